Context: an optimization exercise on an open-source flow, tuned for small area and a short achievable clock period. The choices shown serve that exercise and are no tape-out recipe. RTL that was checked went through simulation tests only; none was proved equivalent to the original. Order is by start time. A run may have started before the one above it ended, and the first run may already hold edits. Not every run is shown, and edits may drop behaviour that the tests do not exercise. No functional check of the RTL was part of runs 2 and 12. Power figures rest on the tool's default switching activity, not on a simulated workload.

==> design/flow/design.v <==
module mdu_ctrl #(
  parameter int MULT_CYCLES = 5,
  parameter int DIV_CYCLES  = 10
) (
  input  logic        clk,
  input  logic        reset,
  input  logic        start,
  input  logic [2:0]  md_op,
  input  logic [31:0] rs_val,
  input  logic [31:0] rt_val,
  input  logic        md_use,
  output logic        busy,
  output logic        stall,
  output logic [31:0] hi,
  output logic [31:0] lo
);
  typedef enum logic [1:0] {IDLE, MULT, DIV} state_t;
  localparam logic [4:0] MULT_CNT = 5'(MULT_CYCLES);
  localparam logic [4:0] DIV_CNT  = 5'(DIV_CYCLES);
  state_t      state;
  logic [4:0]  count;
  logic [31:0] pend_hi;
  logic [31:0] pend_lo;
  logic        pend_wr;
  logic        is_mul, is_div, is_mthi, is_mtlo, op_signed;
  logic [63:0] a_ext, b_ext, product;
  logic        a_neg, b_neg, div_zero;
  logic [31:0] a_mag, b_mag, b_safe, q_mag, r_mag, quot, rem;
  always_comb begin
    is_mul    = (md_op[2:1] == 2'b00);
    is_div    = (md_op[2:1] == 2'b01);
    is_mthi   = (md_op == 3'b100);
    is_mtlo   = (md_op == 3'b101);
    op_signed = ~md_op[0];
  end
  always_comb begin
    a_ext   = {{32{op_signed & rs_val[31]}}, rs_val};
    b_ext   = {{32{op_signed & rt_val[31]}}, rt_val};
    product = a_ext * b_ext;
  end
  always_comb begin
    a_neg    = op_signed & rs_val[31];
    b_neg    = op_signed & rt_val[31];
    a_mag    = a_neg ? (32'd0 - rs_val) : rs_val;
    b_mag    = b_neg ? (32'd0 - rt_val) : rt_val;
    div_zero = (rt_val == 32'd0);
    b_safe   = div_zero ? 32'd1 : b_mag;
    q_mag    = a_mag / b_safe;
    r_mag    = a_mag % b_safe;
    quot     = (a_neg ^ b_neg) ? (32'd0 - q_mag) : q_mag;
    rem      = a_neg ? (32'd0 - r_mag) : r_mag;
  end
  always_ff @(posedge clk) begin
    if (reset) begin
      state   <= IDLE;
      count   <= 5'd0;
      busy    <= 1'b0;
      hi      <= 32'd0;
      lo      <= 32'd0;
      pend_hi <= 32'd0;
      pend_lo <= 32'd0;
      pend_wr <= 1'b0;
    end else begin
      case (state)
        IDLE: begin
          if (start) begin
            if (is_mul) begin
              pend_hi <= product[63:32];
              pend_lo <= product[31:0];
              pend_wr <= 1'b1;
              count   <= MULT_CNT;
              state   <= MULT;
              busy    <= 1'b1;
            end else if (is_div) begin
              pend_hi <= rem;
              pend_lo <= quot;
              pend_wr <= ~div_zero;
              count   <= DIV_CNT;
              state   <= DIV;
              busy    <= 1'b1;
            end else if (is_mthi) begin
              hi <= rs_val;
            end else if (is_mtlo) begin
              lo <= rs_val;
            end
          end
        end
        MULT, DIV: begin
          if (count == 5'd1) begin
            if (pend_wr) begin
              hi <= pend_hi;
              lo <= pend_lo;
            end
            count <= 5'd0;
            state <= IDLE;
            busy  <= 1'b0;
          end else begin
            count <= count - 5'd1;
          end
        end
        default: begin
          state <= IDLE;
          busy  <= 1'b0;
          count <= 5'd0;
        end
      endcase
    end
  end
  assign stall = md_use & (start | busy);
endmodule
==> design/flow/run.sh <==
#!/bin/bash
# synth_recipe.tcl (not shown) runs the flow's synth.tcl, then flattens the netlist and writes it again
# the make line also repeats each setting of config.mk as NAME=value (left out here)
make -C /OpenROAD-flow-scripts/flow DESIGN_CONFIG=/design/flow/config.mk WORK_HOME=/design/flow/orfs CLKGATE_MAP_FILE= SYNTH_SCRIPT=/design/flow/synth_recipe.tcl finish
==> design/flow/config.mk <==
export PLATFORM = sky130hd
export DESIGN_NAME = mdu_ctrl
export DESIGN_NICKNAME = mdu_ctrl
export VERILOG_FILES = /design/flow/design.v
export SDC_FILE = /design/flow/constraint.sdc
export NUM_CORES = 4
export LEC_CHECK = 0
export CAP_MARGIN = 20
export CORE_MARGIN = 2
export CORE_UTILIZATION = 40
export SLEW_MARGIN = 20
==> design/flow/constraint.sdc <==
create_clock -name core_clock -period 110.0 [get_ports {clk}]
set_input_delay 22.0000 -clock core_clock [delete_from_list [all_inputs] [get_ports {clk}]]
set_output_delay 22.0000 -clock core_clock [all_outputs]
set_load 0.01 [all_outputs]
==> flow_summary.json, run 1 <==
{
  "cts_root_buffer": "clkbuf_16",
  "synth_top_cell_by_area": "fa_1",
  "syn_area_um2": 78100,
  "clk_pin_slew_ps": 60,
  "cts_tree": "built",
  "num_rows": 162,
  "hold_viol_final": 0,
  "nets": 13300,
  "post_synth_num_cell_types": 123,
  "clock_latency_ps": 470,
  "layout-drive-gt1-share_pct": 17.1,
  "synth_most_common_cell": "nand2_1",
  "vias": 82700,
  "syn-num-nets": 12100,
  "worstMarginPinSlew_ps": 1240,
  "yosys-top-cells-count": "nand2_1, inv_1, fa_1",
  "cp-end-kind": "flip-flop",
  "drt_first_pass_iters": 8,
  "worstPathRequired_ps": 110370,
  "dp_slack_ps": 1790,
  "gp_congestion": 1.11,
  "ys_warn_count": 1,
  "path_delay_family": "compound AO/OA/AOI/OAI gates",
  "numCtsBuffers": 17,
  "final.setup.worst_slack_ps": 4060,
  "synth_edf_count": 0,
  "dpl.hpwl_um": 312000,
  "ys_seq_area_share_pct": 3.51,
  "async_flop_share_pct": 0,
  "path_class": "input pin to flip-flop",
  "wl_per_cell_um": 27.6,
  "fin_crit_sh_pct": 96.3,
  "drv_slew": 0,
  "syn_inst": 10100,
  "cp.arrival_ps": 106310,
  "drt_wl_total_um": 385000,
  "clk_path_buf_depth": 2,
  "grt_pass1_vias": 84500,
  "finalSetupViolations": 0,
  "hold_class": "flip-flop to flip-flop",
  "yosys.area.top_type_share_pct": 28.9,
  "outcome": "finished clean",
  "nFillCells": 19300,
  "synth.avg_cell_area_um2": 7.70,
  "maxCapViolations": 0,
  "holdBufCountCts": 0,
  "synth_seq_cells": 137,
  "whs_ps": 457,
  "period_needed_ps": 105940,
  "start_util_pct": 40.2,
  "gr-total-overflow": 0,
  "fp.dieW_um": 446,
  "skew_ps": 20.0,
  "worst-path-max-fanout": 39,
  "die_y_um": 446,
  "drc": 0,
  "worstPathBufferInverterCount": 48,
  "synthTopCellsByArea": "fa_1, ha_1, nand2_1",
  "drtAntennaViolNets": 0,
  "grt_util_all_layers_pct": 38.4,
  "cpMaxStageDelayCell": "a311oi_1",
  "drt-initial-drc-count": 7698,
  "cpMostUsedCell": "buf_4",
  "via_per_inst": 5.92,
  "slowest_delay_ps": 830,
  "io_buffers": 136,
  "htree_levels": 4,
  "area_growth_pct": 19.9,
  "cts.sinks": 137,
  "grt_max_degree": 99,
  "core_um2": 194000,
  "antenna_found_initial": 30,
  "ioPinCount": 137,
  "cp-start-kind": "input pin",
  "max_freq_ghz": 0.00944,
  "die_area_um2": 199000,
  "grt_pass1_wl_um": 562000,
  "yosys_most_used_dff": "dfxtp_1",
  "maxSlewHeadroom_pct": 17.6
}
-- area by class of cell --
cell class                 instances  area [um^2]  share of cell area (%)
timing repair buffer            1726        13100                    14.0
tap                             2542         3180                    3.40
antenna                           13         32.5                  0.0348
multi-input combinational       8212        69000                    73.7
inverter                        1308         4910                    5.24
clock inverter                    14          188                   0.200
sequential                       137         2740                    2.93
clock buffer                      17          425                   0.454
-- per-layer routing --
| metal | GRT usage [%] | up-vias | share of wire (%) |
|---|---|---|---|
| li1 | - | 36400 | - |
| met1 | 46.7 | 41200 | 38 |
| met2 | 62.3 | 3957 | 45 |
| met3 | 6.41 | 1151 | 8.1 |
| met4 | 26.0 | 18 | 8.4 |
| met5 | 0 | - | 0.027 |
-- state kept, by name, indices dropped and copies added (netlist names) --
name	flops
pend_lo	32
count	5
pend_wr	1
busy	1
state	2
hi	32
lo	32
pend_hi	32
-- stage by stage --
stage,TNS [ps],util [%],area [um^2],instances
4_1_cts,0,48.0,93300,13900
2_1_floorplan,0,-,78100,10100
5_1_grt,-95.1,48.1,93600,14000
6_report,0,48.2,93600,14000
3_3_place_gp,0,47.7,92700,13900
3_5_place_dp,0,47.7,92700,13900
-- worst min-delay path, cell delays in order (launching register included) --
cell	delay, ps
dfxtp_1	310
nand2_1	50
a21oi_1	50
-- timing repair --
action,in CTS,in global routing
resized for setup,0,44
setup buffers,0,7
setup endpoints to repair,0,64
-- worst paths after layout --
check / from / to / slack, ps / cells after the start
min: pend_lo[5] / pend_lo[5] / 460 / 2
max: rt_val[1] / pend_hi[30] / 4060 / 351
min reg2reg: pend_lo[5] / pend_lo[5] / 460 / 2
max reg2reg: state[0] / hi[18] / 106820 / 8
-- cells by family after synthesis --
kind of cell | after synthesis | share of synthesized area (%)
XOR/XNOR | 569 | 6.38
adder cells (fa/ha/maj) | 1876 | 40.9
AND/OR/NAND/NOR | 3459 | 20.6
AO/OA/AOI/OAI | 2239 | 18.9
multiplexers | 69 | 0.952
flip-flops | 137 | 3.51
buffers and inverters | 1799 | 8.74
-- cell usage in the layout, fill, tap and decap left out, types with 73 or more instances in the layout --
cell type | synthesis | routed
a21oi_1 | 677 | 663
a211oi_1 | 129 | 128
nor2_1 | 784 | 774
nand2b_1 | 103 | 102
nor2b_1 | 83 | 80
o21ai_0 | 336 | 331
o211ai_1 | 89 | 89
buf_4 | 2 | 1579
o21a_1 | 126 | 126
inv_1 | 1302 | 1301
nor3_1 | 190 | 185
ha_1 | 750 | 749
fa_1 | 1126 | 1126
a31oi_1 | 116 | 114
a21o_1 | 203 | 203
and2_1 | 288 | 285
nand2_1 | 1439 | 1435
dfxtp_1 | 137 | 137
nand4_1 | 73 | 73
clkdlybuf4s50_1 | 0 | 78
xor2_1 | 224 | 220
nand3_1 | 146 | 146
xnor2_1 | 345 | 334
Power of run 1 is not shown: default switching activity piles up to over one toggle a cycle in this logic, so the estimate is an artifact.
==> run 2, diff against run 1 <==
==> design/flow/design.v (replaced) <==
module mdu_ctrl #(
  parameter int MULT_CYCLES = 5,
  parameter int DIV_CYCLES  = 10
) (
  input  logic        clk,
  input  logic        reset,
  input  logic        start,
  input  logic [2:0]  md_op,
  input  logic [31:0] rs_val,
  input  logic [31:0] rt_val,
  input  logic        md_use,
  output logic        busy,
  output logic        stall,
  output logic [31:0] hi,
  output logic [31:0] lo
);
  logic [3:0]  cnt;
  logic        is_div, sgn_r, a_neg_r, s_q_r, dcin_r, dz_r, e_r, bprev_r;
  logic [32:0] acc;     
  logic [31:0] breg;    
  logic [32:0] mreg;    
  wire op_mul   = (md_op[2:1] == 2'b00);
  wire op_div   = (md_op[2:1] == 2'b01);
  wire op_sgn   = ~md_op[0];
  wire go_mul   = start & ~busy & op_mul;
  wire go_div   = start & ~busy & op_div;
  wire fin_mul  = busy & ~is_div & (cnt == 4'd5);
  wire fin_div  = busy &  is_div & (cnt == 4'd10);
  wire a_neg_in = op_sgn & rs_val[31];
  wire d_neg_in = op_sgn & rt_val[31];
  wire s_q_in   = a_neg_in ^ d_neg_in;
  wire [31:0] n_in = rs_val ^ {32{a_neg_in}};
  wire [32:0] m_eff = busy ? mreg : {op_sgn & rt_val[31], rt_val ^ {32{op_div & ~d_neg_in}}};
  wire [31:0] bsrc  = busy ? breg : rs_val;
  wire [34:0] mx1 = {m_eff[32], m_eff[32], m_eff};
  wire [34:0] mx2 = {m_eff[32], m_eff, 1'b0};
  wire [2:0]  dg [3];
  wire [34:0] ma [3];
  wire [34:0] ms [3];
  assign dg[0] = {bsrc[1], bsrc[0], busy & bprev_r};
  assign dg[1] = fin_mul ? {sgn_r & bsrc[1], sgn_r & bsrc[1], bsrc[1]} : {bsrc[3], bsrc[2], bsrc[1]};
  assign dg[2] = {bsrc[5], bsrc[4], bsrc[3]};
  assign ma[0] = {acc[32], acc[32], acc};
  assign ma[1] = {{2{ms[0][34]}}, ms[0][34:2]};
  assign ma[2] = {{2{ms[1][34]}}, ms[1][34:2]};
  for (genvar r = 0; r < 3; r++) begin : mrow
    wire onex = dg[r][1] ^ dg[r][0];
    wire twox = (dg[r][2] & ~dg[r][1] & ~dg[r][0]) | (~dg[r][2] & dg[r][1] & dg[r][0]);
    wire [34:0] pp = ((mx1 & {35{onex}}) | (mx2 & {35{twox}})) ^ {35{dg[r][2]}};
    wire co;
    mdu_rca #(.W(35)) add (.a(ma[r]), .b(pp), .ci(dg[r][2]), .s(ms[r]), .co(co));
  end
  wire [31:0] dr [4];       
  wire        de [4];       
  wire        qb [3];
  assign dr[0] = acc[31:0];
  assign de[0] = e_r;
  for (genvar r = 0; r < 3; r++) begin : drow
    wire [31:0] da = {dr[r][30:0], breg[31-r]};
    wire [31:0] ds;
    wire        co;
    mdu_rca #(.W(32)) sub (.a(da), .b(mreg[31:0]), .ci(dcin_r), .s(ds), .co(co));
    wire ok = dr[r][31] | co;
    assign dr[r+1] = ok ? ds : da;
    assign de[r+1] = (de[r] & breg[31-r]) | (~ok & (&ds));
    assign qb[r]   = ok ^ s_q_r;
  end
  wire [3:0] dm     = d_neg_in ? (4'd0 - rt_val[3:0]) : rt_val[3:0];
  wire       dsmall = (d_neg_in ? (&rt_val[31:4]) : ~(|rt_val[31:4])) & (|rt_val[3:0]);
  wire [4:0] nr0 = {4'd0, n_in[31]};
  wire       nq2 = dsmall & (nr0 >= {1'b0, dm});
  wire [4:0] nr1 = {(nq2 ? nr0[3:0] - dm : nr0[3:0]), n_in[30]};
  wire       nq1 = dsmall & (nr1 >= {1'b0, dm});
  wire [4:0] nr2 = {(nq1 ? nr1[3:0] - dm : nr1[3:0]), n_in[29]};
  wire       nq0 = dsmall & (nr2 >= {1'b0, dm});
  wire [3:0] nr  = nq0 ? nr2[3:0] - dm : nr2[3:0];
  wire       ne  = dsmall & (nr == dm - 4'd1);
  wire [31:0] lo_pre = {breg[29:0], qb[0], qb[1]};
  wire        inc    = s_q_r ^ (a_neg_r & de[2]);
  wire [31:0] lo_div = lo_pre + {31'd0, inc};
  wire [31:0] hi_div = (dr[2] ^ {32{a_neg_r}}) & ~{32{a_neg_r & de[2]}};
  always_ff @(posedge clk) begin
    if (reset) begin
      busy   <= 1'b0;
      cnt    <= 4'd0;
      is_div <= 1'b0;
      acc    <= 33'd0;
      hi     <= 32'd0;
      lo     <= 32'd0;
    end else begin
      if (go_mul | go_div) begin
        busy   <= 1'b1;
        cnt    <= 4'd1;
        is_div <= op_div;
      end else if (fin_mul | fin_div) begin
        busy   <= 1'b0;
      end else if (busy) begin
        cnt    <= cnt + 4'd1;
      end
      if (go_mul || (busy && !is_div && !fin_mul))
        acc <= ms[2][34:2];
      else if (go_div)
        acc <= {29'd0, nr};
      else if (busy && is_div && !fin_div)
        acc <= {1'b0, dr[3]};
      else
        acc <= 33'd0;
      if (fin_mul) begin
        hi <= ms[1][31:0];
        lo <= {ms[0][1:0], breg[31:2]};
      end else if (fin_div) begin
        if (!dz_r) begin
          hi <= hi_div;
          lo <= lo_div;
        end
      end else if (start && !busy && md_op == 3'b100) begin
        hi <= rs_val;
      end else if (start && !busy && md_op == 3'b101) begin
        lo <= rs_val;
      end
    end
  end
  always_ff @(posedge clk) begin
    if (!busy) begin
      mreg    <= m_eff;
      sgn_r   <= op_sgn;
      a_neg_r <= a_neg_in;
      s_q_r   <= s_q_in;
      dcin_r  <= ~d_neg_in;
      dz_r    <= (rt_val == 32'd0);
      e_r     <= ne;
    end else begin
      e_r     <= de[3];
    end
    if (is_div & busy)
      breg <= {breg[28:0], qb[0], qb[1], qb[2]};
    else if (busy)
      breg <= {ms[2][1:0], ms[1][1:0], ms[0][1:0], breg[31:6]};
    else if (op_div)
      breg <= {n_in[28:0], nq2 ^ s_q_in, nq1 ^ s_q_in, nq0 ^ s_q_in};
    else
      breg <= {ms[2][1:0], ms[1][1:0], ms[0][1:0], rs_val[31:6]};
    bprev_r <= bsrc[5];
  end
  assign stall = md_use & (start | busy);
endmodule
module mdu_rca #(
  parameter int W = 32
) (
  input  logic [W-1:0] a,
  input  logic [W-1:0] b,
  input  logic         ci,
  output logic [W-1:0] s,
  output logic         co
);
  for (genvar j = 0; j < W; j++) begin : bit_
    wire cin;
    wire cout;
    if (j == 0) begin : first
      assign cin = ci;
    end else begin : rest
      assign cin = bit_[j-1].cout;
    end
    assign s[j] = a[j] ^ b[j] ^ cin;
    assign cout = (a[j] & b[j]) | (a[j] & cin) | (b[j] & cin);
  end
  assign co = bit_[W-1].cout;
endmodule
--- a/design/flow/config.mk
+++ b/design/flow/config.mk
@@ -8,4 +8,5 @@
 export CAP_MARGIN = 20
 export CORE_MARGIN = 2
-export CORE_UTILIZATION = 40
+export CORE_UTILIZATION = 70
+export PLACE_DENSITY = 0.8
 export SLEW_MARGIN = 20
==> flow_summary.json, run 2 <==
{
  "clock_latency_ps": 460,
  "rrSetupSlack_ps": 67030,
  "grt_max_degree": 77,
  "rr_worst_depth": 109,
  "cp-end-kind": "output port",
  "clk_path_buf_depth": 2,
  "ioPinCount": 137,
  "yosys.area.top_type_share_pct": 22.1,
  "drc": 0,
  "final_cell_mix": "nor2_1, inv_1, fa_1, xnor2_1, o21ai_0",
  "dpl.hpwl_um": 44300,
  "whs_ps": 461,
  "hold_path_depth": 2,
  "syn_inst": 2123,
  "drt-initial-drc-count": 2443,
  "numCtsBuffers": 17,
  "wl_per_cell_um": 23.9,
  "layout-drive-gt1-share_pct": 5.25,
  "nets": 2441,
  "clk_pin_slew_ps": 80,
  "hold_start": "lo[1]",
  "grt_pass1_vias": 16100,
  "die_y_um": 164,
  "nFillCells": 1779,
  "ff_latch_area_um2": 3880,
  "grt_pass1_wl_um": 92400,
  "cts_setup_buffers": 0,
  "yosys_most_used_dff": "dfxtp_1",
  "antenna_found_initial": 1,
  "finalSetupViolations": 0,
  "period_needed_ps": 45240,
  "fp.dieW_um": 164,
  "leakagePower_nw": 7.40,
  "die_area_um2": 26800,
  "drtAntennaViolNets": 0,
  "via_per_inst": 6.85,
  "syn_area_um2": 17900,
  "largestRegisters": "acc (33), mreg (33)",
  "cts_root_buffer": "clkbuf_16",
  "reg2reg_to": "e_r",
  "hold_end": "lo[1]",
  "multi_input_area_um2": 12700,
  "htree_levels": 4,
  "gr-total-overflow": 0,
  "num_rows": 58,
  "worstMarginPinSlew_ps": 1120,
  "cts_tree": "built",
  "drt_first_pass_iters": 10,
  "final_common_cell": "nor2_1",
  "ys_seq_area_share_pct": 21.7,
  "outcome": "finished clean",
  "core_um2": 25100,
  "synth_top_cell_by_area": "fa_1",
  "start_util_pct": 71.2,
  "cp.arrival_ps": 23240,
  "io_buffers": 136,
  "fin_crit_sh_pct": 41.1,
  "skew_ps": 16.5,
  "max_freq_ghz": 0.0221,
  "synth_most_common_cell": "nor2_1",
  "cts.sinks": 175,
  "cp-start-kind": "input pin",
  "ys_warn_count": 1,
  "gp_congestion": 1.04,
  "drt_wl_total_um": 59700,
  "synth_edf_count": 38,
  "worstPathRequired_ps": 88000,
  "worst-path-max-fanout": 5,
  "yosys-top-cells-count": "nor2_1, inv_1, fa_1",
  "power.density_nw_per_um2": 32.2,
  "ctsResizeCount": 0,
  "drv_slew": 0,
  "syn-num-nets": 2407,
  "rr_startpoint": "breg[31]",
  "hold_viol_final": 0,
  "grt_setup_unrepaired": "no",
  "area_growth_pct": 12.3,
  "vias": 17100,
  "holdBufCountCts": 0,
  "tns_ps": 0,
  "synthTopCellsByArea": "fa_1, dfxtp_1, xnor2_1",
  "post_synth_num_cell_types": 70,
  "maxSlewHeadroom_pct": 25.0,
  "peakVddDrop_uv": 35.4,
  "grt_util_all_layers_pct": 45.5,
  "async_flop_share_pct": 0,
  "path_class": "input pin to output port",
  "synth.avg_cell_area_um2": 8.42,
  "hold_class": "flip-flop to flip-flop",
  "maxCapViolations": 0,
  "synth_seq_cells": 175
}
[run 2: cell types whose count changed in the layout (fill, tap and decap cells not counted), moves of 157 or more]
cell / change
fa_1: -929
a21oi_1: -548
ha_1: -733
a21o_1: -201
nor2_1: -555
nand2_1: -1332
buf_4: -1549
and2_1: -280
inv_1: -1089
o21ai_0: -157
xor2_1: -192
[run 2: how the worst max path moves through the flow]
stage | start | to | slack, ps
floorplan | start | stall | 65820
global placement | start | stall | 64820
detailed placement | start | stall | 64800
CTS | start | stall | 64790
global route | start | stall | 64770
finish | start | stall | 64760
[run 2: metrics by stage]
step	instances	instance area (um^2)	utilization (%)	power [mW]	setup slack (ps)
global route	2500	20100	80.0	0.693	64770
finish	2501	20100	80.0	0.647	64760
CTS	2498	20000	79.7	0.631	64790
floorplan	2123	17900	-	0.410	65820
global placement	2466	19400	77.2	0.546	64820
detailed placement	2466	19400	77.2	0.559	64800
[run 2: cell families (layout without fill, tap and decap cells)]
kind of cell / after synthesis / in the layout / synth area share (%)
AOI/OAI and AO/OA: 580 / 580 / 19.8
and+or+nand+nor: 507 / 507 / 13.1
buffers and inverters: 367 / 414 / 7.82
adders and majority gates: 213 / 213 / 23.2
xor gates and xnor gates: 211 / 211 / 10.4
DFF: 175 / 175 / 21.7
muxes: 70 / 70 / 3.97
other: 0 / 1 / 0
[run 2: layout make-up]
type | count | share of cell area [%]
antenna | 1 | 0.0125
clock buffer | 17 | 2.12
clock inverter | 15 | 1.07
inverter | 214 | 4.00
multi-input combinational | 1581 | 63.3
sequential | 175 | 19.3
tap | 330 | 2.06
timing repair buffer | 168 | 8.11
[run 2: critical path, cell delays in order]
cell	delay, ps
clkdlybuf4s50_1	560
o21a_1	150
clkdlybuf4s50_1	530
[run 2: power breakdown]
part	total, mW	internal [mW]	switching, mW
clock	0.0674	0.0321	0.0353
sequential	0.0878	0.0746	0.0132
combinational	0.492	0.193	0.299
[run 2: routing by layer]
| layer | track usage [%] | wire (um) | vias to the layer above |
|---|---|---|---|
| met2 | 67.9 | 25700 | 1352 |
| met1 | 60.8 | 21600 | 8128 |
| li1 | - | - | 7394 |
| met4 | 19.1 | 3100 | 2 |
| met3 | 15.3 | 9310 | 251 |
| met5 | 0 | 11 | - |
==> run 3, diff against run 2 <==
--- a/design/flow/design.v
+++ b/design/flow/design.v
@@ -30,6 +30,6 @@
   wire d_neg_in = op_sgn & rt_val[31];
   wire s_q_in   = a_neg_in ^ d_neg_in;
-  wire [31:0] n_in = rs_val ^ {32{a_neg_in}};
-  wire [32:0] m_eff = busy ? mreg : {op_sgn & rt_val[31], rt_val ^ {32{op_div & ~d_neg_in}}};
+  wire [2:0]  n_top = rs_val[31:29] ^ {3{a_neg_in}};
+  wire [32:0] m_eff = busy ? mreg : {op_sgn & rt_val[31], rt_val ^ {32{op_div & ~s_q_in}}};
   wire [31:0] bsrc  = busy ? breg : rs_val;
   wire [34:0] mx1 = {m_eff[32], m_eff[32], m_eff};
@@ -48,6 +48,6 @@
     wire twox = (dg[r][2] & ~dg[r][1] & ~dg[r][0]) | (~dg[r][2] & dg[r][1] & dg[r][0]);
     wire [34:0] pp = ((mx1 & {35{onex}}) | (mx2 & {35{twox}})) ^ {35{dg[r][2]}};
-    wire co;
-    mdu_rca #(.W(35)) add (.a(ma[r]), .b(pp), .ci(dg[r][2]), .s(ms[r]), .co(co));
+    wire [35:0] sum = {ma[r], 1'b1} + {pp, dg[r][2]};
+    assign ms[r] = sum[35:1];
   end
   wire [31:0] dr [4];       
@@ -58,19 +58,19 @@
   for (genvar r = 0; r < 3; r++) begin : drow
     wire [31:0] da = {dr[r][30:0], breg[31-r]};
-    wire [31:0] ds;
-    wire        co;
-    mdu_rca #(.W(32)) sub (.a(da), .b(mreg[31:0]), .ci(dcin_r), .s(ds), .co(co));
-    wire ok = dr[r][31] | co;
+    wire [33:0] sum = {1'b0, da, 1'b1} + {1'b0, mreg[31:0], dcin_r};
+    wire [31:0] ds  = sum[32:1];
+    wire        co  = sum[33];
+    wire ok = a_neg_r ? ~(dr[r][31] & co) : (dr[r][31] | co);
     assign dr[r+1] = ok ? ds : da;
-    assign de[r+1] = (de[r] & breg[31-r]) | (~ok & (&ds));
+    assign de[r+1] = (de[r] & ~breg[31-r]) | (~ok & ~(|ds));
     assign qb[r]   = ok ^ s_q_r;
   end
   wire [3:0] dm     = d_neg_in ? (4'd0 - rt_val[3:0]) : rt_val[3:0];
   wire       dsmall = (d_neg_in ? (&rt_val[31:4]) : ~(|rt_val[31:4])) & (|rt_val[3:0]);
-  wire [4:0] nr0 = {4'd0, n_in[31]};
+  wire [4:0] nr0 = {4'd0, n_top[2]};
   wire       nq2 = dsmall & (nr0 >= {1'b0, dm});
-  wire [4:0] nr1 = {(nq2 ? nr0[3:0] - dm : nr0[3:0]), n_in[30]};
+  wire [4:0] nr1 = {(nq2 ? nr0[3:0] - dm : nr0[3:0]), n_top[1]};
   wire       nq1 = dsmall & (nr1 >= {1'b0, dm});
-  wire [4:0] nr2 = {(nq1 ? nr1[3:0] - dm : nr1[3:0]), n_in[29]};
+  wire [4:0] nr2 = {(nq1 ? nr1[3:0] - dm : nr1[3:0]), n_top[0]};
   wire       nq0 = dsmall & (nr2 >= {1'b0, dm});
   wire [3:0] nr  = nq0 ? nr2[3:0] - dm : nr2[3:0];
@@ -79,5 +79,5 @@
   wire        inc    = s_q_r ^ (a_neg_r & de[2]);
   wire [31:0] lo_div = lo_pre + {31'd0, inc};
-  wire [31:0] hi_div = (dr[2] ^ {32{a_neg_r}}) & ~{32{a_neg_r & de[2]}};
+  wire [31:0] hi_div = dr[2] & ~{32{a_neg_r & de[2]}};
   always_ff @(posedge clk) begin
     if (reset) begin
@@ -101,5 +101,5 @@
         acc <= ms[2][34:2];
       else if (go_div)
-        acc <= {29'd0, nr};
+        acc <= {1'b0, {28{a_neg_in}}, nr ^ {4{a_neg_in}}};
       else if (busy && is_div && !fin_div)
         acc <= {1'b0, dr[3]};
@@ -127,5 +127,5 @@
       a_neg_r <= a_neg_in;
       s_q_r   <= s_q_in;
-      dcin_r  <= ~d_neg_in;
+      dcin_r  <= ~s_q_in;
       dz_r    <= (rt_val == 32'd0);
       e_r     <= ne;
@@ -138,5 +138,5 @@
       breg <= {ms[2][1:0], ms[1][1:0], ms[0][1:0], breg[31:6]};
     else if (op_div)
-      breg <= {n_in[28:0], nq2 ^ s_q_in, nq1 ^ s_q_in, nq0 ^ s_q_in};
+      breg <= {rs_val[28:0], nq2 ^ s_q_in, nq1 ^ s_q_in, nq0 ^ s_q_in};
     else
       breg <= {ms[2][1:0], ms[1][1:0], ms[0][1:0], rs_val[31:6]};
@@ -145,24 +145,2 @@
   assign stall = md_use & (start | busy);
 endmodule
-module mdu_rca #(
-  parameter int W = 32
-) (
-  input  logic [W-1:0] a,
-  input  logic [W-1:0] b,
-  input  logic         ci,
-  output logic [W-1:0] s,
-  output logic         co
-);
-  for (genvar j = 0; j < W; j++) begin : bit_
-    wire cin;
-    wire cout;
-    if (j == 0) begin : first
-      assign cin = ci;
-    end else begin : rest
-      assign cin = bit_[j-1].cout;
-    end
-    assign s[j] = a[j] ^ b[j] ^ cin;
-    assign cout = (a[j] & b[j]) | (a[j] & cin) | (b[j] & cin);
-  end
-  assign co = bit_[W-1].cout;
-endmodule
==> design/flow/flow/run.sh (new file) <==
#!/bin/bash
# The standard layout with two changes:
#  - Yosys maps every adder's carry network to a ripple chain ($lcu in
#    ripple_lcu.v), which the standard synthesis then turns into
#    full-adder cells;
#  - ports are buffered with buf_2 rather than the default delay-buffer cell.
# Everything else (synthesis script, floorplan, power grid, CTS, routing)
# is standard.sh unchanged.  make's full output goes to standard_make.log;
# ORFS keeps each step's log under orfs/logs.
set -euo pipefail
here=$(cd "$(dirname "${BASH_SOURCE[0]}")" && pwd)
export SYNTH_OPERATIONS_ARGS="-extra-map $here/ripple_lcu.v"
export BUFFER_PORTS_ARGS="-buffer_cell sky130_fd_sc_hd__buf_2"
bash standard.sh > standard_make.log 2>&1
==> design/flow/flow/ripple_lcu.v (new file) <==
// Ripple carry chain for Yosys's $lcu, so that every adder maps to a chain
// of full-adder cells instead of a parallel-prefix network.
(* techmap_celltype = "$lcu" *)
module _80_lcu_ripple (P, G, CI, CO);
  parameter WIDTH = 2;

  (* force_downto *)
  input [WIDTH-1:0] P, G;
  input CI;

  (* force_downto *)
  output [WIDTH-1:0] CO;

  genvar i;
  generate
    for (i = 0; i < WIDTH; i = i + 1) begin : stage
      if (i == 0) begin : first
        assign CO[i] = G[i] | (P[i] & CI);
      end else begin : rest
        assign CO[i] = G[i] | (P[i] & CO[i-1]);
      end
    end
  endgenerate
endmodule
==> design/flow/standard.sh (new file) <==
#!/bin/bash
# synth_recipe.tcl (not shown) runs the flow's synth.tcl, then flattens the netlist and writes it again
# the make line also repeats each setting of config.mk as NAME=value (left out here)
make -C /OpenROAD-flow-scripts/flow DESIGN_CONFIG=/design/flow/config.mk WORK_HOME=/design/flow/orfs CLKGATE_MAP_FILE= SYNTH_SCRIPT=/design/flow/synth_recipe.tcl "${@:-finish}"
removed: design/flow/run.sh
==> flow_summary.json, run 3 <==
{
  "die_area_um2": 26500,
  "ioPinCount": 137,
  "finalSetupViolations": 0,
  "drt_first_pass_iters": 6,
  "synth_edf_count": 38,
  "tns_ps": 0,
  "cp.arrival_ps": 22390,
  "path_class": "input pin to output port",
  "synthTopCellsByArea": "fa_1, dfxtp_1, edfxtp_1",
  "drt-initial-drc-count": 1959,
  "skew_ps": 19.7,
  "dp_slack_ps": 65610,
  "gp_congestion": 0.966,
  "vias": 15900,
  "syn_area_um2": 17700,
  "cts_tree": "built",
  "period_needed_ps": 44390,
  "area_growth_pct": 8.53,
  "drc": 0,
  "worstPathRequired_ps": 88000,
  "ys_seq_area_share_pct": 22.0,
  "cts_setup_buffers": 0,
  "antenna_found_initial": 1,
  "synth_most_common_cell": "fa_1",
  "wl_per_cell_um": 23.8,
  "async_flop_share_pct": 0,
  "syn-num-nets": 2282,
  "rrSetupSlack_ps": 66500,
  "cts.sinks": 175,
  "die_y_um": 163,
  "grt_setup_unrepaired": "no",
  "rr_startpoint": "breg[31]",
  "numCtsBuffers": 17,
  "synth.avg_cell_area_um2": 9.01,
  "layout-drive-gt1-share_pct": 14.4,
  "hold_path_depth": 2,
  "final.setup.worst_slack_ps": 65610,
  "grt_pass1_wl_um": 86800,
  "holdBufCountCts": 0,
  "hold_class": "flip-flop to flip-flop",
  "clk_path_buf_depth": 2,
  "outcome": "finished clean",
  "grt_util_all_layers_pct": 43.1,
  "htree_levels": 4,
  "worstMarginPinSlew_ps": 1110,
  "via_per_inst": 6.74,
  "syn_inst": 1960,
  "synth_top_cell_by_area": "fa_1",
  "ctsResizeCount": 0,
  "hold_start": "hi[31]",
  "hold_end": "hi[31]",
  "cts_root_buffer": "clkbuf_16",
  "fin_crit_sh_pct": 40.4,
  "synth_seq_cells": 175,
  "drt_wl_total_um": 56100,
  "yosys-top-cells-count": "fa_1, inv_1, nand2_1",
  "cp-start-kind": "input pin",
  "largestRegisters": "acc (33), mreg (33)",
  "yosys_most_used_dff": "dfxtp_1",
  "start_util_pct": 70.7,
  "fp.dieW_um": 163,
  "final_common_cell": "fa_1",
  "rr_worst_depth": 110,
  "drv_slew": 0,
  "worst-path-max-fanout": 2,
  "core_um2": 25000,
  "maxSlewHeadroom_pct": 23.8,
  "drtAntennaViolNets": 0,
  "maxCapViolations": 0,
  "nets": 2334,
  "cp-end-kind": "output port",
  "n_antenna_cell": 0,
  "clock_latency_ps": 460,
  "reg2reg_to": "acc[25]",
  "dpl.hpwl_um": 41500,
  "gr-total-overflow": 0,
  "post_synth_num_cell_types": 74,
  "yosys.area.top_type_share_pct": 22.8,
  "grt_max_degree": 83,
  "num_rows": 58,
  "ys_warn_count": 1,
  "clk_pin_slew_ps": 90,
  "final_cell_mix": "fa_1, inv_1, nand2_1, nor2_1, a21oi_1",
  "io_buffers": 136,
  "max_freq_ghz": 0.0225,
  "grt_pass1_vias": 15700,
  "hold_viol_final": 0
}
[run 3: cell count changes after synthesis, sizes merged, moves of 30 or more]
| cell | previous run | this run |
|---|---|---|
| a311oi | 1 | 33 |
| xnor2 | 182 | 120 |
| a211oi | 58 | 6 |
| ha | 16 | 50 |
| o21ai | 176 | 56 |
| a31oi | 35 | 5 |
| nand2 | 105 | 177 |
| clkbuf | 129 | 89 |
| nor2 | 221 | 174 |
| mux2 | 7 | 62 |
[run 3: cells by family after synthesis]
logic type | synth area share [%]
compound gates | 15.5
fa+ha+maj | 26.4
buf+inv | 7.19
simple gates | 13.9
xor+xnor | 7.85
mux | 7.16
flops | 22.0
[run 3: cell type report]
| cell class | count | area (um^2) |
|---|---|---|
| Sequential cell | 175 | 3890 |
| Clock buffer | 18 | 450 |
| Tap cell | 330 | 413 |
| Fill cell | 1821 | 5800 |
| Multi-Input combinational cell | 1463 | 12600 |
| Inverter | 191 | 717 |
| Clock inverter | 14 | 180 |
| Timing Repair Buffer | 164 | 893 |
[run 3: critical path: stages]
cell	delay [ps]
buf_2	100
o21a_1	150
buf_2	130
[run 3: layer usage]
metal / global-route usage, % / vias up / share of wire [%]
li1: - / 6888 / -
met1: 54.5 / 7684 / 37
met2: 70.6 / 1086 / 47
met3: 9.09 / 213 / 11
met4: 21.4 / 2 / 5.1
met5: 0 / - / 0.023
[run 3: worst max-delay path by stage]
| stage | from | endpoint | depth (start not counted) |
|---|---|---|---|
| floorplan | start | stall | 1 |
| CTS | start | stall | 3 |
| global placement | start | stall | 3 |
| global route | breg[31] | acc[25] | 110 |
| finish | start | stall | 3 |
| detailed placement | start | stall | 3 |
[run 3: stage by stage]
step                cells  instance area, um^2  utilization (%)  hold WS (ps)
floorplan            1960                17700                -           476
global placement     2323                18500             74.2           440
detailed placement   2323                18500             74.2           445
CTS                  2355                19200             76.7           461
global route         2355                19200             76.7           505
finish               2355                19200             76.7           458
Power of run 3 is not shown: the default activity estimate is doubtful for this run.
==> run 4, diff against run 3 <==
--- a/design/flow/design.v
+++ b/design/flow/design.v
@@ -66,14 +66,16 @@
     assign qb[r]   = ok ^ s_q_r;
   end
-  wire [3:0] dm     = d_neg_in ? (4'd0 - rt_val[3:0]) : rt_val[3:0];
-  wire       dsmall = (d_neg_in ? (&rt_val[31:4]) : ~(|rt_val[31:4])) & (|rt_val[3:0]);
-  wire [4:0] nr0 = {4'd0, n_top[2]};
-  wire       nq2 = dsmall & (nr0 >= {1'b0, dm});
-  wire [4:0] nr1 = {(nq2 ? nr0[3:0] - dm : nr0[3:0]), n_top[1]};
-  wire       nq1 = dsmall & (nr1 >= {1'b0, dm});
-  wire [4:0] nr2 = {(nq1 ? nr1[3:0] - dm : nr1[3:0]), n_top[0]};
-  wire       nq0 = dsmall & (nr2 >= {1'b0, dm});
-  wire [3:0] nr  = nq0 ? nr2[3:0] - dm : nr2[3:0];
-  wire       ne  = dsmall & (nr == dm - 4'd1);
+  wire [2:0] dm     = d_neg_in ? (3'd0 - rt_val[2:0]) : rt_val[2:0];
+  wire       dsmall = (d_neg_in ? (&rt_val[31:3]) : ~(|rt_val[31:3])) & (|rt_val[2:0]);
+  wire [2:0] dms    = dsmall ? dm : 3'd1;
+  wire [2:0] nt     = n_top;
+  wire [2:0] nqs    = nt / dms;
+  wire [2:0] nrs    = nt % dms;
+  wire [2:0] nqv    = dsmall ? nqs : 3'd0;
+  wire       nq2    = nqv[2];
+  wire       nq1    = nqv[1];
+  wire       nq0    = nqv[0];
+  wire [3:0] nr     = {1'b0, dsmall ? nrs : nt};
+  wire       ne     = dsmall & (nrs == dm - 3'd1);
   wire [31:0] lo_pre = {breg[29:0], qb[0], qb[1]};
   wire        inc    = s_q_r ^ (a_neg_r & de[2]);
==> flow_summary.json, run 4 <==
{
  "cts.sinks": 175,
  "skew_ps": 17.1,
  "drt_wl_total_um": 55700,
  "drtAntennaViolNets": 0,
  "path_class": "input pin to output port",
  "hold_viol_final": 0,
  "syn_area_um2": 17200,
  "drt-initial-drc-count": 2186,
  "layout-drive-gt1-share_pct": 14.3,
  "drv_slew": 0,
  "numCtsBuffers": 17,
  "path_delay_family": "buffers and inverters",
  "io_buffers": 136,
  "cts_tree": "built",
  "yosys.area.top_type_share_pct": 23.0,
  "fin_crit_sh_pct": 40.4,
  "yosys-top-cells-count": "fa_1, nor2_1, inv_1",
  "drc": 0,
  "clk_path_buf_depth": 2,
  "rr_startpoint": "breg[31]",
  "final_cell_mix": "fa_1, nor2_1, inv_1, nand2_1",
  "synth.avg_cell_area_um2": 8.91,
  "synth_edf_count": 38,
  "worstMarginPinSlew_ps": 1130,
  "grt_pass1_wl_um": 87100,
  "hold_start": "lo[7]",
  "num_rows": 57,
  "place_inst": 2290,
  "area_growth_pct": 8.95,
  "wl_per_cell_um": 23.9,
  "crit_chain": "buf_2 -> o21a_1 -> buf_2",
  "worstPathBufferInverterCount": 2,
  "htree_levels": 4,
  "worstPathRequired_ps": 88000,
  "crit_start": "start",
  "dpl.hpwl_um": 40500,
  "cpMostUsedCell": "buf_2",
  "hold_class": "flip-flop to flip-flop",
  "synthTopCellsByArea": "fa_1, dfxtp_1, edfxtp_1",
  "cp.arrival_ps": 22390,
  "grt_setup_unrepaired": "no",
  "final_common_cell": "fa_1",
  "die_y_um": 161,
  "holdBufCountCts": 0,
  "max_freq_ghz": 0.0225,
  "synth_seq_cells": 175,
  "worst-path-max-fanout": 3,
  "tns_ps": 0,
  "grt_max_degree": 104,
  "finalSetupViolations": 0,
  "synth_top_cell_by_area": "fa_1",
  "ioPinCount": 137,
  "syn_inst": 1935,
  "outcome": "finished clean",
  "stdcell_count": 2326,
  "cts_setup_buffers": 0,
  "period_needed_ps": 44390,
  "post_synth_num_cell_types": 66,
  "ys_warn_count": 1,
  "async_flop_share_pct": 0,
  "start_util_pct": 71.1,
  "via_per_inst": 6.78,
  "cpMaxStageDelayCell": "o21a_1",
  "slowest_delay_ps": 150,
  "synth_most_common_cell": "fa_1",
  "nFillCells": 1744,
  "largestRegisters": "acc (33), mreg (33)",
  "fp.dieW_um": 161,
  "core_um2": 24200,
  "die_area_um2": 25900,
  "gr-total-overflow": 0,
  "nets": 2297,
  "maxCapViolations": 0,
  "ctsResizeCount": 0,
  "vias": 15800,
  "cts_root_buffer": "clkbuf_16",
  "whs_ps": 486,
  "yosys_most_used_dff": "dfxtp_1",
  "clk_pin_slew_ps": 90,
  "cp-end-kind": "output port",
  "clock_latency_ps": 450,
  "antenna_found_initial": 3,
  "grt_util_all_layers_pct": 43.9,
  "gp_congestion": 0.937,
  "final_util_pct": 77.5,
  "maxSlewHeadroom_pct": 24.5,
  "syn-num-nets": 2247,
  "ys_seq_area_share_pct": 22.5,
  "drt_first_pass_iters": 6,
  "cp-start-kind": "input pin",
  "grt_pass1_vias": 15300
}
==> run 4: final cells by class <==
class	count	area [um^2]	area share, %
Tap cell	324	405	2.16
Sequential cell	175	3890	20.7
Clock inverter	14	183	0.972
Timing Repair Buffer	163	890	4.73
Clock buffer	18	450	2.40
Antenna cell	4	10.0	0.0533
Inverter	186	698	3.72
Multi-Input combinational cell	1442	12300	65.3
==> run 4: worst paths after layout <==
check | end | slack, ps | depth (start not counted)
setup / recovery | stall | 65610 | 3
hold / removal | lo[7] | 490 | 2
setup reg to reg | acc[2] | 66930 | 111
hold reg to reg | lo[7] | 490 | 2
==> run 4: kinds of logic (layout without fill, tap and decap cells) <==
logic type | Yosys count | in the layout | synth area share [%]
AOI/OAI and AO/OA | 417 | 417 | 15.8
xor gates and xnor gates | 151 | 151 | 7.67
adders and majority gates | 241 | 241 | 26.1
buffers and inverters | 318 | 381 | 7.24
DFF | 175 | 175 | 22.5
muxes | 115 | 115 | 7.18
other | 0 | 4 | 0
and+or+nand+nor | 518 | 518 | 13.5
==> run 4: metal layers <==
layer	up-vias	track usage [%]	part of all wire, %
met5	-	0	0.023
met4	2	24.5	6.2
met3	278	8.94	11
met2	1088	70.0	46
met1	7590	56.5	37
li1	6819	-	-
==> run 4: worst min-delay path, stage by stage (launching register included) <==
cell and delay [ps]:
dfxtp_1 330, a21oi_1 60, nor2_1 70
==> run 4: through the flow <==
step | worst slack [ps] | cell area [um^2]
finish | 65610 | 18800
global route | 65570 | 18800
CTS | 65610 | 18800
detailed placement | 65610 | 18100
global placement | 65610 | 18100
floorplan | 65820 | 17200
Power of run 4 is not shown: the default activity estimate is doubtful for this run.
==> run 5, diff against run 4 <==
--- a/design/flow/design.v
+++ b/design/flow/design.v
@@ -124,6 +124,6 @@
   end
   always_ff @(posedge clk) begin
+    mreg <= m_eff;
     if (!busy) begin
-      mreg    <= m_eff;
       sgn_r   <= op_sgn;
       a_neg_r <= a_neg_in;
==> design/flow/flow/run.sh (replaced) <==
#!/bin/bash
# The standard layout with three changes:
#  - Yosys maps every adder's carry network to a ripple chain ($lcu in
#    ripple_lcu.v), which the standard synthesis then turns into
#    full-adder cells;
#  - synth skips its quick generic ABC pass (-noabc), so the full adders are
#    extracted from the adders as written rather than from ABC's
#    restructured logic (which leaves inverters around every adder cell);
#    the final technology mapping with ABC is unchanged;
#  - ports are buffered with buf_2 rather than the default delay-buffer cell.
# Everything else (synthesis script, floorplan, power grid, CTS, routing)
# is standard.sh unchanged.  make's full output goes to standard_make.log;
# ORFS keeps each step's log under orfs/logs.
set -euo pipefail
here=$(cd "$(dirname "${BASH_SOURCE[0]}")" && pwd)
export SYNTH_OPERATIONS_ARGS="-extra-map $here/ripple_lcu.v -noabc"
export BUFFER_PORTS_ARGS="-buffer_cell sky130_fd_sc_hd__buf_2"
bash standard.sh > standard_make.log 2>&1
==> flow_summary.json, run 5 <==
{
  "final_util_pct": 77.1,
  "grt_pass1_wl_um": 82800,
  "drtAntennaViolNets": 0,
  "io_buffers": 136,
  "cts_root_buffer": "clkbuf_16",
  "via_per_inst": 6.91,
  "antenna_found_initial": 0,
  "clk_path_buf_depth": 2,
  "ys_warn_count": 1,
  "dpl.hpwl_um": 38900,
  "die_y_um": 158,
  "crit_chain": "buf_2 -> o21a_1 -> buf_2",
  "synth_fa_ha_area_share_pct": 27.6,
  "final_common_cell": "nor2_1",
  "wl_per_cell_um": 24.6,
  "tns_ps": 0,
  "yosys.area.top_type_share_pct": 24.3,
  "drv_slew": 0,
  "core_um2": 23300,
  "path_class": "input pin to output port",
  "slowest_delay_ps": 160,
  "post_synth_num_cell_types": 60,
  "hold_class": "flip-flop to flip-flop",
  "finalSetupViolations": 0,
  "drt_wl_total_um": 53400,
  "whs_ps": 486,
  "fin_crit_sh_pct": 40.4,
  "ys_seq_area_share_pct": 21.4,
  "drc": 0,
  "fp.dieW_um": 158,
  "clock_latency_ps": 450,
  "cp.arrival_ps": 22400,
  "period_needed_ps": 44400,
  "die_area_um2": 24900,
  "synth_top_cell_by_area": "fa_1",
  "grt_max_degree": 86,
  "synthMuxAreaShare_pct": 9.06,
  "synth-simple-area-share_pct": 14.2,
  "syn-num-nets": 2110,
  "grt_pass1_vias": 14800,
  "cpMostUsedCell": "buf_2",
  "area_growth_pct": 8.50,
  "worstMarginPinSlew_ps": 1140,
  "max_freq_ghz": 0.0225,
  "worstPathBufferInverterCount": 2,
  "yosys_most_used_dff": "dfxtp_1",
  "synth-compound-area-share_pct": 15.1,
  "start_util_pct": 71.1,
  "syn_area_um2": 16600,
  "cp-start-kind": "input pin",
  "gp_congestion": 1.00,
  "worst-path-max-fanout": 3,
  "hold_viol_final": 0,
  "n_antenna_cell": 0,
  "synth_xor_area_share_pct": 7.92,
  "rrSetupSlack_ps": 66730,
  "ctsResizeCount": 0,
  "path_delay_family": "buffers and inverters",
  "synth_most_common_cell": "nor2_1",
  "drt_first_pass_iters": 6,
  "ioPinCount": 137,
  "synth_seq_cells": 175,
  "worstPathRequired_ps": 88000,
  "yosys-top-cells-count": "nor2_1, fa_1, dfxtp_1",
  "grt_util_all_layers_pct": 44.1,
  "final_cell_mix": "nor2_1, fa_1, dfxtp_1, buf_2, a21oi_1",
  "numCtsBuffers": 17,
  "async_flop_share_pct": 0,
  "syn_inst": 1794,
  "synth_edf_count": 5,
  "htree_levels": 4,
  "outcome": "finished clean",
  "drt-initial-drc-count": 1498,
  "skew_ps": 19.0,
  "cp-end-kind": "output port",
  "cts.sinks": 175,
  "cts_tree": "built",
  "maxSlewHeadroom_pct": 23.5,
  "maxCapViolations": 0,
  "layout-drive-gt1-share_pct": 16.2,
  "synth_comb_area_leader": "adder cells",
  "cts_setup_buffers": 0,
  "nets": 2157,
  "cpMaxStageDelayCell": "o21a_1",
  "num_rows": 56,
  "gr-total-overflow": 0,
  "clk_pin_slew_ps": 70,
  "holdBufCountCts": 0,
  "nFillCells": 1745,
  "synth.avg_cell_area_um2": 9.24,
  "vias": 15000,
  "grt_setup_unrepaired": "no",
  "largestRegisters": "acc (33), mreg (33)",
  "synthTopCellsByArea": "fa_1, dfxtp_1, mux2_2"
}
-- run 5: worst paths after layout --
check / startpoint / to / cells past startpoint
min: lo[13] / lo[13] / 2
max: start / stall / 3
max reg2reg: dcin_r / acc[17] / 106
min reg2reg: lo[13] / lo[13] / 2
-- run 5: final cells by class --
| cell class | instances | area [um^2] | share of cell area, % |
|---|---|---|---|
| clock buffer | 18 | 439 | 2.44 |
| multi-input combinational | 1427 | 12400 | 68.7 |
| clock inverter | 14 | 145 | 0.807 |
| sequential | 175 | 3560 | 19.8 |
| timing repair buffer | 162 | 878 | 4.88 |
| tap | 319 | 399 | 2.22 |
| inverter | 58 | 218 | 1.21 |
-- run 5: worst register-to-register path: cells and delay by family, from the launching register on --
family	cells	cell delay, ps
fa+ha+maj	94	38000
mux	4	1980
compound gates	3	1330
simple gates	4	880
flops	1	520
buf+inv	1	430
-- run 5: logic make-up (layout without fill, tap and decap cells) --
kind of cell,Yosys count,count (layout)
buffers and inverters,192,252
xor gates and xnor gates,150,150
and+or+nand+nor,508,508
muxes,138,138
adders and majority gates,246,246
DFF,175,175
AOI/OAI and AO/OA,385,385
-- run 5: stage by stage --
step / area [um^2] / worst slack [ps] / std cells
5_1_grt: 18000 / 65580 / 2173
3_5_place_dp: 17400 / 65600 / 2141
4_1_cts: 18000 / 65600 / 2173
3_3_place_gp: 17400 / 65610 / 2141
6_report: 18000 / 65600 / 2173
2_1_floorplan: 16600 / 65820 / 1794
-- run 5: per-layer routing --
metal	up-vias	part of all wire (%)	GRT usage, %
li1	6466	-	-
met1	7283	36	54.7
met2	1021	47	70.5
met3	244	12	12.5
met4	0	5.2	22.8
met5	-	0	0
Power of run 5 is not shown: the default activity estimate is doubtful for this run.
==> run 6, diff against run 5 <==
--- a/design/flow/config.mk
+++ b/design/flow/config.mk
@@ -9,4 +9,7 @@
 export CORE_MARGIN = 2
 export CORE_UTILIZATION = 70
+export CTS_BUF_LIST = sky130_fd_sc_hd__clkbuf_16
+export CTS_CLUSTER_DIAMETER = 100
+export CTS_CLUSTER_SIZE = 40
 export PLACE_DENSITY = 0.8
 export SLEW_MARGIN = 20
==> flow_summary.json, run 6 <==
{
  "outcome": "finished clean",
  "layout-drive-gt1-share_pct": 16.1,
  "nets": 2157,
  "ioPinCount": 137,
  "met2_wirelength_um": 25000,
  "skew_ps": 12.2,
  "final_common_cell": "nor2_1",
  "async_flop_share_pct": 0,
  "period_needed_ps": 44400,
  "drt-met1-wl_um": 19100,
  "worstMarginPinSlew_ps": 1220,
  "numCtsBuffers": 17,
  "rr_worst_depth": 106,
  "syn_inst": 1794,
  "vias": 15100,
  "grt_pass1_vias": 14800,
  "yosys-top-cells-count": "nor2_1, fa_1, dfxtp_1",
  "path_class": "input pin to output port",
  "ctsResizeCount": 0,
  "core_um2": 23300,
  "drt-initial-drc-count": 1596,
  "num_rows": 56,
  "ys_seq_area_share_pct": 21.4,
  "die_y_um": 158,
  "syn_area_um2": 16600,
  "maxCapViolations": 0,
  "hold_class": "flip-flop to flip-flop",
  "cp-start-kind": "input pin",
  "grt_setup_unrepaired": "no",
  "whs_ps": 486,
  "synth_most_common_cell": "nor2_1",
  "cp-end-kind": "output port",
  "grt_max_degree": 86,
  "gp_congestion": 1.00,
  "holdBufCountCts": 0,
  "start_util_pct": 71.1,
  "final_cell_mix": "nor2_1, fa_1, dfxtp_1, buf_2, a21oi_1",
  "grt_util_all_layers_pct": 44.2,
  "drtAntennaViolNets": 0,
  "cts_tree": "built",
  "clk_pin_slew_ps": 70,
  "dpl.hpwl_um": 38900,
  "tns_ps": 0,
  "maxSlewHeadroom_pct": 18.5,
  "gr-total-overflow": 0,
  "drt_first_pass_iters": 6,
  "fp.dieW_um": 158,
  "syn-num-nets": 2110,
  "cp.arrival_ps": 22400,
  "io_buffers": 136,
  "htree_levels": 4,
  "worst-path-max-fanout": 3,
  "cts_setup_buffers": 0,
  "dr_wl_met3_um": 6710,
  "fin_crit_sh_pct": 40.4,
  "wl_per_cell_um": 24.6,
  "synth_edf_count": 5,
  "drt_wl_total_um": 53500,
  "synth_top_cell_by_area": "fa_1",
  "drc": 0,
  "hold_path_depth": 2,
  "drv_slew": 0,
  "hold_viol_final": 0,
  "antenna_found_initial": 0,
  "ys_warn_count": 1,
  "final_util_pct": 77.1,
  "via_per_inst": 6.94,
  "clk_path_buf_depth": 2,
  "worstPathRequired_ps": 88000,
  "yosys.area.top_type_share_pct": 24.3,
  "area_growth_pct": 8.44,
  "largestRegisters": "acc (33), mreg (33)",
  "clock_latency_ps": 460,
  "multi_input_area_um2": 12400,
  "synth.avg_cell_area_um2": 9.24,
  "post_synth_num_cell_types": 60,
  "cts.sinks": 175,
  "max_freq_ghz": 0.0225,
  "die_area_um2": 24900,
  "synth_seq_cells": 175,
  "n_antenna_cell": 0,
  "synthTopCellsByArea": "fa_1, dfxtp_1, mux2_2",
  "ff_latch_area_um2": 3560,
  "cts_root_buffer": "clkbuf_16",
  "grt_pass1_wl_um": 82800,
  "top_layer": "met4",
  "yosys_most_used_dff": "dfxtp_1",
  "finalSetupViolations": 0,
  "nFillCells": 1747
}
run 6: cell counts after synthesis:
Identical to the previous run, type by type.
run 6: worst paths after layout:
check	startpoint	to	slack [ps]
min reg2reg	lo[13]	lo[13]	490
max	start	stall	65600
min	lo[13]	lo[13]	490
max reg2reg	dcin_r	acc[17]	66750
run 6: worst max-delay path, cell delays in order:
cell and delay, ps:
buf_2 110, o21a_1 160, buf_2 130
run 6: through the flow:
| step | worst slack [ps] | cells | instance area, um^2 |
|---|---|---|---|
| finish | 65600 | 2173 | 18000 |
| global route | 65580 | 2173 | 18000 |
| CTS | 65600 | 2173 | 18000 |
| detailed placement | 65600 | 2141 | 17400 |
| global placement | 65610 | 2141 | 17400 |
| floorplan | 65820 | 1794 | 16600 |
run 6: layout make-up:
cell class / instances / share of cell area, %
well taps: 319 / 2.22
flip-flops and latches: 175 / 19.8
clock buffers: 17 / 2.37
repair buffers: 162 / 4.88
multi-input cells: 1427 / 68.7
clock inverters: 15 / 0.828
inverters: 58 / 1.21
run 6: per-layer routing:
metal  track usage [%]  vias up
met1              54.5     7346
li1                  -     6463
met2              70.5     1031
met4              22.9        0
met3              13.2      240
met5                 0        -
run 6: cells by family after synthesis:
family / share of synthesized area [%]
muxes: 9.06
xor gates and xnor gates: 7.92
and+or+nand+nor: 14.2
DFF: 21.4
AOI/OAI and AO/OA: 15.1
adders and majority gates: 27.6
buffers and inverters: 4.69
Power of run 6 is not shown: the default activity estimate is doubtful for this run.
==> run 7, diff against run 6 <==
--- a/design/flow/flow/run.sh
+++ b/design/flow/flow/run.sh
@@ -8,5 +8,5 @@
 #    restructured logic (which leaves inverters around every adder cell);
 #    the final technology mapping with ABC is unchanged;
-#  - ports are buffered with buf_2 rather than the default delay-buffer cell.
+#  - ports are buffered with buf_1 rather than the default delay-buffer cell.
 # Everything else (synthesis script, floorplan, power grid, CTS, routing)
 # is standard.sh unchanged.  make's full output goes to standard_make.log;
@@ -15,4 +15,4 @@
 here=$(cd "$(dirname "${BASH_SOURCE[0]}")" && pwd)
 export SYNTH_OPERATIONS_ARGS="-extra-map $here/ripple_lcu.v -noabc"
-export BUFFER_PORTS_ARGS="-buffer_cell sky130_fd_sc_hd__buf_2"
+export BUFFER_PORTS_ARGS="-buffer_cell sky130_fd_sc_hd__buf_1"
 bash standard.sh > standard_make.log 2>&1
--- a/design/flow/config.mk
+++ b/design/flow/config.mk
@@ -9,7 +9,4 @@
 export CORE_MARGIN = 2
 export CORE_UTILIZATION = 70
-export CTS_BUF_LIST = sky130_fd_sc_hd__clkbuf_16
-export CTS_CLUSTER_DIAMETER = 100
-export CTS_CLUSTER_SIZE = 40
 export PLACE_DENSITY = 0.8
 export SLEW_MARGIN = 20
==> flow_summary.json, run 7 <==
{
  "ioPinCount": 137,
  "skew_ps": 13.0,
  "area_growth_pct": 7.51,
  "rr_startpoint": "dcin_r",
  "whs_ps": 491,
  "wl_per_cell_um": 24.6,
  "hold_class": "flip-flop to flip-flop",
  "slowest_delay_ps": 140,
  "path_class": "input pin to output port",
  "cts.sinks": 175,
  "cp-end-kind": "output port",
  "crit_start": "start",
  "core_um2": 23300,
  "drv_slew": 0,
  "cts_root_buffer": "clkbuf_16",
  "period_needed_ps": 44390,
  "ys_warn_count": 1,
  "grt_setup_unrepaired": "no",
  "worstMarginPinSlew_ps": 1190,
  "clk_pin_slew_ps": 70,
  "final_common_cell": "nor2_1",
  "cp-start-kind": "input pin",
  "drt_first_pass_iters": 7,
  "grt_pass1_wl_um": 82400,
  "antenna_found_initial": 1,
  "io_buffers": 136,
  "worst-path-max-fanout": 3,
  "synth_most_common_cell": "nor2_1",
  "grt_pass1_vias": 14800,
  "maxSlewHeadroom_pct": 20.4,
  "async_flop_share_pct": 0,
  "gr-total-overflow": 0,
  "cpMaxStageDelayCell": "buf_1",
  "via_per_inst": 6.90,
  "cts_setup_buffers": 0,
  "tns_ps": 0,
  "largestRegisters": "acc (33), mreg (33)",
  "holdBufCountCts": 0,
  "die_y_um": 158,
  "grt_max_degree": 77,
  "gp_congestion": 0.978,
  "hold_viol_final": 0,
  "finalSetupViolations": 0,
  "yosys.area.top_type_share_pct": 24.3,
  "synth_top_cell_by_area": "fa_1",
  "dpl.hpwl_um": 38600,
  "start_util_pct": 71.1,
  "synth_seq_cells": 175,
  "crit_chain": "buf_1 -> o21a_1 -> buf_1",
  "drt-initial-drc-count": 1597,
  "drtAntennaViolNets": 0,
  "synth.avg_cell_area_um2": 9.24,
  "layout-drive-gt1-share_pct": 8.90,
  "ctsResizeCount": 0,
  "vias": 15000,
  "syn_inst": 1794,
  "htree_levels": 4,
  "clk_path_buf_depth": 2,
  "hold_start": "lo[11]",
  "num_rows": 56,
  "cts_tree": "built",
  "cpMostUsedCell": "buf_1",
  "syn_area_um2": 16600,
  "numCtsBuffers": 17,
  "nets": 2156,
  "yosys-top-cells-count": "nor2_1, fa_1, dfxtp_1",
  "maxCapViolations": 0,
  "die_area_um2": 24900,
  "synthTopCellsByArea": "fa_1, dfxtp_1, mux2_2",
  "final_cell_mix": "nor2_1, fa_1, dfxtp_1, buf_1, a21oi_1",
  "syn-num-nets": 2110,
  "ys_seq_area_share_pct": 21.4,
  "synth_edf_count": 5,
  "max_freq_ghz": 0.0225,
  "cp.arrival_ps": 22390,
  "clock_latency_ps": 450,
  "grt_util_all_layers_pct": 43.9,
  "yosys_most_used_dff": "dfxtp_1",
  "fp.dieW_um": 158,
  "worstPathRequired_ps": 88000,
  "drc": 0,
  "post_synth_num_cell_types": 60,
  "drt_wl_total_um": 53400,
  "outcome": "finished clean",
  "fin_crit_sh_pct": 40.4
}
run 7: changes by cell type in the layout (fill, tap and decap cells not counted):
| cell | delta |
|---|---|
| o32a_2 | +1 |
| diode_2 | +1 |
| buf_4 | -2 |
| inv_8 | -1 |
| clkinv_8 | +3 |
| clkinv_1 | -1 |
| o21ai_2 | +1 |
| o32a_1 | -1 |
| clkinv_4 | -1 |
| o21ai_4 | -1 |
| clkbuf_4 | +1 |
| buf_1 | +135 |
| buf_2 | -135 |
run 7: final timing paths:
kind | endpoint | slack (ps) | cells after the start
worst max-delay path | stall | 65610 | 3
worst min-delay path | lo[11] | 490 | 2
worst max register to register | acc[1] | 66520 | 106
worst min register to register | lo[11] | 490 | 2
run 7: kinds of logic after synthesis:
family | after synthesis | synth area share (%)
compound gates | 385 | 15.1
xor+xnor | 150 | 7.92
fa+ha+maj | 246 | 27.6
buf+inv | 192 | 4.69
flops | 175 | 21.4
mux | 138 | 9.06
simple gates | 508 | 14.2
run 7: metal layers:
metal | vias to the layer above | global-route usage (%) | part of all wire [%]
met3 | 291 | 11.4 | 12
met1 | 7208 | 55.0 | 37
li1 | 6472 | - | -
met4 | 2 | 22.2 | 5.7
met5 | - | 1.45 | 0.095
met2 | 1022 | 70.2 | 46
run 7: layout make-up:
type / instances / area [um^2]
Timing Repair Buffer: 161 / 702
Inverter: 58 / 218
Multi-Input combinational cell: 1427 / 12300
Sequential cell: 175 / 3560
Tap cell: 319 / 399
Fill cell: 1742 / 5500
Antenna cell: 1 / 2.50
Clock buffer: 17 / 425
Clock inverter: 15 / 174
run 7: stage by stage:
stage	setup WS, ps	instances	utilization (%)	area [um^2]
4_1_cts	65610	2172	76.4	17800
3_3_place_gp	65630	2140	73.8	17200
2_1_floorplan	65820	1794	-	16600
5_1_grt	65500	2172	76.4	17800
6_report	65610	2173	76.4	17800
3_5_place_dp	65620	2140	73.8	17200
run 7: worst max-delay path: cells and delay by family:
kind / cells / cell delay (ps)
compound gates: 1 / 120
buf+inv: 2 / 270
Power of run 7 is not shown: the default activity estimate is doubtful for this run.
==> run 8, diff against run 7 <==
==> design/flow/flow/run.sh (replaced) <==
#!/bin/bash
# The standard layout with four changes:
#  - Yosys maps every adder's carry network to a ripple chain ($lcu in
#    ripple_lcu.v), which the standard synthesis then turns into
#    full-adder cells;
#  - synth skips its quick generic ABC pass (-noabc), so the full adders are
#    extracted from the adders as written rather than from ABC's
#    restructured logic (which leaves inverters around every adder cell);
#  - after synthesis, the plain logic between the full adders and the
#    flip-flops is mapped again with Yosys's default ABC script, which finds
#    a smaller netlist than ORFS's speed script (remap.ys; flip-flops, full
#    and half adders and tie cells are kept as they are, names included);
#  - ports are buffered with buf_1 rather than the default delay-buffer cell.
# Everything else (floorplan, power grid, placement, CTS, routing) is
# standard.sh unchanged.  Each tool's full output goes to its own log here:
# synth_make.log, remap.log, layout_make.log; ORFS keeps each step's log
# under orfs/logs.
set -euo pipefail
here=$(cd "$(dirname "${BASH_SOURCE[0]}")" && pwd)
work=$(pwd)
res="$work/orfs/results/${FLOW_PLATFORM}/mdu_ctrl/base"
lib="$FLOW_HOME/platforms/${FLOW_PLATFORM}/lib/sky130_fd_sc_hd__tt_025C_1v80.lib"
export SYNTH_OPERATIONS_ARGS="-extra-map $here/ripple_lcu.v -noabc"
export BUFFER_PORTS_ARGS="-buffer_cell sky130_fd_sc_hd__buf_1"

# 1. standard synthesis (with the two settings above) up to the netlist
bash standard.sh "$res/1_2_yosys.v" > synth_make.log 2>&1

# 2. re-map the plain logic
cp "$res/1_2_yosys.v" "$work/1_2_yosys_orfs.v"
dont_use=""
for c in probe_p_8 probec_p_8 lpflow_bleeder_1 \
         lpflow_clkbufkapwr_1 lpflow_clkbufkapwr_16 lpflow_clkbufkapwr_2 \
         lpflow_clkbufkapwr_4 lpflow_clkbufkapwr_8 lpflow_clkinvkapwr_1 \
         lpflow_clkinvkapwr_16 lpflow_clkinvkapwr_2 lpflow_clkinvkapwr_4 \
         lpflow_clkinvkapwr_8 lpflow_decapkapwr_12 lpflow_decapkapwr_3 \
         lpflow_decapkapwr_4 lpflow_decapkapwr_6 lpflow_decapkapwr_8 \
         lpflow_inputiso0n_1 lpflow_inputiso0p_1 lpflow_inputiso1n_1 \
         lpflow_inputiso1p_1 lpflow_inputisolatch_1 lpflow_isobufsrc_1 \
         lpflow_isobufsrc_16 lpflow_isobufsrc_2 lpflow_isobufsrc_4 \
         lpflow_isobufsrc_8 lpflow_isobufsrckapwr_16 \
         lpflow_lsbuf_lh_hl_isowell_tap_1 lpflow_lsbuf_lh_hl_isowell_tap_2 \
         lpflow_lsbuf_lh_hl_isowell_tap_4 lpflow_lsbuf_lh_isowell_4 \
         lpflow_lsbuf_lh_isowell_tap_1 lpflow_lsbuf_lh_isowell_tap_2 \
         lpflow_lsbuf_lh_isowell_tap_4; do
  dont_use="$dont_use -dont_use sky130_fd_sc_hd__$c"
done
cat > "$work/remap.ys" <<EOF
read_liberty -ignore_miss_func $lib
read_verilog $work/1_2_yosys_orfs.v
hierarchy -check -top ${FLOW_TOP}
setattr -mod -set keep_hierarchy 1 sky130_fd_sc_hd__fa_* sky130_fd_sc_hd__ha_* sky130_fd_sc_hd__df* sky130_fd_sc_hd__edf* sky130_fd_sc_hd__sdf* sky130_fd_sc_hd__conb_*
flatten
opt -purge
abc -liberty $lib $dont_use
opt_clean -purge
hilomap -singleton -hicell sky130_fd_sc_hd__conb_1 HI -locell sky130_fd_sc_hd__conb_1 LO
insbuf -buf sky130_fd_sc_hd__buf_4 A X
splitnets
rename -hide w:*.*
opt_clean -purge
select ${FLOW_TOP}
stat -liberty $lib
write_verilog -noattr -noexpr -nohex -nodec -selected $res/1_2_yosys.v
EOF
"$FLOW_HOME/../tools/install/yosys/bin/yosys" -s "$work/remap.ys" > remap.log 2>&1

# 3. the rest of the standard layout from that netlist
bash standard.sh > layout_make.log 2>&1
==> flow_summary.json, run 8 <==
{
  "gp_congestion": 0.970,
  "hold_path_depth": 2,
  "tns_ps": 0,
  "finalSetupViolations": 0,
  "numCtsBuffers": 17,
  "num_rows": 55,
  "max_freq_ghz": 0.0224,
  "syn-num-nets": 1990,
  "skew_ps": 22.4,
  "ff_latch_area_um2": 3560,
  "vias": 14800,
  "reg2reg_to": "acc[29]",
  "gr-total-overflow": 0,
  "fin_crit_sh_pct": 40.5,
  "drtAntennaViolNets": 0,
  "io_buffers": 136,
  "hold_end": "lo[31]",
  "start_util_pct": 70.7,
  "htree_levels": 4,
  "worstMarginPinSlew_ps": 1150,
  "layout-drive-gt1-share_pct": 4.22,
  "multi_input_area_um2": 11700,
  "nets": 2105,
  "drv_slew": 0,
  "ys_warn_count": 1,
  "path_class": "input pin to output port",
  "die_area_um2": 23900,
  "core_um2": 22500,
  "rr_startpoint": "dcin_r",
  "area_growth_pct": 8.15,
  "cts_tree": "built",
  "syn_inst": 1674,
  "cp-start-kind": "input pin",
  "cts_root_buffer": "clkbuf_16",
  "clock_latency_ps": 460,
  "holdBufCountCts": 0,
  "cts.sinks": 175,
  "synth.avg_cell_area_um2": 9.50,
  "drt-initial-drc-count": 2271,
  "drc": 0,
  "cts_setup_buffers": 0,
  "cp-end-kind": "output port",
  "rr_worst_depth": 106,
  "rrSetupSlack_ps": 67530,
  "via_per_inst": 7.11,
  "grt_pass1_wl_um": 85200,
  "outcome": "finished clean",
  "drt_first_pass_iters": 8,
  "hold_viol_final": 0,
  "clk_pin_slew_ps": 80,
  "ctsResizeCount": 0,
  "drt_wl_total_um": 55000,
  "final_cell_mix": "fa_1, o22ai_1, dfxtp_1, nor2_1, buf_1",
  "dpl.hpwl_um": 40300,
  "die_y_um": 155,
  "ioPinCount": 137,
  "hold_start": "lo[31]",
  "period_needed_ps": 44580,
  "grt_max_degree": 73,
  "n_antenna_cell": 0,
  "final_common_cell": "fa_1",
  "largestRegisters": "acc (33), mreg (33)",
  "grt_setup_unrepaired": "no",
  "maxSlewHeadroom_pct": 23.5,
  "wl_per_cell_um": 26.4,
  "antenna_found_initial": 1,
  "nFillCells": 1715,
  "maxCapViolations": 0,
  "syn_area_um2": 15900,
  "grt_util_all_layers_pct": 47.0,
  "clk_path_buf_depth": 2,
  "worstPathRequired_ps": 88000,
  "fp.dieW_um": 155,
  "cp.arrival_ps": 22580,
  "grt_pass1_vias": 14300,
  "worst-path-max-fanout": 7,
  "hold_class": "flip-flop to flip-flop"
}
-- run 8: layer usage --
metal  wire length (um)  share of wire, %  up-vias  GRT usage (%)
met4               3050               5.5        2           20.4
met5                 13             0.024        -              0
met1              20300                37     7022           63.1
li1                   -                 -     6375              -
met2              24000                44     1219           71.3
met3               7720                14      224           13.9
-- run 8: worst max path at each step --
stage                      from     to  slack [ps]  depth (start not counted)
after floorplan           start  stall       65820                          1
after global placement    start  stall       65460                          3
after detailed placement  start  stall       65440                          3
after CTS                 start  stall       65430                          3
after global routing      start  stall       65370                          3
final                     start  stall       65420                          3
-- run 8: final cells by class --
cell class | instances | share of cell area [%]
repair buffers | 160 | 4.14
multi-input cells | 1349 | 67.8
clock inverters | 15 | 0.968
well taps | 285 | 2.07
inverters | 86 | 1.88
clock buffers | 17 | 2.47
flip-flops and latches | 175 | 20.7
-- run 8: critical path, stage by stage --
cell,delay [ps]
buf_1,280
o21a_1,160
buf_1,140
-- run 8: stage by stage --
stage	instances	hold WS (ps)	util (%)	setup slack, ps	instance area [um^2]
2_1_floorplan	1674	457	-	65820	15900
3_3_place_gp	2054	473	73.6	65460	16600
3_5_place_dp	2054	485	73.6	65440	16600
4_1_cts	2086	503	76.3	65430	17200
5_1_grt	2087	525	76.4	65370	17200
6_report	2087	497	76.4	65420	17200
Power of run 8 is not shown: the default activity estimate is doubtful for this run.
==> run 9, diff against run 8 <==
--- a/design/flow/design.v
+++ b/design/flow/design.v
@@ -16,13 +16,14 @@
 );
   logic [3:0]  cnt;
-  logic        is_div, sgn_r, a_neg_r, s_q_r, dcin_r, dz_r, e_r, bprev_r;
-  logic [32:0] acc;     
+  logic        is_div, sgn_r, a_neg_r, s_q_r, dz_r, e_r, bprev_r;
+  logic [31:0] acc;     
   logic [31:0] breg;    
-  logic [32:0] mreg;    
+  logic [31:0] mreg;    
   wire op_mul   = (md_op[2:1] == 2'b00);
   wire op_div   = (md_op[2:1] == 2'b01);
   wire op_sgn   = ~md_op[0];
-  wire go_mul   = start & ~busy & op_mul;
-  wire go_div   = start & ~busy & op_div;
+  wire issue    = start & ~busy;
+  wire go_mul   = issue & op_mul;
+  wire go_div   = issue & op_div;
   wire fin_mul  = busy & ~is_div & (cnt == 4'd5);
   wire fin_div  = busy &  is_div & (cnt == 4'd10);
@@ -31,8 +32,9 @@
   wire s_q_in   = a_neg_in ^ d_neg_in;
   wire [2:0]  n_top = rs_val[31:29] ^ {3{a_neg_in}};
-  wire [32:0] m_eff = busy ? mreg : {op_sgn & rt_val[31], rt_val ^ {32{op_div & ~s_q_in}}};
+  wire [31:0] m_eff = busy ? mreg : (rt_val ^ {32{op_div & ~s_q_in}});
+  wire        m_sx  = busy ? (sgn_r & mreg[31]) : (op_sgn & rt_val[31]);
   wire [31:0] bsrc  = busy ? breg : rs_val;
-  wire [34:0] mx1 = {m_eff[32], m_eff[32], m_eff};
-  wire [34:0] mx2 = {m_eff[32], m_eff, 1'b0};
+  wire [34:0] mx1 = {m_sx, m_sx, m_sx, m_eff};
+  wire [34:0] mx2 = {m_sx, m_sx, m_eff, 1'b0};
   wire [2:0]  dg [3];
   wire [34:0] ma [3];
@@ -41,5 +43,5 @@
   assign dg[1] = fin_mul ? {sgn_r & bsrc[1], sgn_r & bsrc[1], bsrc[1]} : {bsrc[3], bsrc[2], bsrc[1]};
   assign dg[2] = {bsrc[5], bsrc[4], bsrc[3]};
-  assign ma[0] = {acc[32], acc[32], acc};
+  assign ma[0] = {{3{acc[31]}}, acc};
   assign ma[1] = {{2{ms[0][34]}}, ms[0][34:2]};
   assign ma[2] = {{2{ms[1][34]}}, ms[1][34:2]};
@@ -58,5 +60,5 @@
   for (genvar r = 0; r < 3; r++) begin : drow
     wire [31:0] da = {dr[r][30:0], breg[31-r]};
-    wire [33:0] sum = {1'b0, da, 1'b1} + {1'b0, mreg[31:0], dcin_r};
+    wire [33:0] sum = {1'b0, da, 1'b1} + {1'b0, mreg, ~s_q_r};
     wire [31:0] ds  = sum[32:1];
     wire        co  = sum[33];
@@ -87,5 +89,5 @@
       cnt    <= 4'd0;
       is_div <= 1'b0;
-      acc    <= 33'd0;
+      acc    <= 32'd0;
       hi     <= 32'd0;
       lo     <= 32'd0;
@@ -101,11 +103,11 @@
       end
       if (go_mul || (busy && !is_div && !fin_mul))
-        acc <= ms[2][34:2];
+        acc <= ms[2][33:2];
       else if (go_div)
-        acc <= {1'b0, {28{a_neg_in}}, nr ^ {4{a_neg_in}}};
+        acc <= {{28{a_neg_in}}, nr ^ {4{a_neg_in}}};
       else if (busy && is_div && !fin_div)
-        acc <= {1'b0, dr[3]};
+        acc <= dr[3];
       else
-        acc <= 33'd0;
+        acc <= 32'd0;
       if (fin_mul) begin
         hi <= ms[1][31:0];
@@ -116,7 +118,7 @@
           lo <= lo_div;
         end
-      end else if (start && !busy && md_op == 3'b100) begin
+      end else if (issue && md_op == 3'b100) begin
         hi <= rs_val;
-      end else if (start && !busy && md_op == 3'b101) begin
+      end else if (issue && md_op == 3'b101) begin
         lo <= rs_val;
       end
@@ -129,5 +131,4 @@
       a_neg_r <= a_neg_in;
       s_q_r   <= s_q_in;
-      dcin_r  <= ~s_q_in;
       dz_r    <= (rt_val == 32'd0);
       e_r     <= ne;
==> flow_summary.json, run 9 <==
{
  "outcome": "finished clean",
  "antenna_found_initial": 1,
  "final.setup.worst_slack_ps": 65630,
  "met3_usage_pct": 11.8,
  "dp_slack_ps": 65630,
  "syn-num-nets": 1977,
  "cpMaxStageDelayCell": "o21a_1",
  "crit_chain": "buf_1 -> o21a_1 -> buf_1",
  "fp.dieW_um": 154,
  "cts_setup_buffers": 0,
  "path_delay_family": "buffers and inverters",
  "die_y_um": 154,
  "period_needed_ps": 44370,
  "worst-path-max-fanout": 2,
  "maxSlewHeadroom_pct": 36.7,
  "final_cell_mix": "fa_1, dfxtp_1, o22ai_1, nand2_1, nor2_1",
  "die_area_um2": 23700,
  "ioPinCount": 137,
  "worstPathRequired_ps": 88000,
  "grt_pass1_wl_um": 84500,
  "io_buffers": 136,
  "maxCapViolations": 0,
  "drc": 0,
  "drtAntennaViolNets": 0,
  "cts_root_buffer": "clkbuf_16",
  "finalSetupViolations": 0,
  "syn_area_um2": 15700,
  "start_util_pct": 71.6,
  "clk_pin_slew_ps": 80,
  "cp-end-kind": "output port",
  "grtUsageMet1_pct": 62.1,
  "clock_latency_ps": 450,
  "cts.sinks": 172,
  "grt_max_degree": 66,
  "path_class": "input pin to output port",
  "ctsResizeCount": 0,
  "vias": 14800,
  "drt_wl_total_um": 53500,
  "clk_path_buf_depth": 2,
  "syn_inst": 1662,
  "cp.arrival_ps": 22370,
  "cpMostUsedCell": "buf_1",
  "drv_slew": 0,
  "wl_per_cell_um": 25.7,
  "nFillCells": 1608,
  "area_growth_pct": 8.61,
  "hold_viol_final": 0,
  "grt_util_all_layers_pct": 46.6,
  "drt_first_pass_iters": 9,
  "cp-start-kind": "input pin",
  "layout-drive-gt1-share_pct": 4.73,
  "htree_levels": 4,
  "cts_tree": "built",
  "n_antenna_cell": 0,
  "via_per_inst": 7.14,
  "tns_ps": 0,
  "grt_pass1_vias": 14900,
  "slowest_delay_ps": 160,
  "ys_warn_count": 1,
  "skew_ps": 18.0,
  "nets": 2100,
  "grt_setup_unrepaired": "no",
  "holdBufCountCts": 0,
  "drt-initial-drc-count": 1954,
  "hold_class": "flip-flop to flip-flop",
  "synth.avg_cell_area_um2": 9.46,
  "core_um2": 22000,
  "gr-total-overflow": 0,
  "worstPathBufferInverterCount": 2,
  "globalRouteMet2Util_pct": 70.5,
  "numCtsBuffers": 17,
  "grt-busiest-layer": "met2",
  "max_freq_ghz": 0.0225,
  "num_rows": 54,
  "worstMarginPinSlew_ps": 923,
  "gp_congestion": 0.941,
  "dpl.hpwl_um": 38800,
  "fin_crit_sh_pct": 40.3,
  "final_common_cell": "fa_1"
}
-- run 9: changes by cell type in the layout (fill, tap and decap cells not counted), moves of 14 or more --
cell | previous run | this run
mux2i_1 | 37 | 8
mux2_1 | 34 | 60
a311oi_1 | 1 | 19
nand2_1 | 113 | 147
nor2_1 | 158 | 144
o22ai_1 | 179 | 148
clkinv_1 | 86 | 61
a21oi_1 | 87 | 108
a2111oi_0 | 34 | 1
-- run 9: cell type report --
type / instances / area [um^2] / share of cell area, %
inverter: 61 / 229 / 1.34
timing repair buffer: 168 / 752 / 4.40
tap: 280 / 350 / 2.05
clock inverter: 15 / 219 / 1.28
sequential: 172 / 3480 / 20.4
clock buffer: 17 / 425 / 2.49
multi-input combinational: 1365 / 11600 / 68.0
-- run 9: through the flow --
step	hold WS (ps)	area [um^2]	cells	utilization, %
after floorplan	426	15700	1662	-
final	456	17100	2078	77.8
after detailed placement	442	16400	2046	74.9
after global routing	502	17100	2078	77.8
after CTS	454	17100	2078	77.8
after global placement	441	16400	2046	74.9
-- run 9: layer usage --
layer | vias to the layer above | wire (um)
met3 | 202 | 7360
met1 | 7166 | 19400
met2 | 1182 | 23400
li1 | 6290 | -
met4 | 2 | 3320
met5 | - | 13
-- run 9: path summary, 6_finish.rpt --
kind,from,endpoint,slack [ps],cells past startpoint
max reg2reg,s_q_r,e_r,67680,108
min,lo[31],lo[31],460,2
max,start,stall,65630,3
min reg2reg,lo[31],lo[31],460,2
-- run 9: worst min-delay path: stages (launching register included) --
cell and delay (ps):
dfxtp_1 310, nand2_1 50, a21oi_1 50
Power of run 9 is not shown: the default activity estimate is doubtful for this run.
==> run 10, diff against run 9 <==
--- a/design/flow/config.mk
+++ b/design/flow/config.mk
@@ -8,5 +8,5 @@
 export CAP_MARGIN = 20
 export CORE_MARGIN = 2
-export CORE_UTILIZATION = 70
-export PLACE_DENSITY = 0.8
+export CORE_UTILIZATION = 55
+export PLACE_DENSITY = 0.7
 export SLEW_MARGIN = 20
==> flow_summary.json, run 10 <==
{
  "max_freq_ghz": 0.0225,
  "cts_setup_buffers": 0,
  "cts_root_buffer": "clkbuf_16",
  "met3_usage_pct": 7.94,
  "nets": 2100,
  "layout-drive-gt1-share_pct": 4.73,
  "start_util_pct": 56.3,
  "maxSlewHeadroom_pct": 35.2,
  "syn-num-nets": 1977,
  "vias": 14200,
  "drt-initial-drc-count": 1777,
  "worstPathBufferInverterCount": 2,
  "holdBufCountCts": 0,
  "slowest_delay_ps": 240,
  "n_antenna_cell": 0,
  "outcome": "finished clean",
  "ctsResizeCount": 0,
  "drtAntennaViolNets": 0,
  "final_common_cell": "fa_1",
  "syn_inst": 1662,
  "cp-start-kind": "input pin",
  "synth.avg_cell_area_um2": 9.46,
  "path_class": "input pin to output port",
  "clock_latency_ps": 460,
  "period_needed_ps": 44530,
  "cpMostUsedCell": "buf_1",
  "crit_chain": "buf_1 -> o21a_1 -> buf_1",
  "drt_first_pass_iters": 7,
  "whs_ps": 467,
  "grt-busiest-layer": "met2",
  "io_buffers": 136,
  "tns_ps": 0,
  "drv_slew": 0,
  "skew_ps": 16.1,
  "worstPathRequired_ps": 88000,
  "globalRouteMet2Util_pct": 53.1,
  "fin_crit_sh_pct": 40.5,
  "finalSetupViolations": 0,
  "cts.sinks": 172,
  "clk_path_buf_depth": 2,
  "path_delay_family": "buffers and inverters",
  "numCtsBuffers": 17,
  "cpMaxStageDelayCell": "buf_1",
  "gp_congestion": 0.941,
  "worst-path-max-fanout": 2,
  "grt_pass1_wl_um": 83000,
  "grt_pass1_vias": 14200,
  "drc": 0,
  "fp.dieW_um": 173,
  "maxCapViolations": 0,
  "cts_tree": "built",
  "ioPinCount": 137,
  "antenna_found_initial": 0,
  "wl_per_cell_um": 24.2,
  "final_cell_mix": "fa_1, dfxtp_1, o22ai_1, nand2_1, nor2_1",
  "clk_pin_slew_ps": 80,
  "grt_util_all_layers_pct": 35.8,
  "ys_warn_count": 1,
  "core_um2": 27900,
  "area_growth_pct": 9.05,
  "die_y_um": 173,
  "drt_wl_total_um": 52700,
  "hold_viol_final": 0,
  "grt_setup_unrepaired": "no",
  "grtUsageMet1_pct": 50.3,
  "cp-end-kind": "output port",
  "htree_levels": 4,
  "die_area_um2": 30000,
  "cp.arrival_ps": 22530,
  "worstMarginPinSlew_ps": 961,
  "num_rows": 61,
  "hold_class": "flip-flop to flip-flop",
  "via_per_inst": 6.54,
  "gr-total-overflow": 0,
  "grt_max_degree": 66,
  "syn_area_um2": 15700,
  "dpl.hpwl_um": 39300
}
[run 10: worst paths after layout]
path,from,endpoint,slack (ps),cells past startpoint
worst min-delay path,lo[31],lo[31],470,2
worst max-delay path,start,stall,65470,3
worst min register to register,lo[31],lo[31],470,2
worst max register to register,s_q_r,acc[2],68000,109
[run 10: tightest hold or removal path: cells and delay by family (launching register included)]
| kind | cells | cell delay, ps |
|---|---|---|
| flops | 1 | 320 |
| simple gates | 1 | 50 |
| compound gates | 1 | 50 |
[run 10: metal layers]
metal / up-vias / share of wire [%]
met3: 128 / 11
met1: 6940 / 41
li1: 6287 / -
met5: - / 0
met2: 876 / 43
met4: 0 / 4.5
[run 10: final cells by class]
class,count,area (um^2)
fill,2482,10800
clock buffer,18,439
clock inverter,14,148
inverter,61,229
multi-input combinational,1365,11600
timing repair buffer,168,756
tap,378,473
sequential,172,3480
[run 10: through the flow]
stage          std cells  setup slack [ps]  util, %  area (um^2)
6_report            2176             65470     61.4        17200
5_1_grt             2176             65470     61.4        17200
4_1_cts             2175             65490     61.4        17100
3_5_place_dp        2143             65490     59.3        16600
3_3_place_gp        2143             65490     59.3        16600
2_1_floorplan       1662             65820        -        15700
Power of run 10 is not shown: the default activity estimate is doubtful for this run.
==> run 11, diff against run 10 <==
--- a/design/flow/config.mk
+++ b/design/flow/config.mk
@@ -8,5 +8,6 @@
 export CAP_MARGIN = 20
 export CORE_MARGIN = 2
-export CORE_UTILIZATION = 55
-export PLACE_DENSITY = 0.7
+export CORE_UTILIZATION = 70
+export GPL_TIMING_DRIVEN = 0
+export PLACE_DENSITY = 0.8
 export SLEW_MARGIN = 20
==> flow_summary.json, run 11 <==
{
  "hold_class": "flip-flop to flip-flop",
  "ys_warn_count": 1,
  "cp-start-kind": "input pin",
  "maxSlewHeadroom_pct": 35.9,
  "drt-initial-drc-count": 2030,
  "synth.avg_cell_area_um2": 9.46,
  "cts_tree": "built",
  "drt_first_pass_iters": 13,
  "skew_ps": 19.2,
  "die_y_um": 154,
  "grt_pass1_wl_um": 86300,
  "fp.dieW_um": 154,
  "path_class": "input pin to output port",
  "crit_chain": "buf_1 -> o21a_1 -> buf_1",
  "worstPathRequired_ps": 88000,
  "gp_congestion": 0.971,
  "hold_viol_final": 0,
  "ctsResizeCount": 0,
  "cp-end-kind": "output port",
  "ff_latch_area_um2": 3490,
  "final_common_cell": "fa_1",
  "drtAntennaViolNets": 0,
  "slowest_delay_ps": 140,
  "nFillCells": 1468,
  "start_util_pct": 71.6,
  "n_antenna_cell": 0,
  "syn_inst": 1662,
  "grt_pass1_vias": 15400,
  "drt_wl_total_um": 54800,
  "htree_levels": 4,
  "max_freq_ghz": 0.0225,
  "numCtsBuffers": 17,
  "cts_root_buffer": "clkbuf_16",
  "worst-path-max-fanout": 2,
  "nets": 2159,
  "grt_setup_unrepaired": "no",
  "cp.arrival_ps": 22390,
  "maxCapViolations": 0,
  "cpMostUsedCell": "buf_1",
  "outcome": "finished clean",
  "area_growth_pct": 14.6,
  "syn-num-nets": 1977,
  "core_um2": 22000,
  "multi_input_area_um2": 11700,
  "ioPinCount": 137,
  "period_needed_ps": 44390,
  "io_buffers": 136,
  "fin_crit_sh_pct": 40.4,
  "via_per_inst": 7.07,
  "worstMarginPinSlew_ps": 957,
  "grt_max_degree": 46,
  "tns_ps": 0,
  "die_area_um2": 23700,
  "drv_slew": 0,
  "antenna_found_initial": 0,
  "clock_latency_ps": 460,
  "vias": 15100,
  "layout-drive-gt1-share_pct": 8.24,
  "clk_path_buf_depth": 2,
  "final_cell_mix": "fa_1, dfxtp_1, o22ai_1, nand2_1, nor2_1",
  "finalSetupViolations": 0,
  "grt_util_all_layers_pct": 47.6,
  "gr-total-overflow": 0,
  "cpMaxStageDelayCell": "buf_1",
  "dpl.hpwl_um": 41500,
  "syn_area_um2": 15700,
  "wl_per_cell_um": 25.6,
  "num_rows": 54,
  "holdBufCountCts": 0,
  "drc": 0,
  "cts.sinks": 172,
  "clk_pin_slew_ps": 80,
  "cts_setup_buffers": 0
}
-- run 11: metal layers --
metal,routed length (um),track usage [%],share of wire (%),up-vias
met5,0,0,0,-
met4,3650,27.9,6.7,0
met3,7680,14.4,14,261
met2,24000,71.9,44,1227
met1,19400,61.2,35,7205
li1,-,-,-,6407
-- run 11: cell type report --
class                           instances  area share [%]
Timing Repair Buffer                  163            6.38
Sequential cell                       172            19.4
Multi-Input combinational cell       1365            65.1
Tap cell                              280            1.94
Inverter                               61            1.27
Clock buffer                           19            2.46
Clock inverter                         13           0.847
Buffer                                 64            2.67
-- run 11: path summary, 6_finish.rpt --
check	start	to	slack (ps)	depth (start not counted)
min reg2reg	lo[31]	lo[31]	480	2
max reg2reg	s_q_r	acc[2]	67590	110
max	start	stall	65610	3
min	lo[31]	lo[31]	480	2
-- run 11: metrics by stage --
stage          cells  instance area [um^2]  hold WS, ps  setup WS (ps)  utilization, %
2_1_floorplan   1662                 15700          426          65820               -
3_3_place_gp    2078                 16600          442          64900            75.5
3_5_place_dp    2105                 17400          478          65610            79.3
4_1_cts         2137                 18000          489          65600            82.0
5_1_grt         2137                 18000          504          65580            82.0
6_report        2137                 18000          484          65610            82.0
-- run 11: critical path: cells and delay by family --
family          cells  cell delay (ps)
compound gates      1              120
buf+inv             2              270
Power of run 11 is not shown: the default activity estimate is doubtful for this run.
==> run 12, diff against run 11 <==
--- a/design/flow/design.v
+++ b/design/flow/design.v
@@ -28,4 +28,5 @@
   wire fin_mul  = busy & ~is_div & (cnt == 4'd5);
   wire fin_div  = busy &  is_div & (cnt == 4'd10);
+  wire dmode    = busy &  is_div;
   wire a_neg_in = op_sgn & rs_val[31];
   wire d_neg_in = op_sgn & rt_val[31];
@@ -35,4 +36,7 @@
   wire        m_sx  = busy ? (sgn_r & mreg[31]) : (op_sgn & rt_val[31]);
   wire [31:0] bsrc  = busy ? breg : rs_val;
+  wire        qb_0, qb_1, de_2;
+  wire        inc   = s_q_r ^ (a_neg_r & de_2);
+  wire        q_cy  = inc & qb_0 & qb_1;
   wire [34:0] mx1 = {m_sx, m_sx, m_sx, m_eff};
   wire [34:0] mx2 = {m_sx, m_sx, m_eff, 1'b0};
@@ -40,5 +44,5 @@
   wire [34:0] ma [3];
   wire [34:0] ms [3];
-  assign dg[0] = {bsrc[1], bsrc[0], busy & bprev_r};
+  assign dg[0] = dmode ? 3'b000 : {bsrc[1], bsrc[0], busy & bprev_r};
   assign dg[1] = fin_mul ? {sgn_r & bsrc[1], sgn_r & bsrc[1], bsrc[1]} : {bsrc[3], bsrc[2], bsrc[1]};
   assign dg[2] = {bsrc[5], bsrc[4], bsrc[3]};
@@ -50,5 +54,7 @@
     wire twox = (dg[r][2] & ~dg[r][1] & ~dg[r][0]) | (~dg[r][2] & dg[r][1] & dg[r][0]);
     wire [34:0] pp = ((mx1 & {35{onex}}) | (mx2 & {35{twox}})) ^ {35{dg[r][2]}};
-    wire [35:0] sum = {ma[r], 1'b1} + {pp, dg[r][2]};
+    wire lsb_a = (r == 0 && dmode) ? q_cy : 1'b1;
+    wire lsb_b = (r == 0 && dmode) ? 1'b1 : dg[r][2];
+    wire [35:0] sum = {ma[r], lsb_a} + {pp, lsb_b};
     assign ms[r] = sum[35:1];
   end
@@ -56,8 +62,11 @@
   wire        de [4];       
   wire        qb [3];
-  assign dr[0] = acc[31:0];
+  assign dr[0] = breg;
   assign de[0] = e_r;
+  assign qb_0  = qb[0];
+  assign qb_1  = qb[1];
+  assign de_2  = de[2];
   for (genvar r = 0; r < 3; r++) begin : drow
-    wire [31:0] da = {dr[r][30:0], breg[31-r]};
+    wire [31:0] da = {dr[r][30:0], acc[31-r]};
     wire [33:0] sum = {1'b0, da, 1'b1} + {1'b0, mreg, ~s_q_r};
     wire [31:0] ds  = sum[32:1];
@@ -65,5 +74,5 @@
     wire ok = a_neg_r ? ~(dr[r][31] & co) : (dr[r][31] | co);
     assign dr[r+1] = ok ? ds : da;
-    assign de[r+1] = (de[r] & ~breg[31-r]) | (~ok & ~(|ds));
+    assign de[r+1] = (de[r] & ~acc[31-r]) | (~ok & ~(|ds));
     assign qb[r]   = ok ^ s_q_r;
   end
@@ -80,7 +89,5 @@
   wire [3:0] nr     = {1'b0, dsmall ? nrs : nt};
   wire       ne     = dsmall & (nrs == dm - 3'd1);
-  wire [31:0] lo_pre = {breg[29:0], qb[0], qb[1]};
-  wire        inc    = s_q_r ^ (a_neg_r & de[2]);
-  wire [31:0] lo_div = lo_pre + {31'd0, inc};
+  wire [31:0] lo_div = {ms[0][29:0], qb[0] ^ (inc & qb[1]), qb[1] ^ inc};
   wire [31:0] hi_div = dr[2] & ~{32{a_neg_r & de[2]}};
   always_ff @(posedge clk) begin
@@ -105,7 +112,7 @@
         acc <= ms[2][33:2];
       else if (go_div)
-        acc <= {{28{a_neg_in}}, nr ^ {4{a_neg_in}}};
+        acc <= {rs_val[28:0], nq2 ^ s_q_in, nq1 ^ s_q_in, nq0 ^ s_q_in};
       else if (busy && is_div && !fin_div)
-        acc <= dr[3];
+        acc <= {acc[28:0], qb[0], qb[1], qb[2]};
       else
         acc <= 32'd0;
@@ -136,10 +143,10 @@
       e_r     <= de[3];
     end
-    if (is_div & busy)
-      breg <= {breg[28:0], qb[0], qb[1], qb[2]};
+    if (dmode)
+      breg <= dr[3];
     else if (busy)
       breg <= {ms[2][1:0], ms[1][1:0], ms[0][1:0], breg[31:6]};
     else if (op_div)
-      breg <= {rs_val[28:0], nq2 ^ s_q_in, nq1 ^ s_q_in, nq0 ^ s_q_in};
+      breg <= {{28{a_neg_in}}, nr ^ {4{a_neg_in}}};
     else
       breg <= {ms[2][1:0], ms[1][1:0], ms[0][1:0], rs_val[31:6]};
--- a/design/flow/config.mk
+++ b/design/flow/config.mk
@@ -9,5 +9,4 @@
 export CORE_MARGIN = 2
 export CORE_UTILIZATION = 70
-export GPL_TIMING_DRIVEN = 0
 export PLACE_DENSITY = 0.8
 export SLEW_MARGIN = 20
==> flow_summary.json, run 12 <==
{
  "outcome": "finished clean",
  "worst-path-max-fanout": 35,
  "drt_wl_total_um": 59400,
  "clk_pin_slew_ps": 80,
  "cpMaxStageDelayCell": "edfxtp_1",
  "grt_setup_unrepaired": "no",
  "antenna_found_initial": 0,
  "drtAntennaViolNets": 0,
  "cts_tree": "built",
  "drv_slew": 0,
  "ys_warn_count": 1,
  "ioPinCount": 137,
  "wl_per_cell_um": 27.7,
  "clk_path_buf_depth": 2,
  "hold_class": "flip-flop to flip-flop",
  "via_per_inst": 7.37,
  "cpMostUsedCell": "fa_1",
  "die_y_um": 154,
  "worstPathRequired_ps": 110340,
  "drc": 0,
  "area_growth_pct": 8.64,
  "slowest_delay_ps": 640,
  "worstMarginPinSlew_ps": 1170,
  "n_antenna_cell": 0,
  "dpl-instance-area_um2": 16400,
  "fp.dieW_um": 154,
  "htree_levels": 4,
  "tns_ps": 0,
  "postLayoutCellArea_um2": 17000,
  "layout-drive-gt1-share_pct": 4.61,
  "num_rows": 54,
  "path_delay_family": "adder cells",
  "cts.sinks": 172,
  "final_cell_mix": "nand2_1, fa_1, dfxtp_1, a21oi_1, buf_1",
  "start_util_pct": 71.5,
  "fin_crit_sh_pct": 41.6,
  "drt-initial-drc-count": 2358,
  "cts_root_buffer": "clkbuf_16",
  "final_common_cell": "nand2_1",
  "grt_util_all_layers_pct": 50.9,
  "whs_ps": 470,
  "die_area_um2": 23600,
  "grt_pass1_vias": 15500,
  "clock_latency_ps": 460,
  "period_needed_ps": 45810,
  "cp-end-kind": "flip-flop",
  "hold_viol_final": 0,
  "skew_ps": 16.6,
  "core_um2": 21900,
  "max_freq_ghz": 0.0218,
  "dpl.hpwl_um": 42700,
  "io_buffers": 136,
  "final_util_pct": 77.7,
  "cp-start-kind": "flip-flop",
  "gp_congestion": 1.05,
  "cp.arrival_ps": 46150,
  "maxSlewHeadroom_pct": 21.9,
  "synth.avg_cell_area_um2": 9.05,
  "drt_first_pass_iters": 6,
  "syn_area_um2": 15700,
  "grt_pass1_wl_um": 90900,
  "syn-num-nets": 2015,
  "holdBufCountCts": 0,
  "nets": 2139,
  "vias": 15800,
  "grt_max_degree": 67,
  "ctsResizeCount": 0,
  "worstPathBufferInverterCount": 2,
  "numCtsBuffers": 17,
  "cts_setup_buffers": 0,
  "gr-total-overflow": 0,
  "finalSetupViolations": 0,
  "syn_inst": 1730,
  "maxCapViolations": 0,
  "path_class": "flip-flop to flip-flop"
}
[run 12: final timing paths]
check         from       to  slack (ps)  cells after the start
min          lo[1]    lo[1]         470                      2
max reg2reg  s_q_r  acc[31]       64190                    121
min reg2reg  lo[1]    lo[1]         470                      2
max          s_q_r  acc[31]       64190                    121
[run 12: layout make-up]
| type | instances | area, um^2 |
|---|---|---|
| sequential | 172 | 3490 |
| multi-input combinational | 1430 | 11600 |
| clock inverter | 13 | 154 |
| tap | 280 | 350 |
| timing repair buffer | 169 | 759 |
| inverter | 64 | 240 |
| clock buffer | 19 | 443 |
| fill | 1586 | 4880 |
[run 12: tightest hold or removal path, stage by stage (launching register included)]
cell and delay, ps:
dfxtp_1 310, clkinv_1 40, a221oi_1 60
[run 12: layer usage]
layer	up-vias	GRT usage, %	part of all wire (%)	wire length, um
met1	7427	65.1	34	20200
met5	-	1.45	0	0
li1	6508	-	-	-
met4	0	30.6	7.8	4660
met3	402	17.7	16	9340
met2	1492	74.7	42	25200
[run 12: through the flow]
stage                     cells  worst slack [ps]
after floorplan            1730             65800
after global placement     2114             65610
after detailed placement   2114             64650
after CTS                  2146             64560
after global routing       2147             62820
final                      2147             64190
Power of run 12 is not shown: the default activity estimate is doubtful for this run.
==> run 13, diff against run 12 <==
==> design/flow/design.v: back to that of run 9 <==
--- a/design/flow/config.mk
+++ b/design/flow/config.mk
@@ -9,4 +9,7 @@
 export CORE_MARGIN = 2
 export CORE_UTILIZATION = 70
+export CTS_BUF_LIST = sky130_fd_sc_hd__clkbuf_8 sky130_fd_sc_hd__clkbuf_16
+export CTS_CLUSTER_DIAMETER = 15
+export CTS_CLUSTER_SIZE = 8
 export PLACE_DENSITY = 0.8
 export SLEW_MARGIN = 20
==> flow_summary.json, run 13 <==
{
  "final_util_pct": 77.8,
  "maxSlewHeadroom_pct": 36.7,
  "syn_area_um2": 15700,
  "worstPathRequired_ps": 88000,
  "layout-drive-gt1-share_pct": 4.73,
  "cts_setup_buffers": 0,
  "ctsResizeCount": 0,
  "die_y_um": 154,
  "tns_ps": 0,
  "cts_tree": "built",
  "postLayoutCellArea_um2": 17100,
  "drt_first_pass_iters": 9,
  "worst-path-max-fanout": 2,
  "start_util_pct": 71.6,
  "drt_wl_total_um": 53500,
  "grt_setup_unrepaired": "no",
  "syn-num-nets": 1977,
  "period_needed_ps": 44370,
  "clk_pin_slew_ps": 80,
  "crit_chain": "buf_1 -> o21a_1 -> buf_1",
  "path_class": "input pin to output port",
  "fin_crit_sh_pct": 40.3,
  "final_common_cell": "fa_1",
  "htree_levels": 4,
  "cpMaxStageDelayCell": "o21a_1",
  "via_per_inst": 7.14,
  "antenna_found_initial": 1,
  "slowest_delay_ps": 160,
  "drv_slew": 0,
  "area_growth_pct": 8.61,
  "whs_ps": 456,
  "ioPinCount": 137,
  "rr_worst_depth": 108,
  "core_um2": 22000,
  "fp.dieW_um": 154,
  "die_area_um2": 23700,
  "numCtsBuffers": 17,
  "grt_pass1_wl_um": 84500,
  "grt_pass1_vias": 14900,
  "n_antenna_cell": 0,
  "rr_startpoint": "s_q_r",
  "holdBufCountCts": 0,
  "dpl.hpwl_um": 38800,
  "outcome": "finished clean",
  "gr-total-overflow": 0,
  "reg2reg_to": "e_r",
  "rrSetupSlack_ps": 67680,
  "drc": 0,
  "cpMostUsedCell": "buf_1",
  "cts_root_buffer": "clkbuf_16",
  "maxCapViolations": 0,
  "drt-initial-drc-count": 1954,
  "vias": 14800,
  "final_cell_mix": "fa_1, dfxtp_1, o22ai_1, nand2_1, nor2_1",
  "synth.avg_cell_area_um2": 9.46,
  "ys_warn_count": 1,
  "nets": 2100,
  "skew_ps": 18.0,
  "grt_util_all_layers_pct": 46.6,
  "nFillCells": 1608,
  "max_freq_ghz": 0.0225,
  "wl_per_cell_um": 25.7,
  "finalSetupViolations": 0,
  "drtAntennaViolNets": 0,
  "dpl-instance-area_um2": 16400,
  "io_buffers": 136,
  "critical_path_cell_count": 3,
  "hold_viol_final": 0,
  "cts.sinks": 172,
  "crit_start": "start",
  "worstPathBufferInverterCount": 2,
  "cp-start-kind": "input pin",
  "cp-end-kind": "output port",
  "gp_congestion": 0.941,
  "worstMarginPinSlew_ps": 923,
  "syn_inst": 1662,
  "hold_class": "flip-flop to flip-flop",
  "grt_max_degree": 66,
  "clock_latency_ps": 450,
  "crit_end": "stall",
  "cp.arrival_ps": 22370,
  "clk_path_buf_depth": 2,
  "path_delay_family": "buffers and inverters",
  "num_rows": 54
}
-- run 13: stage by stage --
stage                     setup WS (ps)  std cells
after detailed placement          65630       2046
final                             65630       2078
after CTS                         65630       2078
after global placement            65640       2046
after floorplan                   65820       1662
after global routing              65570       2078
-- run 13: area by class of cell --
class | count | area, um^2 | area share [%]
multi-input combinational | 1365 | 11600 | 68.0
sequential | 172 | 3480 | 20.4
timing repair buffer | 168 | 752 | 4.40
clock buffer | 17 | 425 | 2.49
tap | 280 | 350 | 2.05
inverter | 61 | 229 | 1.34
clock inverter | 15 | 219 | 1.28
-- run 13: per-layer routing --
layer,part of all wire [%],GRT usage [%]
met2,44,70.5
met4,6.2,25.1
met3,14,11.8
met5,0.024,0
met1,36,62.1
-- run 13: how the worst min path moves through the flow --
stage                     startpoint      to  slack, ps  depth (start not counted)
final                         lo[31]  lo[31]        460                          2
after global routing          lo[31]  lo[31]        500                          2
after CTS                     lo[31]  lo[31]        450                          2
after detailed placement      lo[31]  lo[31]        440                          2
after global placement        lo[31]  lo[31]        440                          2
after floorplan               lo[31]  lo[31]        430                          2
-- run 13: tightest hold or removal path, stage by stage (launching register included) --
cell and delay [ps]:
dfxtp_1 310, nand2_1 50, a21oi_1 50
Power of run 13 is not shown: the default activity estimate is doubtful for this run.
==> run 14, diff against run 13 <==
--- a/design/flow/config.mk
+++ b/design/flow/config.mk
@@ -9,7 +9,5 @@
 export CORE_MARGIN = 2
 export CORE_UTILIZATION = 70
-export CTS_BUF_LIST = sky130_fd_sc_hd__clkbuf_8 sky130_fd_sc_hd__clkbuf_16
-export CTS_CLUSTER_DIAMETER = 15
-export CTS_CLUSTER_SIZE = 8
-export PLACE_DENSITY = 0.8
+export CTS_BUF_LIST = sky130_fd_sc_hd__clkbuf_8
+export PLACE_DENSITY = 0.9
 export SLEW_MARGIN = 20
==> flow_summary.json, run 14 <==
{
  "holdBufCountCts": 0,
  "cts_setup_buffers": 0,
  "gp_congestion": 1.03,
  "clk_path_buf_depth": 2,
  "outcome": "finished clean",
  "area_growth_pct": 6.77,
  "rr_worst_depth": 111,
  "syn-num-nets": 1977,
  "worst-path-max-fanout": 2,
  "vias": 15000,
  "ys_warn_count": 1,
  "die_area_um2": 23700,
  "tns_ps": 0,
  "dpl-instance-area_um2": 16400,
  "syn_inst": 1662,
  "io_buffers": 136,
  "max_freq_ghz": 0.0225,
  "drc": 0,
  "ioPinCount": 137,
  "numCtsBuffers": 17,
  "htree_levels": 4,
  "rr_startpoint": "s_q_r",
  "cts_root_buffer": "clkbuf_8",
  "wl_per_cell_um": 25.6,
  "grt_max_degree": 67,
  "cp-end-kind": "output port",
  "crit_chain": "buf_1 -> o21a_1 -> buf_1",
  "worstPathBufferInverterCount": 2,
  "hold_path_depth": 2,
  "ctsResizeCount": 0,
  "dp_slack_ps": 65530,
  "postLayoutCellArea_um2": 16800,
  "hold_end": "lo[31]",
  "drt_first_pass_iters": 7,
  "hold_viol_final": 0,
  "dpl.hpwl_um": 38700,
  "cts_tree": "built",
  "drtAntennaViolNets": 0,
  "gr-total-overflow": 0,
  "period_needed_ps": 44470,
  "worstMarginPinSlew_ps": 1160,
  "reg2reg_to": "acc[2]",
  "skew_ps": 22.8,
  "finalSetupViolations": 0,
  "n_antenna_cell": 0,
  "cpMaxStageDelayCell": "buf_1",
  "cp-start-kind": "input pin",
  "rrSetupSlack_ps": 67650,
  "final_cell_mix": "fa_1, dfxtp_1, o22ai_1, nand2_1, nor2_1",
  "clk_pin_slew_ps": 110,
  "final.setup.worst_slack_ps": 65530,
  "grt_setup_unrepaired": "no",
  "worstPathRequired_ps": 88000,
  "maxSlewHeadroom_pct": 23.0,
  "drt-initial-drc-count": 2249,
  "core_um2": 22000,
  "path_class": "input pin to output port",
  "drt_wl_total_um": 53000,
  "drv_slew": 0,
  "antenna_found_initial": 0,
  "via_per_inst": 7.21,
  "start_util_pct": 71.6,
  "slowest_delay_ps": 200,
  "nets": 2096,
  "layout-drive-gt1-share_pct": 4.57,
  "maxCapViolations": 0,
  "grt_util_all_layers_pct": 45.7,
  "path_delay_family": "buffers and inverters",
  "fp.dieW_um": 154,
  "grt_pass1_wl_um": 83200,
  "syn_area_um2": 15700,
  "num_rows": 54,
  "clock_latency_ps": 500,
  "fin_crit_sh_pct": 40.4,
  "synth.avg_cell_area_um2": 9.46,
  "cts.sinks": 172,
  "die_y_um": 154,
  "grt_pass1_vias": 14900,
  "hold_start": "lo[31]",
  "final_common_cell": "fa_1",
  "hold_class": "flip-flop to flip-flop",
  "cpMostUsedCell": "buf_1",
  "cp.arrival_ps": 22470
}
run 14: cell count changes in the layout (fill, tap and decap cells not counted), moves of 3 or more:
cell       change
inv_6          +6
clkinv_8       -3
buf_4          -4
clkbuf_16     -17
clkbuf_8      +17
run 14: cell type report:
type / count / area (um^2)
clock inverters: 15 / 143
clock buffers: 17 / 234
inverters: 61 / 229
flip-flops and latches: 172 / 3480
multi-input cells: 1365 / 11600
repair buffers: 164 / 722
well taps: 280 / 350
fillers: 1579 / 5170
run 14: how the worst max path moves through the flow:
stage,startpoint,end,cells after the start
6_report,start,stall,3
5_1_grt,start,stall,3
4_1_cts,start,stall,3
3_5_place_dp,start,stall,3
3_3_place_gp,start,stall,3
2_1_floorplan,start,stall,1
run 14: routing by layer:
| layer | track usage (%) | wire (um) | share of wire [%] | up-vias |
|---|---|---|---|---|
| li1 | - | - | - | 6278 |
| met3 | 11.5 | 7430 | 14 | 286 |
| met4 | 28.5 | 3950 | 7.4 | 0 |
| met2 | 68.5 | 23100 | 44 | 1247 |
| met1 | 59.9 | 18500 | 35 | 7144 |
| met5 | 0 | 0 | 0 | - |
run 14: worst min-delay path, cell delays in order (launching register included):
cell and delay, ps:
dfxtp_1 330, nand2_1 50, a21oi_1 50
run 14: stage by stage:
step | instances | utilization, % | hold WS (ps)
detailed placement | 2042 | 74.7 | 459
floorplan | 1662 | - | 426
global placement | 2042 | 74.7 | 450
finish | 2074 | 76.5 | 476
CTS | 2074 | 76.4 | 475
global route | 2074 | 76.5 | 505
Power of run 14 is not shown: the default activity estimate is doubtful for this run.

## afterwards: timing with drivers on the ports
No port has a modelled driver above. Below, the same layouts with a new extraction and two added sets of constraints.
Step 1: set_driving_cell puts a clkbuf_16 on clk and a buf_2 on each other input, an assumption about the parent block.
Step 2 also shifts input and output timing later by t, the mid clock arrival at the registers, as if the neighbouring blocks saw the same clock.
a / b / c = ideal / step 1 / step 2; a / b = the first two.
run	shift t [ns]	slack for setup (ns)	worst hold slack (ns)	worst setup path at the end	slew at the worst register clock pin (ns)
run 1	0.537	4.059 / 4.111 / 3.574	0.457 / 0.457 / 0.457	input to register	0.08 / 0.08
run 2	0.506	64.765 / 64.726 / 64.726	0.461 / 0.461 / 0.461	input to output	0.09 / 0.09
run 3	0.499	65.615 / 65.592 / 65.592	0.458 / 0.458 / 0.458	input to output	0.09 / 0.09
run 4	0.499	65.611 / 65.592 / 65.592	0.486 / 0.486 / 0.486	input to output	0.09 / 0.09
run 5	0.494	65.598 / 65.580 / 65.580	0.486 / 0.486 / 0.486	input to output	0.08 / 0.08
run 6	0.504	65.601 / 65.583 / 65.583	0.486 / 0.486 / 0.486	input to output	0.08 / 0.08
run 7	0.491	65.605 / 65.581 / 65.581	0.491 / 0.491 / 0.491	input to output	0.09 / 0.09
run 8	0.502	65.425 / 65.402 / 65.402	0.497 / 0.497 / 0.497	input to output	0.09 / 0.09
run 9	0.495	65.628 / 65.605 / 65.605	0.456 / 0.456 / 0.456	input to output	0.09 / 0.09
run 10	0.506	65.465 / 65.438 / 65.438	0.467 / 0.467 / 0.467	input to output	0.08 / 0.08
run 11	0.496	65.606 / 65.581 / 65.581	0.484 / 0.484 / 0.484	input to output	0.08 / 0.08
run 12	0.502	64.191 / 64.191 / 64.191	0.470 / 0.470 / 0.470	register to register	0.08 / 0.08
run 13	0.495	65.628 / 65.605 / 65.605	0.456 / 0.456 / 0.456	input to output	0.09 / 0.09
run 14	0.538	65.529 / 65.500 / 65.500	0.476 / 0.476 / 0.476	input to output	0.12 / 0.12
After both steps every run listed still meets setup and hold. For run 1, which loses most, drivers alone change the setup slack by +0.052 ns; drivers and shift together by -0.485 ns.
